Context: an optimization exercise on an open-source flow, tuned for small area. The choices shown serve that exercise and are no tape-out recipe. At most, simulation tests tie the RTL to the original design; equivalence was not proved. Order is by start time. A run may have started before the one above it ended, and the first run may already hold edits. Not every run is shown, and edits may drop behaviour that the tests do not exercise. The RTL of run 11 was laid out without a check of its function. Power figures rest on the tool's default switching activity, not on a simulated workload. The flow treats the clock pin as an ideal source, which a real chip does not have.

==> flow/design.v <==
package l2_pkg;
    typedef enum logic {INIT, IDLE} l2_state_t;
    localparam int unsigned default_s_offset = 5;
    localparam int unsigned default_s_index  = 3;
    localparam int unsigned default_num_ways = 2;
    function automatic int unsigned way_bits(int unsigned n);
        way_bits = (n > 1) ? $clog2(n) : 1;
    endfunction
endpackage
module l2_data_way
#(
    parameter int unsigned s_offset = l2_pkg::default_s_offset,
    parameter int unsigned s_index  = l2_pkg::default_s_index,
    localparam int unsigned s_mask  = 1 << s_offset,
    localparam int unsigned s_line  = 8 * s_mask,
    localparam int unsigned num_sets = 1 << s_index
) (
    input  logic               clk,
    input  logic               clear,
    input  logic [s_index-1:0] clear_index,
    input  logic               write,
    input  logic [s_index-1:0] index,
    input  logic [s_mask-1:0]  write_en,
    input  logic [s_line-1:0]  datain,
    output logic [s_line-1:0]  dataout
);
    (* ramstyle = "logic" *) logic [s_line-1:0] data [num_sets];
    always_ff @(posedge clk) begin
        if (clear) begin
            data[clear_index] <= '0;
        end else if (write) begin
            for (int unsigned b = 0; b < s_mask; b++) begin
                if (write_en[b]) begin
                    data[index][8*b +: 8] <= datain[8*b +: 8];
                end
            end
        end
    end
    assign dataout = data[index];
endmodule
module l2_data_array_nway
#(
    parameter int unsigned s_offset = l2_pkg::default_s_offset,
    parameter int unsigned s_index  = l2_pkg::default_s_index,
    parameter int unsigned num_ways = l2_pkg::default_num_ways,
    localparam int unsigned s_way   = l2_pkg::way_bits(num_ways),
    localparam int unsigned s_mask  = 1 << s_offset,
    localparam int unsigned s_line  = 8 * s_mask
) (
    input  logic               clk,
    input  logic               rst,
    input  logic               read,
    input  logic               write,
    input  logic [s_way-1:0]   way,
    input  logic [s_index-1:0] index,
    input  logic [s_mask-1:0]  write_en,
    input  logic [s_line-1:0]  datain,
    output logic [s_line-1:0]  dataout,
    output logic               resp,
    output logic               ready
);
    localparam int unsigned num_sets = 1 << s_index;
    l2_pkg::l2_state_t          state;
    logic [s_index-1:0] counter;
    logic               init_done;
    logic               rvalid;
    logic [s_line-1:0]  rdata;
    logic [s_line-1:0]   way_data [num_ways];
    logic [num_ways-1:0] way_write;
    logic                clear;
    logic                way_valid;
    logic                accept_read;
    logic                accept_write;
    logic [s_line-1:0]   stored;
    logic [s_line-1:0]   forwarded;
    assign clear = (state == l2_pkg::INIT) && !rst;
    always_comb begin
        way_valid = 1'b0;
        stored    = '0;
        way_write = '0;
        for (int unsigned w = 0; w < num_ways; w++) begin
            if (32'(way) == w) begin
                way_valid = 1'b1;
                stored    = way_data[w];
            end
        end
        accept_read  = (state == l2_pkg::IDLE) && read;
        accept_write = (state == l2_pkg::IDLE) && write && way_valid;
        for (int unsigned w = 0; w < num_ways; w++) begin
            way_write[w] = accept_write && (32'(way) == w);
        end
        forwarded = stored;
        if (accept_write) begin
            for (int unsigned b = 0; b < s_mask; b++) begin
                if (write_en[b]) begin
                    forwarded[8*b +: 8] = datain[8*b +: 8];
                end
            end
        end
    end
    for (genvar g = 0; g < num_ways; g++) begin : gen_way
        l2_data_way #(
            .s_offset (s_offset),
            .s_index  (s_index)
        ) u_way (
            .clk         (clk),
            .clear       (clear),
            .clear_index (counter),
            .write       (way_write[g]),
            .index       (index),
            .write_en    (write_en),
            .datain      (datain),
            .dataout     (way_data[g])
        );
    end
    always_ff @(posedge clk) begin
        if (rst) begin
            state     <= l2_pkg::INIT;
            counter   <= '0;
            init_done <= 1'b0;
            rvalid    <= 1'b0;
            rdata     <= '0;
        end else begin
            unique case (state)
                l2_pkg::INIT: begin
                    rvalid  <= 1'b0;
                    counter <= counter + 1'b1;
                    if (counter == s_index'(num_sets - 1)) begin
                        state     <= l2_pkg::IDLE;
                        init_done <= 1'b1;
                        counter   <= '0;
                    end
                end
                l2_pkg::IDLE: begin
                    rvalid <= accept_read;
                    if (accept_read) begin
                        rdata <= forwarded;
                    end
                end
                default: begin
                    state <= l2_pkg::INIT;
                end
            endcase
        end
    end
    assign dataout = rdata;
    assign resp    = rvalid;
    assign ready   = init_done;
endmodule
==> flow/run.sh <==
#!/bin/bash
# synth_recipe.tcl (not shown) runs the flow's synth.tcl, then flattens the netlist and writes it again
# the make line also repeats each setting of config.mk as NAME=value (left out here)
make -C /OpenROAD-flow-scripts/flow DESIGN_CONFIG=/design/flow/config.mk WORK_HOME=/design/flow/orfs CLKGATE_MAP_FILE= SYNTH_SCRIPT=/design/flow/synth_recipe.tcl finish
==> flow/config.mk <==
export PLATFORM = sky130hd
export DESIGN_NAME = l2_data_array_nway
export DESIGN_NICKNAME = l2_data_array_nway
export VERILOG_FILES = /design/flow/design.v
export SDC_FILE = /design/flow/constraint.sdc
export NUM_CORES = 8
export LEC_CHECK = 0
export CAP_MARGIN = 20
export CORE_MARGIN = 2
export CORE_UTILIZATION = 40
export PLACE_DENSITY = 0.6
export SLEW_MARGIN = 20
==> flow/constraint.sdc <==
create_clock -name core_clock -period 5.0 [get_ports {clk}]
set_input_delay 1.0000 -clock core_clock [delete_from_list [all_inputs] [get_ports {clk}]]
set_output_delay 1.0000 -clock core_clock [all_outputs]
set_load 0.01 [all_outputs]
==> impl.org, run 1 <==
** Timing
- Counting I/O delays and the setup requirement, the final critical path takes 4.075 ns.
- Number of setup violations in the final report :: 0
- Between clock sinks in the finished design, the worst skew comes to 0.06896 ns.
- Of the available clock period, the critical path in the final layout requires 0.8150.
- Setup repair after global routing left no endpoint under its margin.
- Based on the critical path, the design can be clocked at up to 245.4 MHz.
- Slew at the pin closest to its max-slew limit :: 1.148 ns
- Remaining max-slew budget at the tightest pin :: 0.2185
- The total count of hold-check failures in the final report came to 0.
- The count of pins over their slew limit was 0.

** Setup path
- Endpoint type of the worst setup path :: flip-flop
- For the worst flop-to-flop path, the logic depth is 10.
- Worst-path maximum fanout :: 8
- Worst Path Required :: 5.70 ns
- Type of the setup path with the least slack :: input port to flip-flop
- Worst EP arrival :: 4.78 ns
- Critical Path Start Type :: input port

** Drt
- Average wire per standard cell :: 32.34 µm
- Once detail routing completed, the nets flagged for antenna violations numbered 0.
- Iter 0 DRT Violations :: 10973
- Via total after detailed routing :: 90858
- Number of optimization iterations in the first detailed-route pass :: 9
- After detailed routing, the number of remaining DRC violations is 0.
- Final routed wirelength across all metal layers :: 506.2 mm
- Using the TritonRoute via totals, the vias-per-cell ratio works out to 5.804.

** Power and ir drop
- Across the VDD grid, the largest voltage drop is 0.0003415 V.
- For this design the ratio of total power to cell area is 389.5 nW/µm².
- Pwr Total :: 0.07807 W
- Static leakage :: 70.82 nW

** Clocking
- Hold buffers post-CTS :: 0
- After clock tree synthesis, the repair step resized 0 gates.
- TritonCTS built the clock tree.
- The cell sitting at the root of the clock tree is a clkbuf_16.
- Clock tree synthesis found a total of 4358 sinks.
- Clock edge transition at the registers on the reported setup and hold paths :: 0.06 ns
- For the worst-skew pair, the clock arrives at the later sink with an insertion delay of 1.01 ns.
- Clock Tree Buf Depth :: 4
- Setup Fix Bufs, Post-CTS :: 0
- The clock tree synthesis step divided the H-tree into 5 levels.
- Clock tree synthesis inserted a total of 437 buffers.

** Synth
- Net count of the mapped netlist :: 8892
- Sequential element share of the synthesized area :: 0.7535
- Post-synth EDFFs :: 4096
- Counting flops with an async set or reset pin after synthesis yields a share of 0.
- Among all flip-flop cells after synthesis, the most frequent one is edfxtp_1.
- Number of library cell types mapped by synthesis :: 46
- Cell area after technology mapping :: 170200 µm²
- Instance count of the mapped netlist :: 8594
- Averaged over all synthesized cells, the footprint is 19.80 µm².
- Synth Warn # :: 3
- Post-synthesis sequential element count :: 4358

** Floorplanning
- The die is 656.3 µm tall.
- Initial core utilization :: 0.4017
- Core Footprint :: 423700 µm²
- The floorplan step set the die width to 656.3 µm.
- After floorplanning, the core was divided into 239 placement rows.
- The die covers 430700 µm².
- Number of top-level design ports :: 554

** Place
- HPWL after detailed placement :: 338.7 mm
- Input/output buffers :: 553
- Once placement completed, the tool counted placed cells totaling 14811.
- Last weighted congestion value of the routability-driven placer :: 0.8647

** Layout
- Fill cells in the final layout number 34846.
- Footprint of the multi-input gates :: 39980 µm²
- Compared with the post-synthesis result, the final layout area differs by 17.76%.
- Number of nets in the layout :: 9885
- Registers take 128200 µm².
- Fraction of final layout cells with drive strength greater than 1 :: 0.2450
- Non-filler instance count after layout :: 15654

** Hold path
- In this run the worst hold path is classified as input port to flip-flop.
- Hold depth :: 2

** GRT
- The first global-routing pass estimated 708.2 mm of wire.
- Total Routing Usage GR :: 0.2303
- Vias in the first global route :: 92240
- Largest net degree at the start of global routing :: 137
- Initial antenna violation count :: 56
- Global routing finished with a remaining overflow of 0.

** Status
- Outcome :: complete, no violations

** Run
- Across the run, the number of max-cap violations was 0.
## critical path, stage by stage
cell and delay (ns):
clkdlybuf4s50_1 0.68, nor4_1 0.57, and4_1 0.40, buf_12 0.16, a21boi_4 0.06, buf_12 0.17
mux2i_4 0.81, buf_4 0.30, buf_12 0.19, nor2_1 0.13, buf_4 0.22
## flip-flops by register name, summed over array words and instances (netlist names)
signal              flops
gen_way.u_way.data   4096
rdata                 256
counter                 3
init_done               1
rvalid                  1
state                   1
## cells by family after synthesis
logic type	synth area share
AOI/OAI and AO/OA	0.03427
adders and majority gates	0.0001470
buffers and inverters	0.01350
DFF	0.7535
muxes	0.1559
and+or+nand+nor	0.04268
## synthesized netlist by cell type (3+ instances only)
| master | count | area share |
|---|---|---|
| a211oi_1 | 15 | 0.00066 |
| a21boi_0 | 24 | 0.0011 |
| a21oi_1 | 220 | 0.0065 |
| a221o_1 | 75 | 0.0044 |
| a222oi_1 | 100 | 0.0059 |
| a22o_1 | 8 | 0.00041 |
| a22oi_1 | 189 | 0.0083 |
| a32oi_1 | 4 | 0.00021 |
| and2_1 | 515 | 0.019 |
| and3_1 | 32 | 0.0012 |
| and3b_1 | 3 | 0.00015 |
| buf_1 | 53 | 0.0012 |
| buf_2 | 181 | 0.0053 |
| buf_4 | 24 | 0.0011 |
| clkbuf_1 | 265 | 0.0058 |
| dfxtp_1 | 262 | 0.031 |
| edfxtp_1 | 4096 | 0.72 |
| mux2_2 | 231 | 0.015 |
| mux2i_1 | 170 | 0.010 |
| mux4_2 | 987 | 0.13 |
| nand2_1 | 301 | 0.0066 |
| nand2b_1 | 3 | 0.00011 |
| nand3_1 | 3 | 0.000088 |
| nand3b_1 | 19 | 0.00084 |
| nor2_1 | 611 | 0.013 |
| nor2b_1 | 3 | 0.00011 |
| nor3_1 | 7 | 0.00021 |
| nor3b_1 | 6 | 0.00026 |
| nor4_1 | 12 | 0.00044 |
| o2111a_1 | 14 | 0.00093 |
| o211a_1 | 4 | 0.00024 |
| o211ai_1 | 3 | 0.00013 |
| o21ai_0 | 57 | 0.0017 |
| o221ai_1 | 19 | 0.00098 |
| o22a_1 | 25 | 0.0013 |
| o22ai_1 | 38 | 0.0014 |
## cell usage in the layout (no fill, tap or decap), types with 14 or more instances in the layout
cell type	instances
a211oi_1	15
mux2i_1	154
nand3b_1	19
clkinvlp_4	34
diode_2	29
buf_4	452
o22ai_1	38
clkinv_1	80
o2111a_1	14
mux2i_4	16
a221o_1	75
clkbuf_1	82
o221ai_1	19
a222oi_1	100
buf_12	74
clkinv_2	69
and3_1	31
clkbuf_16	441
clkdlybuf4s50_1	547
mux4_2	987
edfxtp_1	4096
a22oi_1	189
and2_1	512
a21boi_0	24
mux2_2	231
nand2_1	298
dfxtp_1	262
o22a_1	25
clkbuf_8	24
bufinv_16	46
nor2_1	606
o21ai_0	57
a21oi_1	219
## power breakdown
part | total (W) | internal, W | switching (W) | leakage (nW)
Clock | 0.0333 | 0.0190 | 0.0143 | 7.04
Combinational | 0.00436 | 0.00166 | 0.00270 | 18.7
Sequential | 0.0404 | 0.0402 | 0.000177 | 45.0
## final cells by class
| cell class | instances | area share |
|---|---|---|
| antenna | 29 | 0.0003621 |
| inverter | 2 | 0.00004994 |
| timing repair buffer | 1078 | 0.05204 |
| clock inverter | 267 | 0.01457 |
| sequential | 4358 | 0.6399 |
| multi-input combinational | 3710 | 0.1995 |
| clock buffer | 547 | 0.05825 |
| tap | 5663 | 0.03535 |
## per-stage QoR
| step | TNS [ns] | hold slack [ns] | util | instance area [µm²] | setup WS [ns] |
|---|---|---|---|---|---|
| after floorplan | 0 | 0.4835 | - | 170200 | 1.909 |
| final | 0 | 0.3494 | 0.4730 | 200400 | 0.9248 |
| after detailed placement | -90.21 | 0.4664 | 0.4383 | 185700 | -0.2956 |
| after CTS | 0 | 0.2583 | 0.4728 | 200300 | 0.7678 |
| after global placement | -96.93 | 0.4567 | 0.4383 | 185700 | -0.3126 |
| after global routing | 0 | 0.3036 | 0.4729 | 200400 | 0.8312 |
## routing by layer
layer / vias to the layer above / GRT usage / share of wire
li1: 37200 / - / -
met3: 893 / 0.04310 / 0.085
met2: 4557 / 0.3746 / 0.48
met1: 48196 / 0.3040 / 0.39
met5: - / 0 / 0.00012
met4: 12 / 0.09922 / 0.045
## path summary, 6_finish.rpt
path / startpoint / slack [ns] / to
hold / removal: rst / 0.35 / state
hold reg to reg: rdata[13] / 0.47 / rdata[13]
setup / recovery: write_en[8] / 0.92 / gen_way[1].u_way.data[4][59]
setup reg to reg: state / 1.43 / gen_way[0].u_way.data[6][131]
==> inputs of run 2 (changes only) <==
==> flow/design.v (replaced) <==
package l2_pkg;
    typedef enum logic {INIT, IDLE} l2_state_t;
    localparam int unsigned default_s_offset = 5;
    localparam int unsigned default_s_index  = 3;
    localparam int unsigned default_num_ways = 2;
    function automatic int unsigned way_bits(int unsigned n);
        way_bits = (n > 1) ? $clog2(n) : 1;
    endfunction
endpackage
module l2_data_way (
    input  logic qn0,
    input  logic sn0,
    input  logic qn1,
    input  logic sn1,
    output logic y
);
    assign y = ~((qn0 | sn0) & (qn1 | sn1));
endmodule
module l2_or8 (
    input  logic [7:0] a,
    output logic       y
);
    assign y = ~(~(a[0] | a[1] | a[2] | a[3]) & ~(a[4] | a[5] | a[6] | a[7]));
endmodule
module l2_nor2 (
    input  logic a,
    input  logic b,
    output logic y
);
    assign y = ~(a | b);
endmodule
module l2_nand2 (
    input  logic a,
    input  logic b,
    output logic y
);
    assign y = ~(a & b);
endmodule
module l2_data_array_nway
#(
    parameter int unsigned s_offset = l2_pkg::default_s_offset,
    parameter int unsigned s_index  = l2_pkg::default_s_index,
    parameter int unsigned num_ways = l2_pkg::default_num_ways,
    localparam int unsigned s_way   = l2_pkg::way_bits(num_ways),
    localparam int unsigned s_mask  = 1 << s_offset,
    localparam int unsigned s_line  = 8 * s_mask
) (
    input  logic               clk,
    input  logic               rst,
    input  logic               read,
    input  logic               write,
    input  logic [s_way-1:0]   way,
    input  logic [s_index-1:0] index,
    input  logic [s_mask-1:0]  write_en,
    input  logic [s_line-1:0]  datain,
    output logic [s_line-1:0]  dataout,
    output logic               resp,
    output logic               ready
);
    localparam int unsigned num_sets  = 1 << s_index;
    localparam int unsigned num_lines = ((num_ways * num_sets + 7) / 8) * 8;
    localparam int unsigned num_pairs = num_lines / 2;
    logic                       init_done;
    logic                       rvalid;
    logic [s_way+s_index-1:0]   raddr;
    logic [s_line-1:0]          data_n [num_lines];
    logic [s_line-1:0]          datain_n;
    logic [num_lines-1:0]       line_n;      
    logic [s_mask-1:0]          byte_n;      
    logic [s_mask-1:0]          byte_we [num_lines];
    logic [num_lines-1:0]       rsel_n;
    logic                       accept;
    logic                       rst_n;
    assign accept = init_done && !rst;
    assign rst_n  = !rst;
    always_comb begin
        for (int unsigned l = 0; l < num_lines; l++) begin
            line_n[l] = !(rst || (accept && write && l < num_ways * num_sets &&
                                  32'({way, index}) == l));
            rsel_n[l] = !(l < num_ways * num_sets && 32'(raddr) == l);
        end
        for (int unsigned b = 0; b < s_mask; b++) begin
            byte_n[b] = !(rst || write_en[b]);
        end
    end
    for (genvar i = 0; i < s_line; i++) begin : gen_din
        l2_nand2 u_din (.a(datain[i]), .b(rst_n), .y(datain_n[i]));
    end
    for (genvar l = 0; l < num_lines; l++) begin : gen_line
        for (genvar b = 0; b < s_mask; b++) begin : gen_byte
            l2_nor2 u_we (.a(line_n[l]), .b(byte_n[b]), .y(byte_we[l][b]));
            always_ff @(posedge clk) begin
                if (byte_we[l][b]) begin
                    data_n[l][8*b +: 8] <= datain_n[8*b +: 8];
                end
            end
        end
    end
    for (genvar i = 0; i < s_line; i++) begin : gen_rd
        logic [num_pairs-1:0] pair;
        for (genvar p = 0; p < num_pairs; p++) begin : gen_pair
            l2_data_way u_pair (
                .qn0 (data_n[2*p][i]),
                .sn0 (rsel_n[2*p]),
                .qn1 (data_n[2*p+1][i]),
                .sn1 (rsel_n[2*p+1]),
                .y   (pair[p])
            );
        end
        if (num_pairs == 8) begin : gen_or8
            l2_or8 u_or (.a(pair), .y(dataout[i]));
        end else begin : gen_orn
            assign dataout[i] = |pair;
        end
    end
    always_ff @(posedge clk) begin
        init_done <= !rst;
        rvalid    <= accept && read;
        raddr     <= {way, index};
    end
    assign resp  = rvalid;
    assign ready = init_done;
endmodule
--- a/flow/config.mk
+++ b/flow/config.mk
@@ -10,3 +10,4 @@
 export CORE_UTILIZATION = 40
 export PLACE_DENSITY = 0.6
 export SLEW_MARGIN = 20
+export SYNTH_HIERARCHICAL = 1
==> run 2 against run 1 <==
Against the previous run:
- final cell count decreased by 8.8%
- clock power down 12%
- design area fell by 14%
- utilization grew 1.3 points
- register-to-register slack better by 0.27 ns
- first-iteration DRC count fell by 13%
- non-clock buffer count shrank 64
- maximum frequency fell by 18%
- sequential power rose by 1%
- largest cell class unchanged
- highest routed layer is now met4
==> impl.org, run 2 <==
** Power and ir drop
- The leakage power is 56.07 nW (was 70.82 nW).
- The worst-case vdd ir drop came to 0.0003095 V (was 0.0003415 V).
- The power density relative to cell area is 436.6 nW/µm² (was 389.5 nW/µm²).

** Setup path
- The worst endpoint data arrival time was 3.94 ns (was 4.78 ns).
- The slack of the worst reg-to-reg path is 1.70 ns (was 1.43 ns).
- Crit path cell chain: nor2b_1, buf_4, nand2_4, buf_16, buf_4, o22ai_1, nor4_1, nand2_1, clkdlybuf4s50_1 (was clkdlybuf4s50_1, nor4_1, and4_1, buf_12, a21boi_4, buf_12, mux2i_4, buf_4, buf_12, nor2_1, buf_4).
- Delay of the slowest cell on the worst path :: 0.52 ns (was 0.81 ns)
- Worst Path Required :: 4.00 ns (was 5.70 ns)
- Family with the most delay on the worst path :: buffers and inverters (unchanged)
- CP most frequent cell :: buf_4 (was buf_12)
- The startpoint kind of the worst setup timing path is a flip-flop (was input port).
- The critical path endpoint category is a primary output (was flip-flop).
- Crit-path slowest cell :: clkdlybuf4s50_1 (was mux2i_4)
- The count of buffer and inverter cells on the critical path was 4 (was 6).
- Worst-path maximum fanout :: 54 (was 8)
- Type of the setup path with the least slack :: flip-flop to primary output (was input port to flip-flop)

** Place
- The routability congestion estimate from global placement was 0.8388 (was 0.8647).
- Input/output buffers :: 553 (unchanged)
- Placement Cell Area :: 159700 µm² (was 185700 µm²)
- HPWL after detailed placement :: 271.6 mm (was 338.7 mm)
- The post-placement worst setup slack is 0.4007 ns (was -0.2956 ns).

** GRT
- The number of antenna violations at the first check in global routing was 18 (was 56).
- The largest net degree at the start of global routing was 95 (was 137).
- The wire length of the first global-routing pass came to 600.5 mm (was 708.2 mm).
- The number of global-route vias before repair came to 83495 (was 92240).
- Total Routing Usage GR :: 0.2280 (was 0.2303)
- The final global-route overflow total came to 0 (unchanged).

** Timing
- The total negative setup slack was 0 ns (unchanged).
- Worst hold slack across all endpoints :: 0.6765 ns (was 0.3494 ns)
- The count of final setup violators came to 0 (unchanged).
- Final hold violations :: 0 (unchanged)
- The clock tree skew after final layout came to 0.04259 ns (was 0.06896 ns).
- The worst-case setup margin in the final layout came to 0.05795 ns (was 0.9248 ns).
- Max Clk Rate :: 202.3 MHz (was 245.4 MHz)
- The transition time at the pin with the least slew margin is 1.161 ns (was 1.148 ns).
- Setup repair after global routing missed its margin :: yes (was no)
- The count of pins over their slew limit came to 0 (unchanged).
- The relative slew slack is 0.2233 (was 0.2185).
- Final period demand of the worst path :: 4.942 ns (was 4.075 ns)
- The final worst-path cycle share was 0.9884 (was 0.8150).

** Clocking
- The worst-skew pair later-pin latency was 0.97 ns (was 1.01 ns).
- Number of H-tree branching levels :: 5 (unchanged)
- CTS buffer count :: 404 (was 437)
- Clock tree from TritonCTS :: done (unchanged)
- Root Buffer Master :: clkbuf_16 (unchanged)
- The number of buffers inserted for hold repair after clock tree synthesis came to 0 (unchanged).
- Clock edge transition at the registers on the reported setup and hold paths :: 0.06 ns (about the same)
- Clock Tree Buf Depth :: 4 (unchanged)
- The number of sinks handled by clock tree synthesis was 4102 (was 4358).

** Synth
- Number of library cell types mapped by synthesis :: 24 (was 46)
- The area of the mapped netlist is 143500 µm² (was 170200 µm²).
- Largest cells by area after synthesis: edfxtp_1, o22ai_1, nor4_1 (was edfxtp_1, mux4_2, dfxtp_1).
- Post-synth EDFFs :: 4096 (unchanged)
- The total nets after synthesis came to 8074 (was 8892).
- The most repeated cell in the gate-level netlist after synthesis is edfxtp_1 (unchanged).
- The cell count after synthesis came to 7778 (was 8594).
- The flop and latch count out of synthesis is 4102 (was 4358).
- The share of synthesized registers carrying an async set or reset came to 0 (unchanged).
- The mean instance size in the synthesized netlist is 18.44 µm² (was 19.80 µm²).
- Synth top area share :: 0.8574 (was 0.7227)
- The predominant post-synthesis flop cell is edfxtp_1 (unchanged).
- Commonest cells post-synth :: edfxtp_1, o22ai_1, nor2_1 (was edfxtp_1, mux4_2, nor2_1)
- The most area-hungry cell type in the Yosys netlist is edfxtp_1 (unchanged).
- Sequential element share of the synthesized area :: 0.8583 (was 0.7535)
- Synth Warn # :: 10 (was 3)

** Drt
- Via total after detailed routing :: 85236 (was 90858)
- The count of nets left with antenna violations after detail routing was 0 (unchanged).
- The wire length per cell after detailed routing came to 29.92 µm (was 32.34 µm).
- The number of design-rule violations left by the first detailed-router iteration came to 9521 (was 10973).
- The number of DRC violations after detailed routing is 0 (unchanged).
- Number of optimization iterations in the first detailed-route pass :: 8 (was 9)
- Final routed wirelength across all metal layers :: 427.0 mm (was 506.2 mm)
- Via density per instance :: 5.973 (was 5.804)

** Layout
- Final Cell Area :: 173300 µm² (was 200400 µm²)
- Number of flip-flops in the largest register :: 4096 (unchanged)
- Most frequent cells in the layout: edfxtp_1, o22ai_1, clkdlybuf4s50_1 (was edfxtp_1, mux4_2, nor2_1).
- The most common cell after layout, fill and taps aside is edfxtp_1 (unchanged).
- Number of nets in the layout :: 9484 (was 9885)
- The signed area change from the synthesized netlist to the final layout came to 20.83% (was 17.76%).
- The fraction of final layout cells sized beyond drive strength 1 was 0.1223 (was 0.2450).
- Registers with the most flip-flops: data_n x4096, raddr x4 (was gen_way.u_way.data x4096, rdata x256, counter x3).
- The register containing the most flip-flops in the final layout is data_n (was gen_way.u_way.data).
- The footprint of the multi-input gates came to 21170 µm² (was 39980 µm²).
- Final-layout fill cell count :: 29161 (was 34846)
- The footprint of the flip-flops and latches was 123100 µm² (was 128200 µm²).

** Status
- Outcome :: complete, no violations (unchanged)

** Hold path
- The type of the tightest min-delay check is input port to flip-flop (unchanged).

** Floorplanning
- Core Footprint :: 356500 µm² (was 423700 µm²)
- Number of top-level design ports :: 554 (unchanged)
- Initial core utilization :: 0.4024 (was 0.4017)
- Floorplan die width :: 602.9 µm (was 656.3 µm)
- Vertical die dimension :: 602.9 µm (was 656.3 µm)
- FP Rows :: 219 (was 239)
- The area of the die came to 363400 µm² (was 430700 µm²).

** Run
- The number of violations of the max-capacitance limit is 0 (unchanged).
-- run 2: cell types whose count changed after synthesis, moves of 231 or more --
| cell | before | now |
|---|---|---|
| mux2_2 | 231 | 0 |
| and2_1 | 515 | 0 |
| o22ai_1 | 38 | 2048 |
| mux4_2 | 987 | 0 |
| dfxtp_1 | 262 | 6 |
| clkbuf_1 | 265 | 3 |
| nor4_1 | 12 | 512 |
-- run 2: cell families after synthesis --
kind of cell | share of synthesized area
AOI/OAI and AO/OA | 0.09008
buffers and inverters | 0.0004622
DFF | 0.8583
and+or+nand+nor | 0.05119
-- run 2: report_power, final --
part	leakage [nW]	switching (W)	internal [W]
logic	12.1	0.00370	0.00165
clock network	6.25	0.0128	0.0167
registers	37.8	0.000539	0.0403
-- run 2: layout make-up --
class | instances | area share
Antenna cell | 7 | 0.0001011
Clock buffer | 495 | 0.06079
Clock inverter | 236 | 0.01321
Inverter | 1 | 0.00006497
Multi-Input combinational cell | 3665 | 0.1221
Sequential cell | 4102 | 0.7104
Tap cell | 4751 | 0.03430
Timing Repair Buffer | 1014 | 0.05906
-- run 2: final timing paths --
check / startpoint / to / cells after the start
min: read / rvalid / 2
max: raddr[0] / dataout[147] / 9
max reg2reg: init_done / data_n[5][30] / 4
min reg2reg: init_done / rvalid / 1
-- run 2: stage by stage --
step                  util  cells  power [W]
floorplan                -   7778    0.04363
global placement    0.4478  13516    0.04671
detailed placement  0.4481  13520    0.04691
CTS                 0.4854  14262    0.07608
global route        0.4862  14270    0.07778
finish              0.4862  14271    0.07567
-- run 2: routing by layer --
| layer | up-vias | wire length (µm) | global-route usage |
|---|---|---|---|
| met4 | 0 | 18370 | 0.09006 |
| met3 | 725 | 35630 | 0.03576 |
| met2 | 4260 | 202400 | 0.3692 |
| met5 | - | 0 | 0 |
| met1 | 44115 | 170600 | 0.3100 |
| li1 | 36136 | - | - |
-- run 2: Yosys stat by module (local to each module, per instance) --
module	area, µm²	cells	copies in the design	flip-flops and latches
l2_nor2	3.754	1	512	0
l2_data_way	6.256	1	2048	0
l2_nand2	3.754	1	256	0
l2_or8	16.27	3	256	0
l2_data_array_nway	123600	4194	1	4102
-- run 2: repair_timing --
item,in CTS,in global routing
pin swaps,1,1
gates resized for setup,59,35
setup buffers,9,0
setup endpoints to repair,253,33
cloned,2,0
==> inputs of run 3 (changes only) <==
--- a/flow/design.v
+++ b/flow/design.v
@@ -62,13 +62,12 @@
     localparam int unsigned num_pairs = num_lines / 2;
     logic                       init_done;
     logic                       rvalid;
-    logic [s_way+s_index-1:0]   raddr;
     logic [s_line-1:0]          data_n [num_lines];
     logic [s_line-1:0]          datain_n;
     logic [num_lines-1:0]       line_n;      
     logic [s_mask-1:0]          byte_n;      
     logic [s_mask-1:0]          byte_we [num_lines];
-    logic [num_lines-1:0]       rsel_n;
+    logic [num_lines-1:0]       rsel_n;      
     logic                       accept;
     logic                       rst_n;
     assign accept = init_done && !rst;
@@ -77,7 +76,6 @@
         for (int unsigned l = 0; l < num_lines; l++) begin
             line_n[l] = !(rst || (accept && write && l < num_ways * num_sets &&
                                   32'({way, index}) == l));
-            rsel_n[l] = !(l < num_ways * num_sets && 32'(raddr) == l);
         end
         for (int unsigned b = 0; b < s_mask; b++) begin
             byte_n[b] = !(rst || write_en[b]);
@@ -116,7 +114,9 @@
     always_ff @(posedge clk) begin
         init_done <= !rst;
         rvalid    <= accept && read;
-        raddr     <= {way, index};
+        for (int unsigned l = 0; l < num_lines; l++) begin
+            rsel_n[l] <= !(l < num_ways * num_sets && 32'({way, index}) == l);
+        end
     end
     assign resp  = rvalid;
     assign ready = init_done;
==> flow/flow/run.sh (new file) <==
#!/bin/bash
# Own layout flow: the standard ORFS flow (standard.sh, unchanged synthesis,
# floorplan, power grid, placement and routing) with two settings changed:
#  - clock tree synthesis inserts no dummy loads and builds larger sink
#    clusters from clkbuf_16 leaf buffers;
#  - the port buffers that buffer_ports adds are buf_1 instead of the default
#    clock delay buffers.
# The full make output goes to flow_make.log in the work folder; ORFS keeps the
# log of each step under orfs/logs/.
set -euo pipefail
export CTS_ARGS="-sink_clustering_enable -repair_clock_nets -dont_use_dummy_load -buf_list sky130_fd_sc_hd__clkbuf_16 -sink_clustering_size ${CTS_SIZE:-24} -sink_clustering_max_diameter ${CTS_DIAM:-80}"
export BUFFER_PORTS_ARGS="-buffer_cell sky130_fd_sc_hd__buf_1"
bash standard.sh > flow_make.log 2>&1
==> flow/standard.sh (new file) <==
#!/bin/bash
# synth_recipe.tcl (not shown) runs the flow's synth.tcl, then flattens the netlist and writes it again
# the make line also repeats each setting of config.mk as NAME=value (left out here)
make -C /OpenROAD-flow-scripts/flow DESIGN_CONFIG=/design/flow/config.mk WORK_HOME=/design/flow/orfs CLKGATE_MAP_FILE= SYNTH_SCRIPT=/design/flow/synth_recipe.tcl "${@:-finish}"
removed: flow/run.sh
==> run 3 against run 2 <==
Against the previous run:
- utilization is 4.2 points lower
- sequential share of layout area is 6.6 points higher
- first-iteration DRC count up 9.4%
- largest cell class unchanged
- flip-flop and latch count rose by 12
- highest routed layer is now met5
- setup slack better by 0.27 ns
- synthesized cell count up 0.10%
==> impl.org, run 3 <==
** Clocking
- Clk latency of the worst-skew pair :: 0.93 ns (was 0.97 ns)
- Clock Tree Buf Depth :: 4 (unchanged)
- The post-cts repair resize count came to 0 (was 59).
- The count of buffers added by post-CTS timing repair for setup came to 0 (was 9).
- The number of buffers inserted for hold repair after clock tree synthesis came to 0 (unchanged).
- The maximum level of the CTS H-tree is 4 (was 5).
- The clock slew seen by the registers of the worst setup and hold paths is 0.08 ns (was 0.06 ns).
- The CTS tree is done (unchanged).
- The master cell of the clock root buffer is clkbuf_16 (unchanged).
- The number of sinks handled by clock tree synthesis came to 4114 (was 4102).
- The TritonCTS buffer count is 204 (was 404).

** Layout
- The end-of-flow core utilization was 0.4438 (was 0.4862).
- Final Cell Area :: 158900 µm² (was 173300 µm²)
- Most frequent cells in the layout :: edfxtp_1, o22ai_1, buf_1 (was edfxtp_1, o22ai_1, clkdlybuf4s50_1)
- The register containing the most flip-flops in the final layout is data_n (unchanged).
- Number of flip-flops in the largest register :: 4096 (unchanged)
- The signed area change from the synthesized netlist to the final layout is 10.68% (was 20.83%).
- Most frequent standard cell in the layout excluding fill and tap cells :: edfxtp_1 (unchanged)
- Registers with the most flip-flops: data_n x4096, rsel_n x16 (was data_n x4096, raddr x4).
- The fraction of final layout cells sized beyond drive strength 1 is 0.04909 (was 0.1223).
- Number of nets in the layout :: 8996 (was 9484)

** GRT
- The largest net degree at the start of global routing is 80 (was 95).
- Initial antenna violation count :: 28 (was 18)
- Vias in the first global route :: 80181 (was 83495)
- Total Routing Usage GR :: 0.2285 (was 0.2280)
- The final global-route overflow total is 0 (unchanged).
- The wire length of the first global-routing pass came to 595.4 mm (was 600.5 mm).

** Timing
- The clock period minus worst slack was 4.672 ns (was 4.942 ns).
- The total count of hold-check failures in the final report came to 0 (unchanged).
- The transition time at the pin with the least slew margin came to 1.095 ns (was 1.161 ns).
- The count of pins over their slew limit came to 0 (unchanged).
- The relative slew slack was 0.2689 (was 0.2233).
- The total negative setup slack was 0 ns (unchanged).
- Number of setup violations in the final report :: 0 (unchanged)
- Share of the clock period used by the worst path :: 0.9344 (was 0.9884)
- Clock Skew :: 0.09382 ns (was 0.04259 ns)
- Setup repair after global routing missed its margin :: no (was yes)
- Max Clk Rate :: 214.1 MHz (was 202.3 MHz)

** Synth
- Cell area after technology mapping :: 143600 µm² (was 143500 µm²)
- The total nets after synthesis is 8082 (was 8074).
- The share of the synthesized area in the top cell type was 0.8564 (was 0.8574).
- The number of flops mapped to enable cells by yosys came to 4096 (unchanged).
- Commonest cells post-synth: edfxtp_1, o22ai_1, nor2_1 (unchanged).
- The share of synthesized registers carrying an async set or reset was 0 (unchanged).
- The register area share after synthesis was 0.8590 (was 0.8583).
- Cell taking the most area after synthesis :: edfxtp_1 (unchanged)
- Synth Warn # :: 10 (unchanged)
- Post-synthesis sequential element count :: 4114 (was 4102)
- Primary flip-flop cell chosen by synthesis mapping :: edfxtp_1 (unchanged)
- Instance count of the mapped netlist :: 7786 (was 7778)
- Number of library cell types mapped by synthesis :: 15 (was 24)
- The most repeated cell in the gate-level netlist after synthesis is edfxtp_1 (unchanged).
- The mean instance size in the synthesized netlist is 18.45 µm² (was 18.44 µm²).
- Largest cells by area after synthesis :: edfxtp_1, o22ai_1, nor4_1 (unchanged)

** Setup path
- CP most frequent cell :: buf_4 (unchanged)
- Crit-path slowest cell :: dfxtp_4 (was clkdlybuf4s50_1)
- Endpoint type of the worst setup path :: primary output (unchanged)
- The required arrival time at the worst endpoint is 4.00 ns (about the same).
- The path type of the worst setup path was flip-flop to primary output (unchanged).
- Worst-path maximum fanout :: 35 (was 54)
- Worst EP arrival :: 3.67 ns (was 3.94 ns)
- Delay of the slowest cell on the worst path :: 0.75 ns (was 0.52 ns)
- Crit path cell chain: buf_4, buf_4, o22ai_1, nor4_1, nand2_1, buf_1 (was nor2b_1, buf_4, nand2_4, buf_16, buf_4, o22ai_1, nor4_1, nand2_1, clkdlybuf4s50_1).
- The path depth of the worst reg2reg path came to 4 (unchanged).
- The startpoint kind of the worst setup timing path is a flip-flop (unchanged).

** Floorplanning
- Initial core utilization :: 0.4010 (was 0.4024)
- The die outline width was 603.2 µm (was 602.9 µm).
- The overall die height is 603.2 µm (was 602.9 µm).
- FP Rows :: 220 (was 219)
- Number of top-level design ports :: 554 (unchanged)
- The standard cell core area was 358100 µm² (was 356500 µm²).
- Area of the die :: 363800 µm² (was 363400 µm²)

** Drt
- The number of design-rule violations left by the first detailed-router iteration is 10416 (was 9521).
- The final wirelength was 427.0 mm (about the same).
- The average via count per standard cell is 6.080 (was 5.973).
- Average wire per standard cell :: 31.66 µm (was 29.92 µm)
- Number of optimization iterations in the first detailed-route pass :: 6 (was 8)
- The number of DRC violations after detailed routing is 0 (unchanged).
- Via total after detailed routing :: 82009 (was 85236)
- The count of nets left with antenna violations after detail routing came to 0 (unchanged).

** Power and ir drop
- The worst-case vdd ir drop came to 0.0003067 V (was 0.0003095 V).
- The power density relative to cell area was 393.6 nW/µm² (was 436.6 nW/µm²).
- The leakage power came to 49.01 nW (was 56.07 nW).

** Place
- The cell area reported after detailed placement came to 153800 µm² (was 159700 µm²).
- The detailed placement HPWL came to 280.6 mm (was 271.6 mm).
- The number of buffers added on ports was 553 (unchanged).
- The routability congestion estimate from global placement was 0.8646 (was 0.8388).

** Status
- Outcome: complete, no violations (unchanged).

** Hold path
- Hold Crit Class :: input port to flip-flop (unchanged)
- The number of stages on the worst hold path came to 2 (unchanged).

** Run
- The number of violations of the max-capacitance limit was 0 (unchanged).
-- run 3: final timing paths --
path	endpoint	start	slack (ns)
worst max-delay path	dataout[179]	rsel_n[12]	0.33
worst min-delay path	rvalid	read	0.30
worst max register to register	data_n[8][169]	init_done	1.91
worst min register to register	rvalid	init_done	0.54
-- run 3: kinds of logic (layout without fill, tap and decap cells) --
group,Yosys count,in the layout,synth area share
compound gates,2064,2064,0.08991
buf+inv,14,926,0.0003920
flops,4114,4114,0.8590
other cells,0,17,0
simple gates,1594,1594,0.05074
-- run 3: layer usage --
metal	global-route usage	up-vias	share of wire
li1	-	34810	-
met1	0.2961	42408	0.38
met2	0.3877	4146	0.50
met3	0.03002	629	0.079
met4	0.09782	16	0.047
met5	0	-	0.00023
-- run 3: power breakdown --
part | switching, W | internal (W) | total, W | leakage [nW]
combinational | 0.00353 | 0.000840 | 0.00437 | 8.63
sequential | 0.000630 | 0.0404 | 0.0410 | 37.9
clock | 0.00992 | 0.00727 | 0.0172 | 2.51
-- run 3: cell type report --
type                            count  area, µm²
Timing Repair Buffer              721       3904
Clock buffer                      204       5105
Inverter                            1      7.507
Tap cell                         4773       5972
Multi-Input combinational cell   3658      20500
Fill cell                       30664     199200
Sequential cell                  4114     123400
Antenna cell                       17      42.54
-- run 3: Yosys stat by module, one instance, submodules excluded --
| module | cell area [µm²] | times used | flip-flops and latches |
|---|---|---|---|
| l2_data_array_nway | 123800 | 1 | 4114 |
| l2_data_way | 6.256 | 2048 | 0 |
| l2_nand2 | 3.754 | 256 | 0 |
| l2_nor2 | 3.754 | 512 | 0 |
| l2_or8 | 16.27 | 256 | 0 |
-- run 3: worst max-delay path, delay by kind of cell (launching register included) --
kind	cells	cell delay (ns)
simple gates	2	0.74
buf+inv	3	1.02
compound gates	1	0.16
flops	1	0.75
-- run 3: metrics by stage --
stage          cells  hold slack [ns]  power [W]  setup slack (ns)
3_5_place_dp   13267           0.5266    0.04622             1.052
5_1_grt        13479           0.2727    0.06437            0.2097
3_3_place_gp   13267           0.5239    0.04605             1.072
6_report       13488           0.3034    0.06256            0.3282
2_1_floorplan   7786           0.5339    0.04366            0.3214
4_1_cts        13471           0.2103    0.06289            0.2362
==> inputs of run 4 (changes only) <==
--- a/flow/flow/run.sh
+++ b/flow/flow/run.sh
@@ -8,6 +8,6 @@
 # The full make output goes to flow_make.log in the work folder; ORFS keeps the
 # log of each step under orfs/logs/.
 set -euo pipefail
-export CTS_ARGS="-sink_clustering_enable -repair_clock_nets -dont_use_dummy_load -buf_list sky130_fd_sc_hd__clkbuf_16 -sink_clustering_size ${CTS_SIZE:-24} -sink_clustering_max_diameter ${CTS_DIAM:-80}"
+export CTS_ARGS="-sink_clustering_enable -repair_clock_nets -dont_use_dummy_load -buf_list sky130_fd_sc_hd__clkbuf_16 -sink_clustering_size ${CTS_SIZE:-30} -sink_clustering_max_diameter ${CTS_DIAM:-100}"
 export BUFFER_PORTS_ARGS="-buffer_cell sky130_fd_sc_hd__buf_1"
 bash standard.sh > flow_make.log 2>&1
==> run 4 against run 3 <==
Against the previous run:
- area after synthesis stayed put
- combinational power hardly changed
- synthesized cell count stayed put
- critical endpoint unchanged
- sequential share of layout area is 0.51 points higher
- maximum frequency is 0.79% lower
- final cell count is 0.33% lower
==> impl.org, run 4 <==
** Setup path
- Endpoint type of the worst setup path :: primary output (unchanged)
- Type of the setup path with the least slack :: flip-flop to primary output (unchanged)
- Crit path cell chain: buf_4, buf_4, o22ai_1, nor4_1, nand2_1, buf_1 (unchanged).
- Crit-path slowest cell :: dfxtp_4 (unchanged)
- The family of cells with the greatest summed delay on the critical path was buffers and inverters (unchanged).
- The slack of the worst reg-to-reg path is 1.88 ns (was 1.91 ns).
- Number of buffers and inverters on the critical path :: 3 (unchanged)
- Worst EP arrival :: 3.71 ns (was 3.67 ns)
- The reg-to-reg startpoint is init_done (unchanged).
- The startpoint kind of the worst setup timing path is a flip-flop (unchanged).
- The path depth of the worst reg2reg path is 4 (unchanged).
- The highest fanout seen on the critical path came to 35 (unchanged).
- CP most frequent cell :: buf_4 (unchanged)
- End of the worst register-to-register path :: data_n[8][172] (was data_n[8][169])
- Delay of the slowest cell on the worst path :: 0.75 ns (about the same)
- Worst Path Required :: 4.00 ns (about the same)

** Synth
- The area of the mapped netlist is 143600 µm² (unchanged).
- Post-synthesis sequential element count :: 4114 (unchanged)
- Most frequently used cell type in the post-synthesis netlist :: edfxtp_1 (unchanged)
- Synth top area share :: 0.8564 (unchanged)
- Commonest cells post-synth :: edfxtp_1, o22ai_1, nor2_1 (unchanged)
- Parity-gate share of the synthesized area counting xor and xnor cells :: 0 (unchanged)
- Average size of a mapped cell :: 18.45 µm² (unchanged)
- The complex-gate fraction of the synthesized area came to 0.08991 (unchanged).
- Number of library cell types mapped by synthesis :: 15 (unchanged)
- Largest cells by area after synthesis: edfxtp_1, o22ai_1, nor4_1 (unchanged).
- Sequential element share of the synthesized area :: 0.8590 (unchanged)
- Share of synthesized cell area in full adder, half adder and majority cells :: 0 (unchanged)
- The total nets after synthesis was 8082 (unchanged).
- Primary flip-flop cell chosen by synthesis mapping :: edfxtp_1 (unchanged)
- Post-synth EDFFs :: 4096 (unchanged)
- The most area-hungry cell type in the Yosys netlist was edfxtp_1 (unchanged).
- The share of synthesized registers carrying an async set or reset was 0 (unchanged).
- The post-synthesis share of cell area spent on and, or, nand and nor gates was 0.05074 (unchanged).
- Synth Warn # :: 10 (unchanged)
- Dominant combinational cell family by area after synthesis :: compound AO/OA/AOI/OAI gates (unchanged)
- Instance count of the mapped netlist :: 7786 (unchanged)
- The share of cell area taken by muxes after synthesis was 0 (unchanged).

** Layout
- Most frequent cells in the layout: edfxtp_1, o22ai_1, buf_1 (unchanged).
- Registers with the most flip-flops :: data_n x4096, rsel_n x16 (unchanged)
- Most flop-heavy register :: data_n (unchanged)
- The fraction of final layout cells sized beyond drive strength 1 is 0.04459 (was 0.04909).
- Number of nets in the layout :: 8955 (was 8996)
- The signed area change from the synthesized netlist to the final layout was 9.954% (was 10.68%).
- Number of flip-flops in the largest register :: 4096 (unchanged)
- The most common cell after layout, fill and taps aside was edfxtp_1 (unchanged).

** Place
- The detailed placement HPWL is 280.6 mm (unchanged).
- Last weighted congestion value of the routability-driven placer :: 0.8646 (unchanged)
- Input/output buffers :: 553 (unchanged)

** Drt
- The number of design-rule violations left by the first detailed-router iteration is 10699 (was 10416).
- Via total after detailed routing :: 81710 (was 82009)
- The first-pass iteration count of the detailed router was 6 (unchanged).
- The count of nets left with antenna violations after detail routing is 0 (unchanged).
- Via density per instance :: 6.078 (was 6.080)
- Average wire per standard cell :: 31.72 µm (was 31.66 µm)
- Remaining routing DRC violations :: 0 (unchanged)
- Final routed wirelength across all metal layers :: 426.4 mm (was 427.0 mm)

** Floorplanning
- Core Footprint :: 358100 µm² (unchanged)
- Floorplan die width :: 603.2 µm (unchanged)
- The starting utilization of the core area was 0.4010 (unchanged).
- Vertical die dimension :: 603.2 µm (unchanged)
- The I/O pin count was 554 (unchanged).
- FP Rows :: 220 (unchanged)
- Area of the die :: 363800 µm² (unchanged)

** GRT
- The number of antenna violations at the first check in global routing came to 27 (was 28).
- Largest net degree at the start of global routing :: 80 (unchanged)
- The global-route met2 utilization was 0.3874 (was 0.3877).
- Wire length of the first global-routing pass :: 593.5 mm (was 595.4 mm)
- The global-route usage over all layers came to 0.2279 (was 0.2285).
- Overflow left after global routing :: 0 (unchanged)
- Met3 Resource Use GR :: 0.02893 (was 0.03002)
- Global-route layer with the greatest usage :: met2 (unchanged)
- Met1 Track Usage GR :: 0.2960 (was 0.2961)
- Vias in the first global route :: 79841 (was 80181)

** Timing
- Setup repair after global routing missed its margin: no (unchanged).
- The total negative setup slack came to 0 ns (unchanged).
- The transition time at the pin with the least slew margin came to 1.107 ns (was 1.095 ns).
- Final Max Slew Viols :: 0 (unchanged)
- Worst hold slack across all endpoints :: 0.3063 ns (was 0.3034 ns)
- The clock period minus worst slack is 4.709 ns (was 4.672 ns).
- The count of final setup violators was 0 (unchanged).
- The final worst-path cycle share is 0.9418 (was 0.9344).
- The clock tree skew after final layout is 0.1029 ns (was 0.09382 ns).
- The relative slew slack is 0.2615 (was 0.2689).
- The maximum clock frequency is 212.4 MHz (was 214.1 MHz).
- The total count of hold-check failures in the final report came to 0 (unchanged).

** Power and ir drop
- Total power density per cell area :: 385.9 nW/µm² (was 393.6 nW/µm²)
- Static leakage :: 48.50 nW (was 49.01 nW)
- Peak supply drop :: 0.0002614 V (was 0.0003067 V)

** Clocking
- The master cell of the clock root buffer is clkbuf_16 (unchanged).
- The maximum level of the CTS H-tree is 4 (unchanged).
- The count of buffers added by post-CTS timing repair for setup is 0 (unchanged).
- Clock Tree Buf Depth :: 4 (unchanged)
- The clock slew seen by the registers of the worst setup and hold paths came to 0.11 ns (was 0.08 ns).
- Clock tree from TritonCTS :: done (unchanged)
- The number of sinks handled by clock tree synthesis came to 4114 (unchanged).
- Hold buffers post-CTS :: 0 (unchanged)
- The worst-skew pair later-pin latency came to 0.92 ns (was 0.93 ns).
- CTS buffer count :: 163 (was 204)
- Post-cts gate resize count :: 0 (unchanged)

** Status
- Outcome :: complete, no violations (unchanged)

** Hold path
- Hold Crit Class :: input port to flip-flop (unchanged)
- Hold depth :: 2 (unchanged)
- The end point of the worst hold path is rvalid (unchanged).
- Hold Crit Start :: read (unchanged)

** Run
- The number of violations of the max-capacitance limit came to 0 (unchanged).
run 4: changes by cell type in the layout (fill, tap and decap cells not counted), sizes merged:
cell / before / now
clkbuf: 205 / 164
diode: 17 / 13
run 4: cell families (layout without fill, tap and decap cells):
kind of cell / count (synthesis) / after routing
and+or+nand+nor: 1594 / 1594
DFF: 4114 / 4114
AOI/OAI and AO/OA: 2064 / 2064
other: 0 / 13
buffers and inverters: 14 / 885
run 4: layout make-up:
type	count	area, µm²
tap	4773	5972
inverter	1	7.507
timing repair buffer	721	3904
sequential	4114	123400
multi-input combinational	3658	20500
antenna	13	32.53
clock buffer	163	4079
fill	30762	200200
run 4: how the worst max path moves through the flow:
stage                     startpoint              to  slack (ns)  cells after the start
after global routing       rsel_n[3]    dataout[187]        0.20                      6
after detailed placement    index[1]  data_n[2][169]        1.05                      5
after CTS                 rsel_n[12]    dataout[179]        0.23                      6
final                     rsel_n[12]    dataout[179]        0.29                      6
after global placement      index[1]  data_n[6][176]        1.07                      5
after floorplan                  rst    data_n[0][0]        0.32                      3
run 4: power breakdown:
| group | switching, W | total, W | leakage, nW | internal (W) |
|---|---|---|---|---|
| Clock | 0.00965 | 0.0156 | 2.01 | 0.00590 |
| Combinational | 0.00353 | 0.00437 | 8.63 | 0.000840 |
| Sequential | 0.000630 | 0.0410 | 37.9 | 0.0404 |
| Total | 0.0138 | 0.0609 | 48.5 | 0.0471 |
run 4: metal layers:
layer,vias up,routed length (µm)
met2,4103,212100
met4,16,19550
li1,34718,-
met5,-,116
met3,575,33280
met1,42298,161400
run 4: through the flow:
| stage | setup WS, ns | utilization | std cells | cell area [µm²] | power, W |
|---|---|---|---|---|---|
| floorplan | 0.3214 | - | 7786 | 143600 | 0.04366 |
| CTS | 0.2259 | 0.4408 | 13430 | 157900 | 0.06121 |
| detailed placement | 1.052 | 0.4294 | 13267 | 153800 | 0.04622 |
| global route | 0.1987 | 0.4409 | 13438 | 157900 | 0.06267 |
| finish | 0.2908 | 0.4409 | 13443 | 157900 | 0.06093 |
| global placement | 1.072 | 0.4294 | 13267 | 153800 | 0.04605 |
run 4: per-module statistics from Yosys (local to each module, per instance):
module | cells inside | copies in the design | cell area, µm² | flip-flops and latches
l2_data_way | 1 | 2048 | 6.256 | 0
l2_data_array_nway | 4202 | 1 | 123800 | 4114
l2_nor2 | 1 | 512 | 3.754 | 0
l2_nand2 | 1 | 256 | 3.754 | 0
l2_or8 | 3 | 256 | 16.27 | 0
==> inputs of run 5 (changes only) <==
==> flow/run.sh (new file) <==
#!/bin/bash
# synth_recipe.tcl (not shown) runs the flow's synth.tcl, then flattens the netlist and writes it again
# the make line also repeats each setting of config.mk as NAME=value (left out here)
make -C /OpenROAD-flow-scripts/flow DESIGN_CONFIG=/design/flow/config.mk WORK_HOME=/design/flow/orfs CLKGATE_MAP_FILE= SYNTH_SCRIPT=/design/flow/synth_recipe.tcl finish
--- a/flow/config.mk
+++ b/flow/config.mk
@@ -8,6 +8,9 @@
 export CAP_MARGIN = 20
 export CORE_MARGIN = 2
 export CORE_UTILIZATION = 40
+export CTS_BUF_LIST = sky130_fd_sc_hd__clkbuf_16
+export CTS_CLUSTER_DIAMETER = 100
+export CTS_CLUSTER_SIZE = 30
 export PLACE_DENSITY = 0.6
 export SLEW_MARGIN = 20
 export SYNTH_HIERARCHICAL = 1
removed: flow/flow/run.sh
removed: flow/standard.sh
==> run 5 against run 4 <==
Against the previous run:
- design area grew 3.0%
- non-clock buffer count grew 67
- largest cell class unchanged
- first-iteration DRC count shrank 15%
- critical path depth shrank 1
- worst hold slack gained 0.22 ns
- maximum frequency shrank 3.7%
- critical endpoint is now dataout[15]
- die area is the same
- utilization grew 1.3 points
- power grew 2.0%
- combinational power grew 13%
==> impl.org, run 5 <==
** Status
- Outcome :: complete, no violations (unchanged)

** Timing
- Setup repair after global routing missed its margin: no (unchanged).
- Clock Skew :: 0.05412 ns (was 0.1029 ns)
- The worst slack on hold paths was 0.5234 ns (was 0.3063 ns).
- The count of pins over their slew limit is 0 (unchanged).
- Max Clk Rate :: 204.4 MHz (was 212.4 MHz)
- Share of the clock period used by the worst path :: 0.9785 (was 0.9418)
- Final period demand of the worst path :: 4.893 ns (was 4.709 ns)
- The total count of hold-check failures in the final report was 0 (unchanged).
- Number of setup violations in the final report :: 0 (unchanged)
- The worst-case setup margin in the final layout is 0.1074 ns (was 0.2908 ns).
- Final-layout setup total negative slack :: 0 ns (unchanged)
- Slew at the pin closest to its max-slew limit :: 1.145 ns (was 1.107 ns)
- Remaining max-slew budget at the tightest pin :: 0.2339 (was 0.2615)

** Synth
- Commonest cells post-synth: edfxtp_1, o22ai_1, nor2_1 (unchanged).
- The predominant post-synthesis flop cell is edfxtp_1 (unchanged).
- Synth Warn # :: 10 (unchanged)
- Largest cells by area after synthesis :: edfxtp_1, o22ai_1, nor4_1 (unchanged)
- The cell count after synthesis is 7786 (unchanged).
- The register area share after synthesis was 0.8590 (unchanged).
- Cell area after technology mapping :: 143600 µm² (unchanged)
- Post-synthesis sequential element count :: 4114 (unchanged)
- The most area-hungry cell type in the Yosys netlist was edfxtp_1 (unchanged).
- Synth top area share :: 0.8564 (unchanged)
- The total nets after synthesis was 8082 (unchanged).
- Post-synth EDFFs :: 4096 (unchanged)
- Average size of a mapped cell :: 18.45 µm² (unchanged)
- Number of library cell types mapped by synthesis :: 15 (unchanged)
- The share of synthesized registers carrying an async set or reset came to 0 (unchanged).
- The most repeated cell in the gate-level netlist after synthesis was edfxtp_1 (unchanged).

** Run
- The number of violations of the max-capacitance limit was 0 (unchanged).

** Drt
- The final wirelength was 415.6 mm (was 426.4 mm).
- Via total after detailed routing :: 81021 (was 81710)
- Remaining routing DRC violations :: 0 (unchanged)
- The wire length per cell after detailed routing came to 30.68 µm (was 31.72 µm).
- The number of design-rule violations left by the first detailed-router iteration is 9137 (was 10699).
- The first-pass iteration count of the detailed router came to 6 (unchanged).
- Via density per instance :: 5.982 (was 6.078)
- The count of nets left with antenna violations after detail routing is 0 (unchanged).

** Layout
- Storage cell area :: 123400 µm² (unchanged)
- Fraction of final layout cells with drive strength greater than 1 :: 0.05499 (was 0.04459)
- Most frequent standard cell in the layout excluding fill and tap cells :: edfxtp_1 (unchanged)
- The register containing the most flip-flops in the final layout was data_n (unchanged).
- The fill cell instance count of the final layout came to 30229 (was 30762).
- Most frequent cells in the layout: edfxtp_1, o22ai_1, clkdlybuf4s50_1 (was edfxtp_1, o22ai_1, buf_1).
- Registers with the most flip-flops: data_n x4096, rsel_n x16 (unchanged).
- The end-of-flow core utilization came to 0.4544 (was 0.4409).
- The number of nets in the final layout was 9025 (was 8955).
- The signed area change from the synthesized netlist to the final layout came to 13.30% (was 9.954%).
- Number of flip-flops in the largest register :: 4096 (unchanged)
- Footprint of the multi-input gates :: 20500 µm² (about the same)

** Setup path
- The slowest stage cell on the critical path was dfxtp_4 (unchanged).
- Worst-path maximum fanout :: 44 (was 35)
- Endpoint type of the worst setup path :: primary output (unchanged)
- Worst EP arrival :: 3.89 ns (was 3.71 ns)
- The path type of the worst setup path is flip-flop to primary output (unchanged).
- Delay of the slowest cell on the worst path :: 0.74 ns (was 0.75 ns)
- The family of cells with the greatest summed delay on the critical path was simple AND/OR/NAND/NOR gates (was buffers and inverters).
- The depth of the critical timing path with buffers and inverters included came to 5 (was 6).
- Critical Path Start Type :: flip-flop (unchanged)
- The count of buffer and inverter cells on the critical path came to 2 (was 3).
- Length in cells of the worst reg-to-reg path :: 5 (was 4)
- The slack of the worst reg-to-reg path was 1.88 ns (about the same).
- Crit path cell chain :: buf_12, o22ai_1, nor4_1, nand2_1, clkdlybuf4s50_1 (was buf_4, buf_4, o22ai_1, nor4_1, nand2_1, buf_1)
- The required arrival time at the worst endpoint was 4.00 ns (about the same).
- The critical register-to-register path endpoint was data_n[11][233] (was data_n[8][172]).
- Reg-to-reg startpoint :: init_done (unchanged)

** Hold path
- Hold Crit Start :: init_done (was read)
- Worst Hold Path EP :: rvalid (unchanged)
- The number of stages on the worst hold path is 1 (was 2).
- The type of the tightest min-delay check is flip-flop to flip-flop (was input port to flip-flop).

** Floorplanning
- The number of placement rows is 220 (unchanged).
- The overall die height was 603.2 µm (unchanged).
- Floorplan die width :: 603.2 µm (unchanged)
- The I/O pin count was 554 (unchanged).
- The starting utilization of the core area was 0.4010 (unchanged).
- The area of the die is 363800 µm² (unchanged).
- The standard cell core area was 358100 µm² (unchanged).

** Clocking
- The number of sinks handled by clock tree synthesis is 4114 (unchanged).
- Clock Tree Buf Depth :: 4 (unchanged)
- The TritonCTS buffer count was 166 (was 163).
- The worst-skew pair later-pin latency was 0.89 ns (was 0.92 ns).
- Number of H-tree branching levels :: 4 (unchanged)
- The CTS tree is done (unchanged).
- Clock edge transition at the registers on the reported setup and hold paths :: 0.11 ns (about the same)
- The master cell of the clock root buffer was clkbuf_16 (unchanged).
- The number of buffers inserted for hold repair after clock tree synthesis came to 0 (unchanged).

** Power and ir drop
- Total power density per cell area :: 381.9 nW/µm² (was 385.9 nW/µm²)
- Peak supply drop :: 0.0002476 V (was 0.0002614 V)
- The leakage power is 50.71 nW (was 48.50 nW).
- The overall power consumption came to 0.06214 W (was 0.06093 W).

** GRT
- The final global-route overflow total was 0 (unchanged).
- Wire length of the first global-routing pass :: 578.2 mm (was 593.5 mm)
- Global-route layer with the greatest usage :: met2 (unchanged)
- The global routing met1 resource utilization was 0.2892 (was 0.2960).
- The number of antenna violations at the first check in global routing is 23 (was 27).
- Vias in the first global route :: 79642 (was 79841)
- Largest net degree at the start of global routing :: 123 (was 80)
- The global-route met2 utilization is 0.3781 (was 0.3874).
- Total Routing Usage GR :: 0.2215 (was 0.2279)
- Met3 Resource Use GR :: 0.03065 (was 0.02893)

** Place
- The number of buffers added on ports came to 553 (unchanged).
- HPWL after detailed placement :: 270.0 mm (was 280.6 mm)
- Placement-stage worst setup slack :: 0.7016 ns (was 1.052 ns)
- Last weighted congestion value of the routability-driven placer :: 0.8574 (was 0.8646)
-- run 5: cell counts after synthesis --
Identical to the previous run, type by type.
-- run 5: kinds of logic after synthesis --
logic type,count (synthesis),synth area share
buffers and inverters,14,0.0003920
and+or+nand+nor,1594,0.05074
AOI/OAI and AO/OA,2064,0.08991
DFF,4114,0.8590
-- run 5: through the flow --
| step | cell area, µm² | std cells |
|---|---|---|
| 5_1_grt | 162700 | 13542 |
| 3_5_place_dp | 158000 | 13333 |
| 6_report | 162700 | 13544 |
| 2_1_floorplan | 143600 | 7786 |
| 3_3_place_gp | 157900 | 13330 |
| 4_1_cts | 162600 | 13537 |
-- run 5: report_power, final --
| part | total (W) | leakage (nW) | switching, W | internal, W |
|---|---|---|---|---|
| Sequential | 0.0409 | 37.9 | 0.000581 | 0.0404 |
| Combinational | 0.00495 | 10.5 | 0.00352 | 0.00143 |
| Clock | 0.0162 | 2.30 | 0.00993 | 0.00631 |
-- run 5: final cells by class --
| cell class | instances | share of cell area |
|---|---|---|
| Tap cell | 4773 | 0.03670 |
| Antenna cell | 6 | 0.00009227 |
| Sequential cell | 4114 | 0.7585 |
| Inverter | 1 | 0.00004614 |
| Multi-Input combinational cell | 3658 | 0.1260 |
| Clock inverter | 34 | 0.002453 |
| Timing Repair Buffer | 788 | 0.05008 |
| Clock buffer | 170 | 0.02614 |
-- run 5: worst max path at each step --
stage,endpoint,startpoint
2_1_floorplan,data_n[0][0],rst
3_3_place_gp,data_n[2][164],rst
3_5_place_dp,data_n[6][13],rst
4_1_cts,dataout[20],rsel_n[13]
5_1_grt,dataout[15],rsel_n[12]
6_report,dataout[15],rsel_n[12]
-- run 5: per-module statistics from Yosys (local to each module, per instance) --
module / flip-flops and latches / cells / cell area, µm²
l2_nor2: 0 / 1 / 3.754
l2_data_way: 0 / 1 / 6.256
l2_data_array_nway: 4114 / 4202 / 123800
l2_or8: 0 / 3 / 16.27
l2_nand2: 0 / 1 / 3.754
-- run 5: per-layer routing --
layer	up-vias	routed length [µm]
met5	-	49
met4	8	17610
met3	503	29960
met2	3593	206700
met1	42069	161300
li1	34848	-
-- run 5: what timing repair did --
action                                  in CTS  in global routing
resized for setup                            0                  6
endpoints found under the hold margin        0                  0
setup buffers                                0                  1
endpoints found under the setup margin       0                 10
==> inputs of run 6 (changes only) <==
--- a/flow/design.v
+++ b/flow/design.v
@@ -8,13 +8,13 @@
     endfunction
 endpackage
 module l2_data_way (
-    input  logic qn0,
-    input  logic sn0,
-    input  logic qn1,
-    input  logic sn1,
+    input  logic a0,
+    input  logic b0,
+    input  logic a1,
+    input  logic b1,
     output logic y
 );
-    assign y = ~((qn0 | sn0) & (qn1 | sn1));
+    assign y = ~((a0 | b0) & (a1 | b1));
 endmodule
 module l2_or8 (
     input  logic [7:0] a,
@@ -35,6 +35,13 @@
     output logic y
 );
     assign y = ~(a & b);
+endmodule
+module l2_xnor2 (
+    input  logic a,
+    input  logic b,
+    output logic y
+);
+    assign y = ~(a ^ b);
 endmodule
 module l2_data_array_nway
 #(
@@ -62,58 +69,72 @@
     localparam int unsigned num_pairs = num_lines / 2;
     logic                       init_done;
     logic                       rvalid;
-    logic [s_line-1:0]          data_n [num_lines];
-    logic [s_line-1:0]          datain_n;
+    logic                       phase;
+    logic [s_line-1:0]          bits [num_lines];
+    logic [s_line-1:0]          bits_next [num_lines];
+    logic [s_line-1:0]          datain_x;    
+    logic [s_line-1:0]          wdata;       
+    logic [num_lines-1:0]       line_keep;   
     logic [num_lines-1:0]       line_n;      
     logic [s_mask-1:0]          byte_n;      
-    logic [s_mask-1:0]          byte_we [num_lines];
+    logic [s_mask-1:0]          byte_load [num_lines];
     logic [num_lines-1:0]       rsel_n;      
+    logic [s_line-1:0]          rdata_n;     
     logic                       accept;
-    logic                       rst_n;
     assign accept = init_done && !rst;
-    assign rst_n  = !rst;
     always_comb begin
         for (int unsigned l = 0; l < num_lines; l++) begin
-            line_n[l] = !(rst || (accept && write && l < num_ways * num_sets &&
-                                  32'({way, index}) == l));
+            line_keep[l] = !(accept && write && l < num_ways * num_sets &&
+                             32'({way, index}) == l);
+            line_n[l]    = line_keep[l] && !rst;
         end
         for (int unsigned b = 0; b < s_mask; b++) begin
             byte_n[b] = !(rst || write_en[b]);
         end
     end
     for (genvar i = 0; i < s_line; i++) begin : gen_din
-        l2_nand2 u_din (.a(datain[i]), .b(rst_n), .y(datain_n[i]));
+        l2_xnor2 u_x (.a(datain[i]), .b(phase), .y(datain_x[i]));
+        l2_nand2 u_w (.a(write_en[i/8]), .b(datain_x[i]), .y(wdata[i]));
     end
     for (genvar l = 0; l < num_lines; l++) begin : gen_line
         for (genvar b = 0; b < s_mask; b++) begin : gen_byte
-            l2_nor2 u_we (.a(line_n[l]), .b(byte_n[b]), .y(byte_we[l][b]));
-            always_ff @(posedge clk) begin
-                if (byte_we[l][b]) begin
-                    data_n[l][8*b +: 8] <= datain_n[8*b +: 8];
-                end
+            l2_nor2 u_ld (.a(line_n[l]), .b(byte_n[b]), .y(byte_load[l][b]));
+            for (genvar k = 0; k < 8; k++) begin : gen_bit
+                l2_data_way u_bit (
+                    .a0 (bits[l][8*b+k]),
+                    .b0 (byte_load[l][b]),
+                    .a1 (wdata[8*b+k]),
+                    .b1 (line_keep[l]),
+                    .y  (bits_next[l][8*b+k])
+                );
             end
+        end
+        always_ff @(posedge clk) begin
+            bits[l] <= bits_next[l];
         end
     end
     for (genvar i = 0; i < s_line; i++) begin : gen_rd
         logic [num_pairs-1:0] pair;
         for (genvar p = 0; p < num_pairs; p++) begin : gen_pair
             l2_data_way u_pair (
-                .qn0 (data_n[2*p][i]),
-                .sn0 (rsel_n[2*p]),
-                .qn1 (data_n[2*p+1][i]),
-                .sn1 (rsel_n[2*p+1]),
-                .y   (pair[p])
+                .a0 (bits[2*p][i]),
+                .b0 (rsel_n[2*p]),
+                .a1 (bits[2*p+1][i]),
+                .b1 (rsel_n[2*p+1]),
+                .y  (pair[p])
             );
         end
         if (num_pairs == 8) begin : gen_or8
-            l2_or8 u_or (.a(pair), .y(dataout[i]));
+            l2_or8 u_or (.a(pair), .y(rdata_n[i]));
         end else begin : gen_orn
-            assign dataout[i] = |pair;
+            assign rdata_n[i] = |pair;
         end
+        l2_xnor2 u_ph (.a(rdata_n[i]), .b(phase), .y(dataout[i]));
     end
     always_ff @(posedge clk) begin
         init_done <= !rst;
         rvalid    <= accept && read;
+        phase     <= !rst && !phase;
         for (int unsigned l = 0; l < num_lines; l++) begin
             rsel_n[l] <= !(l < num_ways * num_sets && 32'({way, index}) == l);
         end
==> flow/flow/run.sh (new file) <==
#!/bin/bash
# Own layout flow: the standard ORFS flow (standard.sh, unchanged synthesis,
# floorplan, power grid, placement and routing) with two settings changed:
#  - clock tree synthesis inserts no dummy loads and builds larger sink
#    clusters from clkbuf_16 leaf buffers;
#  - the port buffers that buffer_ports adds are buf_1 instead of the default
#    clock delay buffers.
# The full make output goes to flow_make.log in the work folder; ORFS keeps the
# log of each step under orfs/logs/.
set -euo pipefail
export CTS_ARGS="-sink_clustering_enable -repair_clock_nets -dont_use_dummy_load -buf_list sky130_fd_sc_hd__clkbuf_16 -sink_clustering_size ${CTS_SIZE:-30} -sink_clustering_max_diameter ${CTS_DIAM:-100}"
export BUFFER_PORTS_ARGS="-buffer_cell sky130_fd_sc_hd__buf_1"
bash standard.sh > flow_make.log 2>&1
==> flow/standard.sh (new file) <==
#!/bin/bash
# synth_recipe.tcl (not shown) runs the flow's synth.tcl, then flattens the netlist and writes it again
# the make line also repeats each setting of config.mk as NAME=value (left out here)
make -C /OpenROAD-flow-scripts/flow DESIGN_CONFIG=/design/flow/config.mk WORK_HOME=/design/flow/orfs CLKGATE_MAP_FILE= SYNTH_SCRIPT=/design/flow/synth_recipe.tcl "${@:-finish}"
--- a/flow/config.mk
+++ b/flow/config.mk
@@ -8,9 +8,6 @@
 export CAP_MARGIN = 20
 export CORE_MARGIN = 2
 export CORE_UTILIZATION = 40
-export CTS_BUF_LIST = sky130_fd_sc_hd__clkbuf_16
-export CTS_CLUSTER_DIAMETER = 100
-export CTS_CLUSTER_SIZE = 30
 export PLACE_DENSITY = 0.6
 export SLEW_MARGIN = 20
 export SYNTH_HIERARCHICAL = 1
removed: flow/run.sh
==> run 6 against run 5 <==
Against the previous run:
- global-route usage grew 6.4 points
- clock power about the same
- highest routed layer unchanged
- largest cell class unchanged
- largest power group unchanged
- critical endpoint is now dataout[252]
- worst hold slack lost 0.19 ns
==> impl.org, run 6 <==
** Drt
- DR WL met2 :: 225.1 mm (was 206.7 mm)
- Wire length on met3 :: 41.58 mm (was 29.96 mm)
- The count of nets left with antenna violations after detail routing is 0 (unchanged).
- Routed met1 length :: 214.8 mm (was 161.3 mm)
- Highest metal layer with signal wires :: met5 (unchanged)
- Via density per instance :: 6.695 (was 5.982)
- The number of design-rule violations left by the first detailed-router iteration is 11462 (was 9137).
- The final wirelength was 508.9 mm (was 415.6 mm).
- Average wire per standard cell :: 28.63 µm (was 30.68 µm)
- The number of DRC violations after detailed routing came to 0 (unchanged).
- Via total after detailed routing :: 119031 (was 81021)
- The first-pass iteration count of the detailed router came to 6 (unchanged).

** Setup path
- Type of the setup path with the least slack :: flip-flop to primary output (unchanged)
- The critical register-to-register path endpoint was bits[2][191] (was data_n[11][233]).
- Worst Path Required :: 4.00 ns (about the same)
- The highest fanout seen on the critical path was 31 (was 44).
- Length in cells of the worst reg-to-reg path :: 6 (was 5)
- The reg-to-reg startpoint is init_done (unchanged).
- Endpoint type of the worst setup path :: primary output (unchanged)
- Reg-to-reg slack, setup :: 1.52 ns (was 1.88 ns)
- The worst endpoint data arrival time was 3.85 ns (was 3.89 ns).
- Critical Path Start Type :: flip-flop (unchanged)

** Hold path
- Worst Hold Path EP :: rvalid (unchanged)
- The hold path startpoint is read (was init_done).
- The type of the tightest min-delay check was input port to flip-flop (was flip-flop to flip-flop).
- Hold depth :: 2 (was 1)

** Floorplanning
- The overall die height came to 580.4 µm (was 603.2 µm).
- Area of the die :: 336900 µm² (was 363800 µm²)
- The starting utilization of the core area is 0.4021 (was 0.4010).
- The standard cell core area came to 330500 µm² (was 358100 µm²).
- The I/O pin count came to 554 (unchanged).
- FP Rows :: 211 (was 220)
- The die outline width was 580.4 µm (was 603.2 µm).

** Synth
- Synth top area share :: 0.6198 (was 0.8564)
- The count of cell types in the netlist was 21 (was 15).
- Cell taking the most area after synthesis :: dfxtp_1 (was edfxtp_1)
- Largest cells by area after synthesis :: dfxtp_1, o22ai_1, xnor2_1 (was edfxtp_1, o22ai_1, nor4_1)
- Primary flip-flop cell chosen by synthesis mapping :: dfxtp_1 (was edfxtp_1)
- Cell area after technology mapping :: 132900 µm² (was 143600 µm²)
- Instance count of the mapped netlist :: 12417 (was 7786)
- Average size of a mapped cell :: 10.70 µm² (was 18.45 µm²)
- The most repeated cell in the gate-level netlist after synthesis is o22ai_1 (was edfxtp_1).
- The number of flops mapped to enable cells by yosys was 0 (was 4096).
- The register area share after synthesis was 0.6198 (was 0.8590).
- Proportion of synthesized flip-flops having asynchronous set or reset :: 0 (unchanged)
- The total nets after synthesis is 12713 (was 8082).
- The flop and latch count out of synthesis is 4115 (was 4114).
- Synth Warn # :: 11 (was 10)
- Commonest cells post-synth: o22ai_1, dfxtp_1, nor2_1 (was edfxtp_1, o22ai_1, nor2_1).

** GRT
- Overflow left after global routing :: 0 (unchanged)
- The number of antenna violations at the first check in global routing was 21 (was 23).
- Wire length of the first global-routing pass :: 744.8 mm (was 578.2 mm)
- Total Routing Usage GR :: 0.2860 (was 0.2215)
- The number of global-route vias before repair is 113375 (was 79642).
- The largest net degree at the start of global routing is 189 (was 123).

** Status
- Outcome: complete, no violations (unchanged).

** Clocking
- CTS buffer count :: 165 (was 166)
- Post-cts gate resize count :: 0 (unchanged)
- The CTS tree is done (unchanged).
- The number of sinks handled by clock tree synthesis came to 4115 (was 4114).
- Root Buffer Master :: clkbuf_16 (unchanged)
- Hold buffers post-CTS :: 0 (unchanged)
- Number of H-tree branching levels :: 4 (unchanged)
- The clock slew seen by the registers of the worst setup and hold paths is 0.11 ns (about the same).
- Clk latency of the worst-skew pair :: 0.90 ns (was 0.89 ns)
- The maximum buffer depth of the clock tree is 4 (unchanged).
- Setup Fix Bufs, Post-CTS :: 0 (unchanged)

** Timing
- Clock Skew :: 0.09419 ns (was 0.05412 ns)
- Setup repair after global routing missed its margin: no (unchanged).
- The worst slack on hold paths came to 0.3368 ns (was 0.5234 ns).
- The maximum clock frequency is 206.4 MHz (was 204.4 MHz).
- Share of the clock period used by the worst path :: 0.9692 (was 0.9785)
- Final Max Slew Viols :: 0 (unchanged)
- Final-layout setup total negative slack :: 0 ns (unchanged)
- Final hold violations :: 0 (unchanged)
- Slew at the pin closest to its max-slew limit :: 1.224 ns (was 1.145 ns)
- Number of setup violations in the final report :: 0 (unchanged)
- The clock period minus worst slack was 4.846 ns (was 4.893 ns).
- The relative slew slack is 0.1842 (was 0.2339).

** Layout
- Footprint of the multi-input gates :: 50850 µm² (was 20500 µm²)
- Area growth, synth to finish :: 11.58% (was 13.30%)
- The fraction of final layout cells sized beyond drive strength 1 came to 0.03785 (was 0.05499).
- The number of nets in the final layout is 13693 (was 9025).
- Registers with the most flip-flops :: bits x4096, rsel_n x16 (was data_n x4096, rsel_n x16)
- The fill cell instance count of the final layout came to 31891 (was 30229).
- The most common cell after layout, fill and taps aside is o22ai_1 (was edfxtp_1).
- The number of flip-flops in the largest register is 4096 (unchanged).
- The register containing the most flip-flops in the final layout is bits (was data_n).
- Most frequent cells in the layout: o22ai_1, dfxtp_1, buf_1 (was edfxtp_1, o22ai_1, clkdlybuf4s50_1).
- The number of standard cells in the final layout excluding fillers was 17778 (was 13544).
- The footprint of the flip-flops and latches is 82440 µm² (was 123400 µm²).

** Place
- Last weighted congestion value of the routability-driven placer :: 0.8493 (was 0.8574)
- HPWL after detailed placement :: 312.7 mm (was 270.0 mm)
- Input/output buffers :: 553 (unchanged)
- Placed cells :: 17592 (was 13333)

** Power and ir drop
- The leakage power was 52.56 nW (was 50.71 nW).
- Total power density per cell area :: 432.3 nW/µm² (was 381.9 nW/µm²)
- The worst-case vdd ir drop was 0.0003529 V (was 0.0002476 V).

** Run
- The number of violations of the max-capacitance limit came to 0 (unchanged).
[run 6: layout make-up]
class                      count  share of cell area
inverter                       1          0.00002531
sequential                  4115              0.5560
clock buffer                 165             0.02784
tap                         4366             0.03684
timing repair buffer         832             0.03613
antenna                       17           0.0002869
multi-input combinational   8282              0.3429
[run 6: worst max-delay path: stages, from the launching register on]
cell and delay (ns):
dfxtp_4 0.83, buf_4 0.55, o22ai_1 0.17, nor4_1 0.69, nand2_1 0.27, xnor2_1 0.23
buf_1 0.18
[run 6: cell families (layout without fill, tap and decap cells)]
family	count (synthesis)	after routing	synth area share
XOR/XNOR	512	512	0.03374
AND/OR/NAND/NOR	1610	1610	0.05549
flip-flops	4115	4115	0.6198
other	0	17	0
AO/OA/AOI/OAI	6160	6160	0.2902
buffers and inverters	20	998	0.0007719
[run 6: Yosys stat by module, one instance, submodules excluded]
module / times used / cell area (µm²)
l2_data_way: 6144 / 6.256
l2_xnor2: 512 / 8.758
l2_nor2: 512 / 3.754
l2_nand2: 256 / 3.754
l2_or8: 256 / 16.27
l2_data_array_nway: 1 / 82930
[run 6: report_power, final]
| part | switching, W | leakage, nW | internal (W) | total, W |
|---|---|---|---|---|
| clock network | 0.0102 | 2.03 | 0.00599 | 0.0162 |
| registers | 0.00198 | 34.6 | 0.0366 | 0.0386 |
| logic | 0.00582 | 15.9 | 0.00354 | 0.00936 |
[run 6: worst max-delay path by stage]
stage	from	to	depth (start not counted)
4_1_cts	rsel_n[15]	dataout[138]	7
5_1_grt	rsel_n[11]	dataout[248]	6
3_5_place_dp	rst	bits[2][191]	7
2_1_floorplan	rst	bits[11][0]	6
6_report	rsel_n[11]	dataout[252]	6
3_3_place_gp	rst	bits[2][184]	7
[run 6: routing by layer]
metal	GRT usage	vias up
met5	0	-
met1	0.3845	58993
met3	0.04682	1097
met2	0.4414	5592
li1	-	53329
met4	0.1493	20
[run 6: metrics by stage]
stage	instance area, µm²	utilization	worst slack, ns	power (W)
floorplan	132900	-	-3.206	0.04491
global placement	144000	0.4357	0.8907	0.04825
detailed placement	144000	0.4358	0.8187	0.04847
CTS	148200	0.4482	0.2291	0.06407
global route	148300	0.4486	0.1088	0.06641
finish	148300	0.4486	0.1540	0.06410
==> inputs of run 7 (changes only) <==
--- a/flow/config.mk
+++ b/flow/config.mk
@@ -7,7 +7,7 @@
 export LEC_CHECK = 0
 export CAP_MARGIN = 20
 export CORE_MARGIN = 2
-export CORE_UTILIZATION = 40
-export PLACE_DENSITY = 0.6
+export CORE_UTILIZATION = 65
+export PLACE_DENSITY = 0.8
 export SLEW_MARGIN = 20
 export SYNTH_HIERARCHICAL = 1
==> run 7 against run 6 <==
Against the previous run:
- now fails the layout checks on negative setup slack
- register-to-register slack better by 0.08 ns
- sequential power hardly changed
- routed wire length is 6.5% lower
- area after synthesis stayed put
- power is 1.4% lower
==> impl.org, run 7 <==
** Drt
- Average wire per standard cell :: 29.70 µm (was 28.63 µm)
- The number of design-rule violations left by the first detailed-router iteration is 17645 (was 11462).
- The via count is 125188 (was 119031).
- Remaining routing DRC violations :: 0 (unchanged)
- Antenna Nets Post-Route :: 0 (unchanged)
- The average via count per standard cell is 7.814 (was 6.695).
- The final wirelength was 475.9 mm (was 508.9 mm).
- Number of optimization iterations in the first detailed-route pass :: 15 (was 6)

** GRT
- Largest net degree at the start of global routing :: 199 (was 189)
- Vias in the first global route :: 120336 (was 113375)
- Total Routing Usage GR :: 0.4331 (was 0.2860)
- The number of antenna violations at the first check in global routing is 29 (was 21).
- Wire length of the first global-routing pass :: 711.5 mm (was 744.8 mm)
- The final global-route overflow total came to 0 (unchanged).

** Timing
- Number of setup violations in the final report :: 3 (was 0)
- Worst Slack Setup Final :: -0.03406 ns (was 0.1540 ns)
- Max Clk Rate :: 198.6 MHz (was 206.4 MHz)
- Final Max Slew Viols :: 0 (unchanged)
- The total count of hold-check failures in the final report came to 0 (unchanged).
- Remaining max-slew budget at the tightest pin :: 0.08117 (was 0.1842)
- Clock Skew :: 0.03908 ns (was 0.09419 ns)
- Share of the clock period used by the worst path :: 1.007 (was 0.9692)
- Slew at the pin closest to its max-slew limit :: 1.378 ns (was 1.224 ns)
- The total negative setup slack came to -0.04987 ns (was 0 ns).
- Final period demand of the worst path :: 5.034 ns (was 4.846 ns)

** Synth
- Net count of the mapped netlist :: 12713 (unchanged)
- Synth Warn # :: 11 (unchanged)
- Most frequently used cell type in the post-synthesis netlist :: o22ai_1 (unchanged)
- The number of flops mapped to enable cells by yosys was 0 (unchanged).
- Fraction of the mapped netlist area in simple logic gates :: 0.05549 (unchanged)
- Dominant combinational cell family by area after synthesis :: compound AO/OA/AOI/OAI gates (unchanged)
- The XOR/XNOR share of the synthesized area came to 0.03374 (unchanged).
- The share of synthesized registers carrying an async set or reset was 0 (unchanged).
- Average size of a mapped cell :: 10.70 µm² (unchanged)
- Share of synthesized cell area in full adder, half adder and majority cells :: 0 (unchanged)
- The area of the mapped netlist is 132900 µm² (unchanged).
- Proportion of synthesized area in mux cells :: 0 (unchanged)
- Largest cells by area after synthesis: dfxtp_1, o22ai_1, xnor2_1 (unchanged).
- Commonest cells post-synth :: o22ai_1, dfxtp_1, nor2_1 (unchanged)
- Synth top area share :: 0.6198 (unchanged)
- Cell taking the most area after synthesis :: dfxtp_1 (unchanged)
- Synthesized-area fraction occupied by ao, oa, aoi and oai cells :: 0.2902 (unchanged)
- The register area share after synthesis came to 0.6198 (unchanged).
- The count of cell types in the netlist was 21 (unchanged).
- The flop and latch count out of synthesis is 4115 (unchanged).
- The cell count after synthesis was 12417 (unchanged).
- The predominant post-synthesis flop cell is dfxtp_1 (unchanged).

** Floorplanning
- FP Rows :: 165 (was 211)
- The overall die height was 456.2 µm (was 580.4 µm).
- The standard cell core area was 202700 µm² (was 330500 µm²).
- The starting utilization of the core area was 0.6556 (was 0.4021).
- Area of the die :: 208100 µm² (was 336900 µm²)
- The I/O pin count is 554 (unchanged).
- The die outline width was 456.2 µm (was 580.4 µm).

** Place
- HPWL after detailed placement :: 287.7 mm (was 312.7 mm)
- Placed cells :: 15846 (was 17592)
- Input/output buffers :: 553 (unchanged)
- The routability congestion estimate from global placement was 0.9547 (was 0.8493).

** Power and ir drop
- The worst-case vdd ir drop is 0.0004223 V (was 0.0003529 V).
- The power density relative to cell area was 435.6 nW/µm² (was 432.3 nW/µm²).
- The leakage power came to 51.99 nW (was 52.56 nW).

** Layout
- Most flop-heavy register :: bits (unchanged)
- The fraction of final layout cells sized beyond drive strength 1 was 0.03278 (was 0.03785).
- Registers with the most flip-flops :: bits x4096, rsel_n x16 (unchanged)
- The most common cell after layout, fill and taps aside is o22ai_1 (unchanged).
- The signed area change from the synthesized netlist to the final layout is 9.191% (was 11.58%).
- Number of flip-flops in the largest register :: 4096 (unchanged)
- Most frequent cells in the layout: o22ai_1, dfxtp_1, buf_1 (unchanged).
- Final-layout fill cell count :: 14562 (was 31891)
- Non-filler instance count after layout :: 16021 (was 17778)
- Number of nets in the layout :: 13628 (was 13693)

** Clocking
- Post-cts gate resize count :: 0 (unchanged)
- The number of buffers inserted for hold repair after clock tree synthesis is 0 (unchanged).
- Clock Tree Buf Depth :: 3 (was 4)
- The number of sinks handled by clock tree synthesis is 4115 (unchanged).
- Clock tree from TritonCTS :: done (unchanged)
- Root Buffer Master :: clkbuf_16 (unchanged)
- The TritonCTS buffer count is 155 (was 165).
- Clk latency of the worst-skew pair :: 0.89 ns (was 0.90 ns)
- Number of H-tree branching levels :: 4 (unchanged)
- The count of buffers added by post-CTS timing repair for setup came to 0 (unchanged).
- The clock slew seen by the registers of the worst setup and hold paths is 0.12 ns (was 0.11 ns).

** Hold path
- The type of the tightest min-delay check is input port to flip-flop (unchanged).

** Setup path
- Worst-path maximum fanout :: 80 (was 31)
- The startpoint kind of the worst setup timing path is a flip-flop (unchanged).
- The worst endpoint data arrival time came to 4.03 ns (was 3.85 ns).
- Type of the setup path with the least slack :: flip-flop to primary output (unchanged)
- The critical path endpoint category was a primary output (unchanged).
- The required arrival time at the worst endpoint came to 4.00 ns (about the same).

** Run
- The number of violations of the max-capacitance limit was 0 (unchanged).

** Status
- Outcome: complete, but fails checks (was complete, no violations).
- Blocking Checks :: negative setup slack
## run 7: cell counts after synthesis
No cell type changed its count.
## run 7: power breakdown
group	internal, W	switching [W]	total [W]
logic	0.00351	0.00571	0.00922
registers	0.0366	0.00213	0.0387
clock network	0.00562	0.00964	0.0153
## run 7: path summary, 6_finish.rpt
check	cells past startpoint	startpoint	end	slack [ns]
worst min register to register	1	bits[13][213]	bits[13][213]	0.45
worst min-delay path	2	read	rvalid	0.34
worst max register to register	4	phase	bits[5][98]	1.60
worst max-delay path	6	rsel_n[7]	dataout[118]	-0.03
## run 7: cell type report
cell class	count	area, µm²	share of cell area
multi-input combinational	8282	50850	0.3504
sequential	4115	82440	0.5681
inverter	1	3.754	0.00002587
timing repair buffer	777	4557	0.03140
clock buffer	155	3879	0.02673
antenna	19	47.55	0.0003276
tap	2672	3343	0.02304
## run 7: through the flow
| step | worst slack [ns] | power, W | utilization | hold slack [ns] | instance area [µm²] |
|---|---|---|---|---|---|
| floorplan | -3.206 | 0.04491 | - | 0.4225 | 132900 |
| global placement | 1.107 | 0.04760 | 0.6962 | 0.4294 | 141100 |
| detailed placement | 0.9743 | 0.04822 | 0.6962 | 0.4377 | 141100 |
| CTS | 0.1826 | 0.06263 | 0.7154 | 0.3243 | 145000 |
| global route | -0.004178 | 0.06501 | 0.7157 | 0.3402 | 145100 |
| finish | -0.03406 | 0.06322 | 0.7158 | 0.3406 | 145100 |
## run 7: logic make-up (layout without fill, tap and decap cells)
group / count (synthesis) / count (layout)
AOI/OAI and AO/OA: 6160 / 6160
DFF: 4115 / 4115
and+or+nand+nor: 1610 / 1610
xor gates and xnor gates: 512 / 512
buffers and inverters: 20 / 933
other: 0 / 19
## run 7: modules after synthesis (local to each module, per instance)
module | area [µm²] | times used | cells inside
l2_data_array_nway | 82930 | 1 | 4225
l2_data_way | 6.256 | 6144 | 1
l2_nand2 | 3.754 | 256 | 1
l2_nor2 | 3.754 | 512 | 1
l2_or8 | 16.27 | 256 | 3
l2_xnor2 | 8.758 | 512 | 1
## run 7: routing by layer
layer / vias up / share of wire / GRT usage / wire length, µm
li1: 53210 / - / - / -
met1: 59833 / 0.36 / 0.5422 / 170200
met2: 9725 / 0.43 / 0.6465 / 204400
met3: 2386 / 0.13 / 0.1100 / 60180
met4: 34 / 0.086 / 0.3250 / 40800
met5: - / 0.00055 / 0 / 260
## run 7: worst max-delay path, stage by stage (launching register included)
cell and delay [ns]:
dfxtp_4 0.94, buf_12 0.43, o22ai_1 0.19, nor4_1 0.54, nand2_1 0.17, xnor2_1 0.52
buf_1 0.21
==> inputs of run 8 (changes only) <==
--- a/flow/config.mk
+++ b/flow/config.mk
@@ -7,7 +7,8 @@
 export LEC_CHECK = 0
 export CAP_MARGIN = 20
 export CORE_MARGIN = 2
-export CORE_UTILIZATION = 65
-export PLACE_DENSITY = 0.8
+export CORE_UTILIZATION = 60
+export PLACE_DENSITY = 0.75
+export SETUP_SLACK_MARGIN = 0.15
 export SLEW_MARGIN = 20
 export SYNTH_HIERARCHICAL = 1
==> run 8 against run 7 <==
Against the previous run:
- now clean on timing, DRC and antenna
- synthesized cell count is the same
- power grew 0.25%
- register-to-register slack worse by 0.12 ns
- final cell count up 1.9%
- maximum frequency is 3.5% higher
- design area grew 0.69%
- clock skew rose by 0.031 ns
- utilization shrank 5.1 points
- non-clock buffer count is 18 higher
- via count is 0.34% lower
- die area rose by 8.3%
- flip-flop and latch count did not move
- critical endpoint is now dataout[242]
- largest power group unchanged
==> impl.org, run 8 <==
** Status
- Outcome: complete, no violations (was complete, but fails checks).

** Floorplanning
- The number of placement rows came to 172 (was 165).
- The starting utilization of the core area came to 0.6043 (was 0.6556).
- The area of the die was 225300 µm² (was 208100 µm²).
- The I/O pin count was 554 (unchanged).
- The die outline width is 474.6 µm (was 456.2 µm).
- Core Footprint :: 219900 µm² (was 202700 µm²)
- Vertical die dimension :: 474.6 µm (was 456.2 µm)

** Layout
- The number of flip-flops in the largest register was 4096 (unchanged).
- Number of nets in the layout :: 13646 (was 13628)
- The post-route cell area is 146100 µm² (was 145100 µm²).
- Most frequent standard cell in the layout excluding fill and tap cells :: o22ai_1 (unchanged)
- The number of standard cells in the final layout excluding fillers is 16327 (was 16021).
- Most frequent cells in the layout :: o22ai_1, dfxtp_1, buf_1 (unchanged)
- Most flop-heavy register :: bits (unchanged)
- The fraction of final layout cells sized beyond drive strength 1 was 0.03476 (was 0.03278).
- Area growth, synth to finish :: 9.948% (was 9.191%)
- Registers with the most flip-flops :: bits x4096, rsel_n x16 (unchanged)

** Synth
- The count of cell types in the netlist is 21 (unchanged).
- Proportion of synthesized flip-flops having asynchronous set or reset :: 0 (unchanged)
- The number of flops mapped to enable cells by yosys was 0 (unchanged).
- The total nets after synthesis was 12713 (unchanged).
- Average size of a mapped cell :: 10.70 µm² (unchanged)
- Synth Warn # :: 11 (unchanged)
- The flop and latch count out of synthesis came to 4115 (unchanged).
- Largest cells by area after synthesis :: dfxtp_1, o22ai_1, xnor2_1 (unchanged)
- Primary flip-flop cell chosen by synthesis mapping :: dfxtp_1 (unchanged)
- The register area share after synthesis was 0.6198 (unchanged).
- Most frequently used cell type in the post-synthesis netlist :: o22ai_1 (unchanged)
- The share of the synthesized area in the top cell type was 0.6198 (unchanged).
- Cell taking the most area after synthesis :: dfxtp_1 (unchanged)
- Commonest cells post-synth: o22ai_1, dfxtp_1, nor2_1 (unchanged).
- The cell count after synthesis was 12417 (unchanged).
- The area of the mapped netlist is 132900 µm² (unchanged).

** GRT
- The wire length of the first global-routing pass came to 715.3 mm (was 711.5 mm).
- The number of antenna violations at the first check in global routing came to 25 (was 29).
- Vias in the first global route :: 118955 (was 120336)
- The largest net degree at the start of global routing came to 174 (was 199).
- The final global-route overflow total was 0 (unchanged).
- Total Routing Usage GR :: 0.4067 (was 0.4331)

** Hold path
- The type of the tightest min-delay check was input port to flip-flop (unchanged).

** Clocking
- The CTS tree was done (unchanged).
- The clock slew seen by the registers of the worst setup and hold paths came to 0.11 ns (was 0.12 ns).
- Clk sinks :: 4115 (unchanged)
- Root Buffer Master :: clkbuf_16 (unchanged)
- Clock Tree Buf Depth :: 3 (unchanged)
- The TritonCTS buffer count came to 155 (unchanged).
- Clk latency of the worst-skew pair :: 0.90 ns (was 0.89 ns)
- The maximum level of the CTS H-tree was 4 (unchanged).

** Place
- The number of cells in the design after placement came to 16142 (was 15846).
- The routability congestion estimate from global placement was 0.9099 (was 0.9547).
- Input/output buffers :: 553 (unchanged)
- Placement Cell Area :: 142000 µm² (was 141100 µm²)
- The detailed placement HPWL was 293.8 mm (was 287.7 mm).

** Setup path
- Worst EP arrival :: 3.86 ns (was 4.03 ns)
- The required arrival time at the worst endpoint came to 4.00 ns (about the same).
- Critical Path Start Type :: flip-flop (unchanged)
- The count of buffer and inverter cells on the critical path was 2 (unchanged).
- The highest fanout seen on the critical path came to 48 (was 80).
- The family of cells with the greatest summed delay on the critical path is simple AND/OR/NAND/NOR gates (was flip-flops).
- The maximum cell stage delay along the critical path came to 0.77 ns (was 0.94 ns).
- Reg-to-reg slack, setup :: 1.48 ns (was 1.60 ns)
- Crit path cell chain: buf_12, o22ai_1, nor4_1, nand2_1, xnor2_1, buf_1 (unchanged).
- The path type of the worst setup path is flip-flop to primary output (unchanged).
- The slowest stage cell on the critical path is nor4_1 (was dfxtp_4).
- Endpoint type of the worst setup path :: primary output (unchanged)

** Timing
- Final period demand of the worst path :: 4.864 ns (was 5.034 ns)
- Final hold violations :: 0 (unchanged)
- Clock Skew :: 0.07054 ns (was 0.03908 ns)
- Final Max Slew Viols :: 0 (unchanged)
- Max Clk Rate :: 205.6 MHz (was 198.6 MHz)
- Number of setup violations in the final report :: 0 (was 3)
- The transition time at the pin with the least slew margin is 1.273 ns (was 1.378 ns).
- Setup repair after global routing left no endpoint under its margin.
- Remaining max-slew budget at the tightest pin :: 0.1517 (was 0.08117)
- The final worst-path cycle share is 0.9728 (was 1.007).

** Drt
- Final routed wirelength across all metal layers :: 486.2 mm (was 475.9 mm)
- The via count was 124765 (was 125188).
- The average via count per standard cell was 7.642 (was 7.814).
- Average wire per standard cell :: 29.78 µm (was 29.70 µm)
- The number of DRC violations after detailed routing came to 0 (unchanged).
- Antenna Nets Post-Route :: 0 (unchanged)
- Number of optimization iterations in the first detailed-route pass :: 9 (was 15)
- Iter 0 DRT Violations :: 16747 (was 17645)

** Run
- The number of violations of the max-capacitance limit came to 0 (unchanged).

** Power and ir drop
- The power density relative to cell area was 433.7 nW/µm² (was 435.6 nW/µm²).
- The worst-case vdd ir drop is 0.0004118 V (was 0.0004223 V).
- The leakage power came to 52.30 nW (was 51.99 nW).
==> run 8: cell counts after synthesis <==
Identical to the previous run, type by type.
==> run 8: final timing paths <==
kind / from / endpoint / cells after the start
worst min register to register: bits[15][85] / bits[15][85] / 1
worst max register to register: init_done / bits[3][3] / 6
worst min-delay path: read / rvalid / 2
worst max-delay path: rsel_n[3] / dataout[242] / 6
==> run 8: area by class of cell <==
class | count | area [µm²]
flip-flops and latches | 4115 | 82440
well taps | 2958 | 3701
clock buffers | 155 | 3879
inverters | 1 | 3.754
repair buffers | 795 | 5174
fillers | 16930 | 73820
multi-input cells | 8282 | 50870
diodes | 21 | 52.55
==> run 8: kinds of logic after synthesis <==
group,share of synthesized area
buffers and inverters,0.0007719
AO/OA/AOI/OAI,0.2902
flip-flops,0.6198
XOR/XNOR,0.03374
AND/OR/NAND/NOR,0.05549
==> run 8: timing repair <==
item | CTS | global route
endpoints found under the setup margin | 0 | 12
setup buffers | 0 | 7
hold buffers | 0 | 0
gates resized for setup | 0 | 3
==> run 8: where the power goes <==
| part | switching [W] | leakage, nW | total [W] | internal [W] |
|---|---|---|---|---|
| registers | 0.00211 | 34.6 | 0.0387 | 0.0366 |
| clock network | 0.00972 | 1.91 | 0.0153 | 0.00562 |
| logic | 0.00576 | 15.8 | 0.00931 | 0.00355 |
==> run 8: through the flow <==
stage | power [W] | hold slack [ns] | setup TNS [ns] | setup WS (ns) | utilization
5_1_grt | 0.06522 | 0.3335 | 0 | 0.1583 | 0.6642
3_3_place_gp | 0.04772 | 0.4296 | 0 | 1.045 | 0.6453
3_5_place_dp | 0.04832 | 0.4377 | 0 | 0.9520 | 0.6455
4_1_cts | 0.06282 | 0.2935 | 0 | 0.2464 | 0.6631
2_1_floorplan | 0.04491 | 0.4225 | -9984.21 | -3.206 | -
6_report | 0.06337 | 0.3163 | 0 | 0.1358 | 0.6644
==> run 8: Yosys stat by module (local to each module, per instance) <==
module	cells inside	times used	cell area [µm²]	flip-flops and latches
l2_data_way	1	6144	6.256	0
l2_or8	3	256	16.27	0
l2_data_array_nway	4225	1	82930	4115
l2_nor2	1	512	3.754	0
l2_xnor2	1	512	8.758	0
l2_nand2	1	256	3.754	0
==> run 8: routing by layer <==
layer | track usage | share of wire | routed length (µm)
met5 | 0.006489 | 0.00034 | 163
met4 | 0.2601 | 0.070 | 33860
met3 | 0.1050 | 0.13 | 61780
met2 | 0.6154 | 0.44 | 212100
met1 | 0.5168 | 0.37 | 178300
==> run 8: worst reg2reg max path, stage by stage (launching register included) <==
cell	delay, ns
dfxtp_1	0.34
and3b_2	0.49
buf_4	0.40
nand4_1	0.18
buf_12	0.76
buf_4	0.98
o22ai_1	0.20
==> inputs of run 9 (changes only) <==
==> flow/run.sh (new file) <==
#!/bin/bash
# synth_recipe.tcl (not shown) runs the flow's synth.tcl, then flattens the netlist and writes it again
# the make line also repeats each setting of config.mk as NAME=value (left out here)
make -C /OpenROAD-flow-scripts/flow DESIGN_CONFIG=/design/flow/config.mk WORK_HOME=/design/flow/orfs CLKGATE_MAP_FILE= SYNTH_SCRIPT=/design/flow/synth_recipe.tcl finish
--- a/flow/config.mk
+++ b/flow/config.mk
@@ -7,8 +7,10 @@
 export LEC_CHECK = 0
 export CAP_MARGIN = 20
 export CORE_MARGIN = 2
-export CORE_UTILIZATION = 60
-export PLACE_DENSITY = 0.75
-export SETUP_SLACK_MARGIN = 0.15
+export CORE_UTILIZATION = 40
+export CTS_BUF_LIST = sky130_fd_sc_hd__clkbuf_16
+export CTS_CLUSTER_DIAMETER = 100
+export CTS_CLUSTER_SIZE = 30
+export PLACE_DENSITY = 0.6
 export SLEW_MARGIN = 20
 export SYNTH_HIERARCHICAL = 1
removed: flow/flow/run.sh
removed: flow/standard.sh
==> run 9 against run 8 <==
Against the previous run:
- now fails the layout checks on negative setup slack
- via count down 4.0%
- sequential share of layout area down 2.7 points
- critical endpoint is now dataout[215]
- non-clock buffer count up 139
==> impl.org, run 9 <==
** Drt
- Number of optimization iterations in the first detailed-route pass :: 6 (was 9)
- The via count came to 119764 (was 124765).
- The number of design-rule violations left by the first detailed-router iteration is 12481 (was 16747).
- Average wire per standard cell :: 28.48 µm (was 29.78 µm)
- Antenna Nets Post-Route :: 0 (unchanged)
- The final wirelength is 509.8 mm (was 486.2 mm).
- The number of DRC violations after detailed routing is 0 (unchanged).
- Via density per instance :: 6.691 (was 7.642)

** Synth
- Number of library cell types mapped by synthesis :: 21 (unchanged)
- Synthesized-area fraction occupied by ao, oa, aoi and oai cells :: 0.2902 (unchanged)
- Largest cells by area after synthesis: dfxtp_1, o22ai_1, xnor2_1 (unchanged).
- Proportion of synthesized area in mux cells :: 0 (unchanged)
- Synth Warn # :: 11 (unchanged)
- The mean instance size in the synthesized netlist was 10.70 µm² (unchanged).
- Parity-gate share of the synthesized area counting xor and xnor cells :: 0.03374 (unchanged)
- Dominant combinational cell family by area after synthesis :: compound AO/OA/AOI/OAI gates (unchanged)
- The share of synthesized registers carrying an async set or reset was 0 (unchanged).
- The predominant post-synthesis flop cell is dfxtp_1 (unchanged).
- The post-synthesis share of cell area spent on and, or, nand and nor gates is 0.05549 (unchanged).
- The share of the synthesized area in the top cell type came to 0.6198 (unchanged).
- Instance count of the mapped netlist :: 12417 (unchanged)
- The total nets after synthesis came to 12713 (unchanged).
- The most repeated cell in the gate-level netlist after synthesis is o22ai_1 (unchanged).
- The most area-hungry cell type in the Yosys netlist is dfxtp_1 (unchanged).
- The flop and latch count out of synthesis was 4115 (unchanged).
- Post-synth EDFFs :: 0 (unchanged)
- Commonest cells post-synth :: o22ai_1, dfxtp_1, nor2_1 (unchanged)
- The area of the mapped netlist came to 132900 µm² (unchanged).
- The register area share after synthesis came to 0.6198 (unchanged).
- The area share of fa/ha/maj cells after synthesis was 0 (unchanged).

** Clocking
- Hold buffers post-CTS :: 0 (unchanged)
- The master cell of the clock root buffer is clkbuf_16 (unchanged).
- Clock tree from TritonCTS :: done (unchanged)
- The maximum buffer depth of the clock tree is 4 (was 3).
- Clock edge transition at the registers on the reported setup and hold paths :: 0.11 ns (about the same)
- Clk latency of the worst-skew pair :: 0.91 ns (was 0.90 ns)
- The maximum level of the CTS H-tree is 4 (unchanged).
- Clk sinks :: 4115 (unchanged)
- The TritonCTS buffer count was 163 (was 155).

** GRT
- Total Routing Usage GR :: 0.2859 (was 0.4067)
- The number of antenna violations at the first check in global routing is 15 (was 25).
- The wire length of the first global-routing pass came to 746.7 mm (was 715.3 mm).
- The number of global-route vias before repair is 112806 (was 118955).
- Overflow left after global routing :: 0 (unchanged)
- The largest net degree at the start of global routing came to 169 (was 174).

** Power and ir drop
- The leakage power is 55.03 nW (was 52.30 nW).
- The power density relative to cell area was 427.5 nW/µm² (was 433.7 nW/µm²).
- The worst-case vdd ir drop is 0.0002639 V (was 0.0004118 V).

** Timing
- The clock tree skew after final layout was 0.04714 ns (was 0.07054 ns).
- Setup repair after global routing missed its margin: no (unchanged).
- The relative slew slack was 0.1992 (was 0.1517).
- The worst-case setup margin in the final layout came to -0.04524 ns (was 0.1358 ns).
- The count of pins over their slew limit is 0 (unchanged).
- Max Clk Rate :: 198.2 MHz (was 205.6 MHz)
- The clock period minus worst slack is 5.045 ns (was 4.864 ns).
- The total negative setup slack is -0.1325 ns (was 0 ns).
- Final hold violations :: 0 (unchanged)
- The transition time at the pin with the least slew margin is 1.201 ns (was 1.273 ns).
- The final worst-path cycle share is 1.009 (was 0.9728).
- Number of setup violations in the final report :: 6 (was 0)

** Setup path
- Worst-path maximum fanout :: 39 (was 48)
- Crit-path slowest cell :: dfxtp_4 (was nor4_1)
- Type of the setup path with the least slack :: flip-flop to primary output (unchanged)
- Endpoint type of the worst setup path :: primary output (unchanged)
- Worst EP arrival :: 4.05 ns (was 3.86 ns)
- The worst setup path startpoint is rsel_n[14] (was rsel_n[3]).
- The maximum cell stage delay along the critical path was 0.71 ns (was 0.77 ns).
- The startpoint kind of the worst setup timing path was a flip-flop (unchanged).
- The path depth of the worst reg2reg path is 5 (was 6).
- The slack of the worst reg-to-reg path is 2.01 ns (was 1.48 ns).
- The reg-to-reg startpoint was init_done (unchanged).
- Crit path cell chain: buf_12, o22ai_1, nor4_1, nand2_1, xnor2_2, clkdlybuf4s50_1 (was buf_12, o22ai_1, nor4_1, nand2_1, xnor2_1, buf_1).
- Worst Path Required :: 4.00 ns (about the same)
- The critical register-to-register path endpoint is bits[0][30] (was bits[3][3]).

** Floorplanning
- The standard cell core area was 330500 µm² (was 219900 µm²).
- The I/O pin count came to 554 (unchanged).
- Vertical die dimension :: 580.4 µm (was 474.6 µm)
- The number of placement rows was 211 (was 172).
- The die outline width is 580.4 µm (was 474.6 µm).
- Initial core utilization :: 0.4021 (was 0.6043)
- The area of the die was 336900 µm² (was 225300 µm²).

** Hold path
- The type of the tightest min-delay check is flip-flop to flip-flop (was input port to flip-flop).
- Hold Crit Start :: bits[15][124] (was read)
- The number of stages on the worst hold path was 1 (was 2).
- The end point of the worst hold path was bits[15][124] (was rvalid).

** Layout
- Area growth, synth to finish :: 15.47% (was 9.948%)
- Number of nets in the layout :: 13793 (was 13646)
- Most flop-heavy register :: bits (unchanged)
- Fraction of final layout cells with drive strength greater than 1 :: 0.04970 (was 0.03476)
- The number of flip-flops in the largest register was 4096 (unchanged).
- The post-route cell area was 153500 µm² (was 146100 µm²).
- Most frequent cells in the layout: o22ai_1, dfxtp_1, clkdlybuf4s50_1 (was o22ai_1, dfxtp_1, buf_1).
- Final-layout fill cell count :: 31398 (was 16930)
- Registers with the most flip-flops: bits x4096, rsel_n x16 (unchanged).
- Most frequent standard cell in the layout excluding fill and tap cells :: o22ai_1 (unchanged)

** Place
- The cell area reported after detailed placement came to 148500 µm² (was 142000 µm²).
- Input/output buffers :: 553 (unchanged)
- The detailed placement HPWL is 313.5 mm (was 293.8 mm).
- The routability congestion estimate from global placement was 0.8537 (was 0.9099).
- The post-placement worst setup slack is 0.8210 ns (was 0.9520 ns).

** Status
- Outcome :: complete, but fails checks (was complete, no violations)
- The reasons given for failing layout checks are negative setup slack.

** Run
- The number of violations of the max-capacitance limit came to 0 (unchanged).
==> run 9: cell count changes in the layout (fill, tap and decap cells not counted), sizes merged, moves of 2 or more <==
cell / delta
dlymetal6s2s: +2
inv: +10
clkdlybuf4s50: +550
clkbuf: +10
diode: -11
clkinv: +13
buf: -412
==> run 9: Yosys stat by module, one instance, submodules excluded <==
module	times used	area (µm²)	flip-flops and latches	cells
l2_nand2	256	3.754	0	1
l2_data_way	6144	6.256	0	1
l2_xnor2	512	8.758	0	1
l2_nor2	512	3.754	0	1
l2_data_array_nway	1	82930	4115	4225
l2_or8	256	16.27	0	3
==> run 9: worst max-delay path, delay by kind of cell (launching register included) <==
kind | cells | cell delay [ns]
flops | 1 | 0.71
compound gates | 1 | 0.15
xor+xnor | 1 | 0.44
simple gates | 2 | 0.84
buf+inv | 2 | 0.97
==> run 9: report_power, final <==
group / total [W] / switching [W] / leakage (nW) / internal, W
logic: 0.0104 / 0.00588 / 18.2 / 0.00451
clock network: 0.0166 / 0.0104 / 2.20 / 0.00620
registers: 0.0386 / 0.00196 / 34.6 / 0.0366
==> run 9: final cells by class <==
type	count	area (µm²)	share of cell area
clock buffer	166	4154	0.02707
clock inverter	24	330.3	0.002152
timing repair buffer	934	9913	0.06460
multi-input combinational	8282	51130	0.3332
inverter	1	3.754	0.00002446
tap	4366	5463	0.03560
antenna	10	25.02	0.0001631
sequential	4115	82440	0.5372
==> run 9: worst max-delay path by stage <==
stage	to	slack, ns	cells after the start
3_3_place_gp	bits[1][7]	0.80	6
2_1_floorplan	bits[11][0]	-3.21	6
5_1_grt	dataout[211]	0.002	6
6_report	dataout[215]	-0.05	6
3_5_place_dp	bits[1][5]	0.82	6
4_1_cts	dataout[0]	0.007	7
==> run 9: cell families (layout without fill, tap and decap cells) <==
family,count (synthesis),in the layout
other,0,10
AO/OA/AOI/OAI,6160,6160
AND/OR/NAND/NOR,1610,1610
flip-flops,4115,4115
XOR/XNOR,512,512
buffers and inverters,20,1125
==> run 9: what timing repair did <==
action,in CTS,in global routing
setup endpoints to repair,9,70
setup buffers,1,9
resized for setup,6,39
==> run 9: through the flow <==
step	util	total power, W	hold slack (ns)	cells
floorplan	-	0.04491	0.4225	12417
global placement	0.4493	0.04920	0.4295	17688
detailed placement	0.4493	0.04941	0.4377	17688
CTS	0.4630	0.06549	0.4509	17879
global route	0.4643	0.06788	0.4593	17895
finish	0.4643	0.06560	0.4485	17898
==> run 9: layer usage <==
metal  up-vias  global-route usage  routed length, µm
met5         -                   0                 57
met4        10              0.1267              23890
met3       949             0.04809              44640
met2      5709              0.4365             223200
met1     59569              0.3963             218000
li1      53527                   -                  -
==> inputs of run 10 (changes only) <==
--- a/flow/config.mk
+++ b/flow/config.mk
@@ -12,5 +12,6 @@
 export CTS_CLUSTER_DIAMETER = 100
 export CTS_CLUSTER_SIZE = 30
 export PLACE_DENSITY = 0.6
+export SETUP_SLACK_MARGIN = 0.2
 export SLEW_MARGIN = 20
 export SYNTH_HIERARCHICAL = 1
==> run 10 against run 9 <==
Against the previous run:
- fails the layout checks on max-slew violations
- highest routed layer unchanged
- synthesized cell count unchanged
- area after synthesis unchanged
- largest power group unchanged
- critical endpoint is now dataout[209]
- clock skew down 0.0018 ns
==> impl.org, run 10 <==
** Power and ir drop
- The leakage power came to 55.52 nW (was 55.03 nW).
- The overall power consumption was 0.06571 W (was 0.06560 W).
- Total power density per cell area :: 425.0 nW/µm² (was 427.5 nW/µm²)
- The worst-case vdd ir drop is 0.0002633 V (was 0.0002639 V).

** Synth
- Largest cells by area after synthesis :: dfxtp_1, o22ai_1, xnor2_1 (unchanged)
- The most repeated cell in the gate-level netlist after synthesis was o22ai_1 (unchanged).
- Commonest cells post-synth: o22ai_1, dfxtp_1, nor2_1 (unchanged).
- The most area-hungry cell type in the Yosys netlist is dfxtp_1 (unchanged).
- Sequential element share of the synthesized area :: 0.6198 (unchanged)
- Synth top area share :: 0.6198 (unchanged)
- The count of cell types in the netlist came to 21 (unchanged).
- The number of flops mapped to enable cells by yosys is 0 (unchanged).
- The flop and latch count out of synthesis was 4115 (unchanged).
- Proportion of synthesized flip-flops having asynchronous set or reset :: 0 (unchanged)
- The predominant post-synthesis flop cell is dfxtp_1 (unchanged).
- The area of the mapped netlist came to 132900 µm² (unchanged).
- Instance count of the mapped netlist :: 12417 (unchanged)
- The total nets after synthesis was 12713 (unchanged).
- Average size of a mapped cell :: 10.70 µm² (unchanged)
- Synth Warn # :: 11 (unchanged)

** Layout
- Final-layout fill cell count :: 31287 (was 31398)
- The footprint of the flip-flops and latches was 82440 µm² (unchanged).
- Most frequent cells in the layout: o22ai_1, dfxtp_1, clkdlybuf4s50_1 (unchanged).
- Registers with the most flip-flops: bits x4096, rsel_n x16 (unchanged).
- Utilization after layout :: 0.4678 (was 0.4643)
- Number of flip-flops in the largest register :: 4096 (unchanged)
- Footprint of the multi-input gates :: 51700 µm² (was 51130 µm²)
- The number of nets in the final layout is 13839 (was 13793).
- The register containing the most flip-flops in the final layout is bits (unchanged).
- Area growth, synth to finish :: 16.35% (was 15.47%)
- The fraction of final layout cells sized beyond drive strength 1 came to 0.05911 (was 0.04970).
- Most frequent standard cell in the layout excluding fill and tap cells :: o22ai_1 (unchanged)

** Drt
- Remaining routing DRC violations :: 0 (unchanged)
- The via count is 120188 (was 119764).
- Antenna Nets Post-Route :: 0 (unchanged)
- The final wirelength was 512.9 mm (was 509.8 mm).
- Average wire per standard cell :: 28.58 µm (was 28.48 µm)
- Iter 0 DRT Violations :: 12513 (was 12481)
- Number of optimization iterations in the first detailed-route pass :: 6 (unchanged)
- Via density per instance :: 6.697 (was 6.691)

** Floorplanning
- Floorplan die width :: 580.4 µm (unchanged)
- Number of top-level design ports :: 554 (unchanged)
- Vertical die dimension :: 580.4 µm (unchanged)
- FP Rows :: 211 (unchanged)
- Area of the die :: 336900 µm² (unchanged)
- The starting utilization of the core area is 0.4021 (unchanged).
- The standard cell core area came to 330500 µm² (unchanged).

** Setup path
- Type of the setup path with the least slack :: flip-flop to primary output (unchanged)
- Critical Path Start Type :: flip-flop (unchanged)
- Worst EP arrival :: 3.89 ns (was 4.05 ns)
- The highest fanout seen on the critical path came to 15 (was 39).
- The critical path endpoint category was a primary output (unchanged).
- Crit path cell chain: buf_4, o22ai_1, nor4_1, nand2_1, xnor2_2, clkdlybuf4s50_1 (was buf_12, o22ai_1, nor4_1, nand2_1, xnor2_2, clkdlybuf4s50_1).
- Worst Path Required :: 4.00 ns (about the same)
- The slowest stage cell on the critical path is dfxtp_4 (unchanged).
- The maximum cell stage delay along the critical path came to 0.64 ns (was 0.71 ns).

** Timing
- Number of setup violations in the final report :: 0 (was 6)
- The worst-case setup margin in the final layout is 0.1116 ns (was -0.04524 ns).
- Max Clk Rate :: 204.6 MHz (was 198.2 MHz)
- Clock Skew :: 0.04533 ns (was 0.04714 ns)
- Worst hold slack across all endpoints :: 0.4486 ns (was 0.4485 ns)
- Remaining max-slew budget at the tightest pin :: -0.1106 (was 0.1992)
- Final hold violations :: 0 (unchanged)
- Slew at the pin closest to its max-slew limit :: 1.666 ns (was 1.201 ns)
- Setup repair after global routing missed its margin: yes (was no).
- Final Max Slew Viols :: 47 (was 0)
- Final period demand of the worst path :: 4.888 ns (was 5.045 ns)
- The final worst-path cycle share is 0.9777 (was 1.009).

** Run
- The number of violations of the max-capacitance limit is 0 (unchanged).

** Clocking
- The maximum buffer depth of the clock tree came to 4 (unchanged).
- The TritonCTS buffer count came to 163 (unchanged).
- Clk sinks :: 4115 (unchanged)
- Clock tree from TritonCTS :: done (unchanged)
- Clock edge transition at the registers on the reported setup and hold paths :: 0.11 ns (about the same)
- The maximum level of the CTS H-tree came to 4 (unchanged).
- Clk latency of the worst-skew pair :: 0.95 ns (was 0.91 ns)
- Root Buffer Master :: clkbuf_16 (unchanged)

** GRT
- The wire length of the first global-routing pass was 750.9 mm (was 746.7 mm).
- Initial antenna violation count :: 16 (was 15)
- The final global-route overflow total came to 0 (unchanged).
- Largest net degree at the start of global routing :: 169 (unchanged)
- The number of global-route vias before repair is 113160 (was 112806).
- Total Routing Usage GR :: 0.2879 (was 0.2859)

** Place
- Placement-stage worst setup slack :: 0.8210 ns (unchanged)
- Last weighted congestion value of the routability-driven placer :: 0.8537 (unchanged)
- The number of buffers added on ports was 553 (unchanged).
- HPWL after detailed placement :: 313.5 mm (unchanged)

** Status
- Blocking Checks: max-slew violations (was negative setup slack).
- Outcome: complete, but fails checks (unchanged).

** Hold path
- Hold Crit Class :: flip-flop to flip-flop (unchanged)
run 10: cell types whose count changed in the layout (fill, tap and decap cells not counted), sizes merged:
cell | before | now
dlygate4sd2 | 0 | 3
buf | 382 | 427
clkdlybuf4s50 | 550 | 549
dlymetal6s2s | 2 | 0
diode | 10 | 12
clkbuf | 166 | 167
run 10: kinds of logic (layout without fill, tap and decap cells):
logic type / after synthesis / in the layout / synth area share
other: 0 / 12 / 0
buffers and inverters: 20 / 1171 / 0.0007719
AND/OR/NAND/NOR: 1610 / 1610 / 0.05549
flip-flops: 4115 / 4115 / 0.6198
XOR/XNOR: 512 / 512 / 0.03374
AO/OA/AOI/OAI: 6160 / 6160 / 0.2902
run 10: modules after synthesis, one instance, submodules excluded:
| module | copies in the design | flops+latches |
|---|---|---|
| l2_nor2 | 512 | 0 |
| l2_or8 | 256 | 0 |
| l2_xnor2 | 512 | 0 |
| l2_data_way | 6144 | 0 |
| l2_data_array_nway | 1 | 4115 |
| l2_nand2 | 256 | 0 |
run 10: worst paths after layout:
check             cells past startpoint  slack, ns          start            end
setup / recovery                      6       0.11     rsel_n[14]   dataout[209]
hold / removal                        1       0.45  bits[15][121]  bits[15][121]
setup reg to reg                      5       1.98          phase    bits[2][54]
hold reg to reg                       1       0.45  bits[15][121]  bits[15][121]
run 10: power breakdown:
group | switching, W | internal [W]
sequential | 0.00194 | 0.0366
combinational | 0.00595 | 0.00458
clock | 0.0104 | 0.00620
total | 0.0183 | 0.0474
run 10: cell type report:
cell class / instances / share of cell area
Clock buffer: 166 / 0.02686
Sequential cell: 4115 / 0.5332
Tap cell: 4366 / 0.03533
Inverter: 1 / 0.00002427
Multi-Input combinational cell: 8282 / 0.3343
Clock inverter: 24 / 0.002136
Timing Repair Buffer: 980 / 0.06795
Antenna cell: 12 / 0.0001942
run 10: layer usage:
metal  vias up  GRT usage  share of wire
met4         8     0.1305          0.048
met1     59865     0.3976           0.43
met2      5693     0.4381           0.44
met5         -          0        0.00010
met3       968    0.05054          0.085
li1      53654          -              -
run 10: critical path: cells and delay by family (launching register included):
kind	cells	cell delay [ns]
simple gates	2	0.76
buf+inv	2	1.01
xor+xnor	1	0.40
compound gates	1	0.16
flops	1	0.64
run 10: repair_timing:
item	CTS	global route
setup buffers	26	29
gates cloned	0	1
endpoints found under the setup margin	188	116
pin swaps	0	1
gates resized for setup	100	44
hold buffers	0	0
run 10: per-stage QoR:
step / area [µm²] / TNS [ns] / cells
floorplan: 132900 / -9984.21 / 12417
global placement: 148500 / 0 / 17688
detailed placement: 148500 / 0 / 17688
CTS: 153900 / 0 / 17904
global route: 154600 / 0 / 17941
finish: 154600 / 0 / 17946
==> inputs of run 11 (changes only) <==
--- a/flow/design.v
+++ b/flow/design.v
@@ -16,11 +16,14 @@
 );
     assign y = ~((a0 | b0) & (a1 | b1));
 endmodule
-module l2_or8 (
-    input  logic [7:0] a,
-    output logic       y
+module l2_nand4 (
+    input  logic a,
+    input  logic b,
+    input  logic c,
+    input  logic d,
+    output logic y
 );
-    assign y = ~(~(a[0] | a[1] | a[2] | a[3]) & ~(a[4] | a[5] | a[6] | a[7]));
+    assign y = ~(a & b & c & d);
 endmodule
 module l2_nor2 (
     input  logic a,
@@ -125,7 +128,12 @@
             );
         end
         if (num_pairs == 8) begin : gen_or8
-            l2_or8 u_or (.a(pair), .y(rdata_n[i]));
+            logic [3:0] quad_n;
+            for (genvar q = 0; q < 4; q++) begin : gen_q
+                l2_nor2 u_nor (.a(pair[2*q]), .b(pair[2*q+1]), .y(quad_n[q]));
+            end
+            l2_nand4 u_or (.a(quad_n[0]), .b(quad_n[1]), .c(quad_n[2]), .d(quad_n[3]),
+                           .y(rdata_n[i]));
         end else begin : gen_orn
             assign rdata_n[i] = |pair;
         end
--- a/flow/config.mk
+++ b/flow/config.mk
@@ -12,6 +12,5 @@
 export CTS_CLUSTER_DIAMETER = 100
 export CTS_CLUSTER_SIZE = 30
 export PLACE_DENSITY = 0.6
-export SETUP_SLACK_MARGIN = 0.2
 export SLEW_MARGIN = 20
 export SYNTH_HIERARCHICAL = 1
==> run 11 against run 10 <==
Against the previous run:
- register-to-register slack got worse by 0.24 ns
- critical path type unchanged
- clock power about the same
- highest routed layer unchanged
- utilization decreased by 0.72 points
- combinational power about the same
- critical endpoint is now dataout[23]
- via count decreased by 0.27%
- clock skew increased by 0.0065 ns
- routed wire length decreased by 2.4%
- sequential share of layout area increased by 0.33 points
- design area decreased by 0.61%
- fails the layout checks on negative setup slack
- non-clock buffer count decreased by 160
==> impl.org, run 11 <==
** Place
- Placement Cell Area :: 149100 µm² (was 148500 µm²)
- Last weighted congestion value of the routability-driven placer :: 0.8233 (was 0.8537)
- Input/output buffers :: 553 (unchanged)
- The detailed placement HPWL is 320.2 mm (was 313.5 mm).

** Power and ir drop
- The leakage power is 54.47 nW (was 55.52 nW).
- The worst-case vdd ir drop is 0.0002863 V (was 0.0002633 V).
- The overall power consumption is 0.06543 W (was 0.06571 W).
- Total power density per cell area :: 425.7 nW/µm² (was 425.0 nW/µm²)

** Drt
- Remaining routing DRC violations :: 0 (unchanged)
- The via count was 119860 (was 120188).
- The wire length per cell after detailed routing came to 27.32 µm (was 28.58 µm).
- Antenna Nets Post-Route :: 0 (unchanged)
- The first-pass iteration count of the detailed router came to 6 (unchanged).
- Iter 0 DRT Violations :: 12129 (was 12513)
- The average via count per standard cell came to 6.543 (was 6.697).
- Final routed wirelength across all metal layers :: 500.4 mm (was 512.9 mm)

** Setup path
- Type of the setup path with the least slack :: flip-flop to primary output (unchanged)
- The startpoint kind of the worst setup timing path was a flip-flop (unchanged).
- Crit path cell chain :: buf_12, o22ai_1, nor2_1, nand4_1, xnor2_1, clkdlybuf4s50_1 (was buf_4, o22ai_1, nor4_1, nand2_1, xnor2_2, clkdlybuf4s50_1)
- Worst EP arrival :: 4.06 ns (was 3.89 ns)
- Crit-path slowest cell :: dfxtp_4 (unchanged)
- The count of buffer and inverter cells on the critical path is 2 (unchanged).
- The critical register-to-register path endpoint is bits[7][144] (was bits[2][54]).
- The reg-to-reg startpoint is init_done (was phase).
- Reg-to-reg slack, setup :: 1.74 ns (was 1.98 ns)
- The required arrival time at the worst endpoint came to 4.00 ns (about the same).
- The path depth of the worst reg2reg path came to 5 (unchanged).
- The family of cells with the greatest summed delay on the critical path is buffers and inverters (unchanged).
- Worst-path maximum fanout :: 34 (was 15)
- The depth of the critical timing path with buffers and inverters included came to 6 (unchanged).
- The maximum cell stage delay along the critical path is 0.83 ns (was 0.64 ns).
- Endpoint type of the worst setup path :: primary output (unchanged)

** Clocking
- Hold buffers post-CTS :: 0 (unchanged)
- The maximum buffer depth of the clock tree is 4 (unchanged).
- CTS buffer count :: 163 (unchanged)
- Root Buffer Master :: clkbuf_16 (unchanged)
- Number of H-tree branching levels :: 4 (unchanged)
- The worst-skew pair later-pin latency was 0.91 ns (was 0.95 ns).
- Clk sinks :: 4115 (unchanged)
- The CTS tree is done (unchanged).
- The clock slew seen by the registers of the worst setup and hold paths came to 0.10 ns (was 0.11 ns).

** Floorplanning
- Area of the die :: 340100 µm² (was 336900 µm²)
- Vertical die dimension :: 583.2 µm (was 580.4 µm)
- FP Rows :: 212 (was 211)
- The starting utilization of the core area was 0.4021 (about the same).
- Core Footprint :: 333700 µm² (was 330500 µm²)
- Floorplan die width :: 583.2 µm (was 580.4 µm)
- The I/O pin count is 554 (unchanged).

** Timing
- Final hold violations :: 0 (unchanged)
- Final Max Slew Viols :: 0 (was 47)
- Number of setup violations in the final report :: 1 (was 0)
- Final period demand of the worst path :: 5.058 ns (was 4.888 ns)
- Remaining max-slew budget at the tightest pin :: 0.1364 (was -0.1106)
- The maximum clock frequency is 197.7 MHz (was 204.6 MHz).
- Setup repair after global routing missed its margin :: no (was yes)
- The clock tree skew after final layout was 0.05184 ns (was 0.04533 ns).
- The worst-case setup margin in the final layout was -0.05828 ns (was 0.1116 ns).
- Final-layout setup total negative slack :: -0.05828 ns (was 0 ns)
- Worst hold slack across all endpoints :: 0.4472 ns (was 0.4486 ns)
- The final worst-path cycle share is 1.012 (was 0.9777).
- The transition time at the pin with the least slew margin was 1.295 ns (was 1.666 ns).

** Layout
- Final-layout fill cell count :: 31880 (was 31287)
- The number of flip-flops in the largest register is 4096 (unchanged).
- Most frequent cells in the layout :: o22ai_1, dfxtp_1, nor2_1 (was o22ai_1, dfxtp_1, clkdlybuf4s50_1)
- The register containing the most flip-flops in the final layout was bits (unchanged).
- Number of nets in the layout :: 14191 (was 13839)
- The fraction of final layout cells sized beyond drive strength 1 is 0.03720 (was 0.05911).
- Final Cell Area :: 153700 µm² (was 154600 µm²)
- The signed area change from the synthesized netlist to the final layout is 14.54% (was 16.35%).
- Registers with the most flip-flops: bits x4096, rsel_n x16 (unchanged).
- The most common cell after layout, fill and taps aside is o22ai_1 (unchanged).

** Synth
- Synth Warn # :: 11 (unchanged)
- Largest cells by area after synthesis: dfxtp_1, o22ai_1, nor2_1 (was dfxtp_1, o22ai_1, xnor2_1).
- The share of the synthesized area in the top cell type was 0.6139 (was 0.6198).
- The combinational family with the most area after synthesis is compound AO/OA/AOI/OAI gates (unchanged).
- The XOR/XNOR share of the synthesized area was 0.03342 (was 0.03374).
- Cell area after technology mapping :: 134200 µm² (was 132900 µm²)
- Commonest cells post-synth: o22ai_1, dfxtp_1, nor2_1 (unchanged).
- The register area share after synthesis came to 0.6139 (was 0.6198).
- The complex-gate fraction of the synthesized area was 0.2874 (was 0.2902).
- Cell taking the most area after synthesis :: dfxtp_1 (unchanged)
- Post-synthesis sequential element count :: 4115 (unchanged)
- Number of library cell types mapped by synthesis :: 20 (was 21)
- The mean instance size in the synthesized netlist was 10.38 µm² (was 10.70 µm²).
- Most frequently used cell type in the post-synthesis netlist :: o22ai_1 (unchanged)
- The area share of fa/ha/maj cells after synthesis is 0 (unchanged).
- The predominant post-synthesis flop cell is dfxtp_1 (unchanged).
- Proportion of synthesized flip-flops having asynchronous set or reset :: 0 (unchanged)
- The number of flops mapped to enable cells by yosys is 0 (unchanged).
- The post-synthesis share of cell area spent on and, or, nand and nor gates was 0.06451 (was 0.05549).
- Net count of the mapped netlist :: 13225 (was 12713)
- The cell count after synthesis is 12929 (was 12417).
- Proportion of synthesized area in mux cells :: 0 (unchanged)

** GRT
- Overflow left after global routing :: 0 (unchanged)
- Wire length of the first global-routing pass :: 736.9 mm (was 750.9 mm)
- The number of antenna violations at the first check in global routing is 22 (was 16).
- Total Routing Usage GR :: 0.2786 (was 0.2879)
- The largest net degree at the start of global routing was 154 (was 169).
- Vias in the first global route :: 112157 (was 113160)

** Hold path
- Hold Crit Start :: bits[10][152] (was bits[15][121])
- Hold depth :: 1 (unchanged)
- The type of the tightest min-delay check is flip-flop to flip-flop (unchanged).
- Worst Hold Path EP :: bits[10][152] (was bits[15][121])

** Status
- Blocking Checks: negative setup slack (was max-slew violations).
- Outcome :: complete, but fails checks (unchanged)

** Run
- Reported max-cap violation count :: 0 (unchanged)
[run 11: cell count changes after synthesis]
cell     before   now
nor4_1      512     0
nand2_1     524   268
nand4_1       4   260
nor2_1      547  1571
[run 11: cells by family after synthesis]
| kind of cell | count (synthesis) |
|---|---|
| buffers and inverters | 20 |
| xor gates and xnor gates | 512 |
| and+or+nand+nor | 2122 |
| AOI/OAI and AO/OA | 6160 |
| DFF | 4115 |
[run 11: worst max path at each step]
stage               slack [ns]  startpoint            end
global route              0.02  rsel_n[10]    dataout[23]
finish                   -0.06  rsel_n[10]    dataout[23]
global placement          0.68    index[0]  bits[13][234]
floorplan                -3.21         rst    bits[11][0]
CTS                       0.01   rsel_n[4]    dataout[20]
detailed placement        0.68    index[0]  bits[13][236]
[run 11: worst register-to-register path, cell delays in order (launching register included)]
cell and delay (ns):
dfxtp_1 0.35, and3b_2 0.72, buf_12 0.32, nand4_1 0.85
buf_12 0.53, o22ai_1 0.37
[run 11: area by class of cell]
| type | count | area, µm² | area share |
|---|---|---|---|
| clock buffers | 166 | 4154 | 0.02703 |
| flip-flops and latches | 4115 | 82440 | 0.5364 |
| multi-input cells | 8794 | 52140 | 0.3392 |
| diodes | 8 | 20.02 | 0.0001303 |
| repair buffers | 820 | 9131 | 0.05941 |
| clock inverters | 27 | 315.3 | 0.002052 |
| well taps | 4387 | 5489 | 0.03571 |
| inverters | 1 | 3.754 | 0.00002442 |
[run 11: what timing repair did]
action / 4_1_cts / 5_1_grt
setup buffers: 0 / 3
endpoints found under the setup margin: 1 / 6
endpoints found under the hold margin: 0 / 0
cloned: 0 / 0
resized for setup: 1 / 1
[run 11: per-module statistics from Yosys, one instance, submodules excluded]
module	area, µm²	cells	copies in the design	flops+latches
l2_nand2	3.754	1	256	0
l2_data_array_nway	82930	4225	1	4115
l2_xnor2	8.758	1	512	0
l2_data_way	6.256	1	6144	0
l2_nor2	3.754	1	1536	0
l2_nand4	6.256	1	256	0
[run 11: metal layers]
metal | vias to the layer above | wire, µm | share of wire | track usage
met3 | 672 | 39620 | 0.079 | 0.03638
met1 | 59853 | 223900 | 0.45 | 0.4039
li1 | 54373 | - | - | -
met2 | 4954 | 219700 | 0.44 | 0.4268
met4 | 8 | 17020 | 0.034 | 0.09066
met5 | - | 60 | 0.00012 | 0
[run 11: per-stage QoR]
stage | instances | util | worst slack, ns
CTS | 18307 | 0.4603 | 0.01192
detailed placement | 18114 | 0.4469 | 0.6791
global placement | 18111 | 0.4467 | 0.6786
floorplan | 12929 | - | -3.206
finish | 18318 | 0.4606 | -0.05828
global route | 18313 | 0.4605 | 0.01637
[run 11: power breakdown]
part / internal, W / switching [W]
clock: 0.00624 / 0.0104
combinational: 0.00438 / 0.00580
sequential: 0.0366 / 0.00197
total: 0.0472 / 0.0182

[re-timing with driven ports]
No port has a modelled driver above. Below, the same layouts with a new extraction and two added sets of constraints.
Step 1: set_driving_cell puts a clkbuf_16 on clk and a buf_2 on each other input, an assumption about the parent block.
Step 2, shift: input delay + t, output delay - t, t = (earliest + latest rising clock arrival at the registers) / 2. This alone moves slack from input paths to output paths.
a / b / c = ideal / step 1 / step 2; a / b = the first two.
run | t, ns | slack for setup (ns) | hold WS [ns] | worst setup path after step 2 | worst register clock-pin slew, ns
run 1 | 1.087 | 0.925 / 1.011 / -0.077 | 0.349 / 0.268 / 0.465 | input to register | 0.07 / 0.07
run 2 | 1.028 | 0.058 / -0.035 / 0.374 | 0.676 / 0.613 / 0.716 | input to register | 0.07 / 0.07
run 3 | 0.984 | 0.328 / 0.231 / 0.977 | 0.303 / 0.239 / 0.540 | input to register | 0.10 / 0.10
run 4 | 0.973 | 0.291 / 0.192 / 0.984 | 0.306 / 0.240 / 0.544 | input to register | 0.11 / 0.11
run 5 | 0.976 | 0.107 / 0.006 / 0.372 | 0.523 / 0.523 / 0.523 | input to register | 0.12 / 0.12
run 6 | 0.980 | 0.154 / 0.056 / 0.586 | 0.337 / 0.262 / 0.440 | input to register | 0.12 / 0.12
run 7 | 0.964 | -0.034 / -0.123 / 0.784 | 0.341 / 0.274 / 0.447 | input to register | 0.12 / 0.12
run 8 | 0.962 | 0.136 / 0.040 / 0.699 | 0.316 / 0.252 / 0.447 | input to register | 0.12 / 0.12
run 9 | 1.004 | -0.045 / -0.143 / 0.559 | 0.448 / 0.448 / 0.448 | input to register | 0.12 / 0.12
run 10 | 1.005 | 0.112 / 0.013 / 0.525 | 0.449 / 0.449 / 0.449 | input to register | 0.12 / 0.12
run 11 | 0.990 | -0.058 / -0.160 / 0.541 | 0.447 / 0.447 / 0.447 | input to register | 0.12 / 0.12
With both steps, setup timing fails in run 1, where it was met with ideal ports. The setup slack of run 1, which loses most, moves by +0.086 ns with the drivers and by -1.002 ns with both steps.
